This design comes from an exercise in tuning for a short achievable clock period and few clock cycles on the open sky130 flow, not from production work.
The RTL was checked by simulation tests, not by an equivalence proof against the original design.
The runs stand in the order in which they began. Some may have run side by side, so a run need not build on the results above it, and the first need not be the original design.
Some runs may be left out. An edit can pass the tests and still lose a function that they never use.
No activity file was given, so power comes from the tool's default toggle rates.

==> design/flow/design.v <==
package mc_pkg;
  localparam logic [5:0] OP_RTYPE = 6'h00, OP_J = 6'h02, OP_BEQ = 6'h04, OP_ADDI = 6'h08, OP_LW = 6'h23, OP_SW = 6'h2B;
  localparam logic [5:0] FN_ADD = 6'h20, FN_SUB = 6'h22, FN_AND = 6'h24, FN_OR = 6'h25, FN_SLT = 6'h2A;
  localparam logic [3:0] ALU_AND = 4'b0000, ALU_OR = 4'b0001, ALU_ADD = 4'b0010, ALU_SUB = 4'b0110, ALU_SLT = 4'b0111;
  typedef enum logic [2:0] {FETCH, DECODE, EXEC, MEM, WB, HALT} state_e;
endpackage
import mc_pkg::*;
module alu
(
  input  logic [3:0]  op_i,
  input  logic [31:0] a_i,
  input  logic [31:0] b_i,
  output logic [31:0] y_o
);
  always_comb
    y_o = op_i == ALU_SUB ? a_i - b_i :
          op_i == ALU_AND ? a_i & b_i :
          op_i == ALU_OR  ? a_i | b_i :
          op_i == ALU_SLT ? {31'd0, $signed(a_i) < $signed(b_i)} : a_i + b_i;
endmodule
module reg_file #(
  parameter bit ZERO_ON_RESET = 1'b1
) (
  input  logic        clk,
  input  logic        reset,
  input  logic [4:0]  ra_i,
  input  logic [4:0]  rb_i,
  input  logic [4:0]  wa_i,
  input  logic [31:0] wd_i,
  input  logic        we_i,
  output logic [31:0] rda_o,
  output logic [31:0] rdb_o
);
  logic [31:0] r_q [32];
  always_ff @(posedge clk)
    if (reset && ZERO_ON_RESET) for (int i = 0; i < 32; i++) r_q[i] <= '0;
    else if (we_i && wa_i != 5'd0) r_q[wa_i] <= wd_i;
  always_comb begin
    rda_o = ra_i == 5'd0 ? '0 : r_q[ra_i];
    rdb_o = rb_i == 5'd0 ? '0 : r_q[rb_i];
  end
endmodule
import mc_pkg::*;
module mc_control
(
  input  logic       clk,
  input  logic       reset,
  input  logic [5:0] op_i,
  input  logic [5:0] funct_i,
  input  logic       inst_ready_i,
  input  logic       mem_ready_i,
  input  logic       eq_i,
  output mc_pkg::state_e state_o,
  output logic [3:0] alu_op_o,
  output logic       reg_we_o,
  output logic       wr_rd_o,
  output logic       wd_mdr_o,
  output logic       pc_inc_o,
  output logic       pc_br_o,
  output logic       pc_jmp_o,
  output logic       inst_req_o,
  output logic       mem_read_o,
  output logic       mem_write_o,
  output logic       retire_o,
  output logic       halted_o
);
  mc_pkg::state_e state_q;
  mc_pkg::state_e state_d;
  logic boot_q, rtype, mem_op, ctl_op, legal;
  always_ff @(posedge clk)
    if (reset) begin
      state_q <= FETCH;
      boot_q  <= 1'b1;
    end else begin
      state_q <= state_d;
      boot_q  <= 1'b0;
    end
  always_comb begin
    rtype       = op_i == OP_RTYPE;
    mem_op      = op_i == OP_LW || op_i == OP_SW;
    ctl_op      = op_i == OP_BEQ || op_i == OP_J;
    legal       = rtype ? (funct_i == FN_ADD || funct_i == FN_SUB || funct_i == FN_AND || funct_i == FN_OR || funct_i == FN_SLT)
                        : (op_i == OP_J || op_i == OP_BEQ || op_i == OP_ADDI || op_i == OP_LW || op_i == OP_SW);
    inst_req_o  = state_q == FETCH && !boot_q;
    pc_inc_o    = inst_req_o && inst_ready_i;
    alu_op_o    = state_q == EXEC && rtype ? (funct_i == FN_SUB ? ALU_SUB : funct_i == FN_AND ? ALU_AND : funct_i == FN_OR ? ALU_OR :
                   funct_i == FN_SLT ? ALU_SLT : ALU_ADD) : ALU_ADD;
    pc_br_o     = state_q == EXEC && op_i == OP_BEQ && eq_i;
    pc_jmp_o    = state_q == EXEC && op_i == OP_J;
    mem_read_o  = state_q == MEM && op_i == OP_LW;
    mem_write_o = state_q == MEM && op_i == OP_SW;
    reg_we_o    = state_q == WB;
    retire_o    = reg_we_o || (state_q == EXEC && ctl_op) || (mem_write_o && mem_ready_i);
    halted_o    = state_q == HALT;
    wr_rd_o     = rtype;
    wd_mdr_o    = op_i == OP_LW;
    state_o     = state_q;
    case (state_q)
      FETCH:   state_d = pc_inc_o ? DECODE : FETCH;
      DECODE:  state_d = legal ? EXEC : HALT;
      EXEC:    state_d = ctl_op ? FETCH : mem_op ? MEM : WB;
      MEM:     state_d = !mem_ready_i ? MEM : mem_write_o ? FETCH : WB;
      WB:      state_d = FETCH;
      default: state_d = HALT;
    endcase
  end
endmodule
import mc_pkg::*;
module mc_processor
#(
  parameter logic [31:0] RESET_ADDR         = 32'h0000_0000,
  parameter bit          ZERO_REGS_ON_RESET = 1'b1
) (
  input  logic        clk,
  input  logic        reset,
  output logic [31:0] inst_addr,
  output logic        inst_req,
  input  logic [31:0] instr,
  input  logic        inst_ready,
  output logic [31:0] data_addr,
  output logic [31:0] data_in,
  output logic        mem_read,
  output logic        mem_write,
  input  logic [31:0] data_out,
  input  logic        mem_ready,
  output logic        retire,
  output logic        halted
);
  mc_pkg::state_e      state;
  logic [31:0] pc_q, ir_q, a_q, b_q, alu_q, mdr_q, tgt_q;
  logic [31:0] sext, alu_a, alu_b, alu_y, rs_data, rt_data;
  logic [3:0]  alu_op;
  logic        reg_we, wr_rd, wd_mdr, pc_inc, pc_br, pc_jmp;
  mc_control u_ctl (
    .clk(clk), .reset(reset), .op_i(ir_q[31:26]), .funct_i(ir_q[5:0]),
    .inst_ready_i(inst_ready), .mem_ready_i(mem_ready), .eq_i(a_q == b_q),
    .state_o(state), .alu_op_o(alu_op), .reg_we_o(reg_we), .wr_rd_o(wr_rd), .wd_mdr_o(wd_mdr),
    .pc_inc_o(pc_inc), .pc_br_o(pc_br), .pc_jmp_o(pc_jmp), .inst_req_o(inst_req),
    .mem_read_o(mem_read), .mem_write_o(mem_write), .retire_o(retire), .halted_o(halted)
  );
  always_comb begin
    sext  = {{16{ir_q[15]}}, ir_q[15:0]};
    alu_a = state == FETCH || state == DECODE ? pc_q : a_q;
    alu_b = state == FETCH ? 32'd4 : state == DECODE ? {sext[29:0], 2'b00} : ir_q[31:26] == OP_RTYPE ? b_q : sext;
  end
  alu u_alu (.op_i(alu_op), .a_i(alu_a), .b_i(alu_b), .y_o(alu_y));
  reg_file #(.ZERO_ON_RESET(ZERO_REGS_ON_RESET)) u_rf (
    .clk(clk), .reset(reset), .ra_i(ir_q[25:21]), .rb_i(ir_q[20:16]),
    .wa_i(wr_rd ? ir_q[15:11] : ir_q[20:16]), .wd_i(wd_mdr ? mdr_q : alu_q),
    .we_i(reg_we && !reset), .rda_o(rs_data), .rdb_o(rt_data)
  );
  always_ff @(posedge clk)
    if (reset) begin
      pc_q  <= RESET_ADDR;
      ir_q  <= '0;
      a_q   <= '0;
      b_q   <= '0;
      alu_q <= '0;
      mdr_q <= '0;
      tgt_q <= '0;
    end else begin
      if (pc_inc) begin
        pc_q <= alu_y;
        ir_q <= instr;
      end
      if (pc_br) pc_q <= tgt_q;
      if (pc_jmp) pc_q <= {pc_q[31:28], ir_q[25:0], 2'b00};
      if (state == DECODE) begin
        a_q   <= rs_data;
        b_q   <= rt_data;
        tgt_q <= alu_y;
      end
      if (state == EXEC) alu_q <= alu_y;
      if (mem_read && mem_ready) mdr_q <= data_out;
    end
  always_comb begin
    inst_addr = pc_q;
    data_addr = alu_q;
    data_in   = b_q;
  end
endmodule
==> design/flow/run.sh <==
#!/bin/bash
# synth_recipe.tcl (not shown) runs the flow's synth.tcl, then flattens the netlist and writes it again
# the make line also repeats each setting of config.mk as NAME=value (left out here)
make -C /OpenROAD-flow-scripts/flow DESIGN_CONFIG=/design/flow/config.mk WORK_HOME=/design/flow/orfs CLKGATE_MAP_FILE= SYNTH_SCRIPT=/design/flow/synth_recipe.tcl finish
==> design/flow/config.mk <==
export PLATFORM = sky130hd
export DESIGN_NAME = mc_processor
export DESIGN_NICKNAME = mc_processor
export VERILOG_FILES = /design/flow/design.v
export SDC_FILE = /design/flow/constraint.sdc
export NUM_CORES = 4
export LEC_CHECK = 0
export CAP_MARGIN = 20
export CORE_MARGIN = 2
export CORE_UTILIZATION = 40
export SLEW_MARGIN = 20
==> design/flow/constraint.sdc <==
create_clock -name core_clock -period 6.0 [get_ports {clk}]
set_input_delay 1.2000 -clock core_clock [delete_from_list [all_inputs] [get_ports {clk}]]
set_output_delay 1.2000 -clock core_clock [all_outputs]
set_load 0.01 [all_outputs]
==> results.json, run 1 <==
{
  "outcome": "timing/DRC/antenna clean",
  "core_area_um2": 167000,
  "maxSlewViolCount": 0,
  "nets": 5449,
  "drcViolationCount": 0,
  "drive_above_1_share": 0.212,
  "path_cells": "nor2b_1 -> nor2b_4 -> buf_4 -> o21ai_1 -> nand2_1 -> nand2_1 -> ha_1 -> and2_1 -> a32o_1 -> a211o_1 -> a221oi_1 -> nand2_1 -> a311o_1 -> a311oi_1 -> nand2b_1 -> a31oi_1",
  "max_stage_delay_ns": 0.60,
  "r2r_cells": 16,
  "drtIter0Drc": 5648,
  "clock_latency_ns": 0.80,
  "hold_class": "flop to flop",
  "fmax_mhz": 189,
  "yosysSeqAreaShare": 0.528,
  "crit_slowest_cell": "dfxtp_1",
  "die-area_um2": 171000,
  "setup_viol": 0,
  "grt_pass1_vias": 46600,
  "grtUsageTotal": 0.266,
  "skew_ns": 0.0246,
  "hp-start": "tgt_q[1]",
  "antenna_found_initial": 7,
  "period_share": 0.881,
  "place_congestion": 0.976,
  "detail-route-antenna-nets": 0,
  "vias_per_cell": 6.14,
  "crit_path_end_kind": "flop",
  "hold_viol_final": 0,
  "grt_overflow_total": 0,
  "totalWireLength_mm": 230,
  "cts.htree.levels": 4,
  "cp_max_fo": 25,
  "synth_cell_type_count": 92,
  "portBuffers": 168,
  "ff_latch_area_um2": 35500,
  "clkSinkCount": 1262,
  "critPathArrivalTime_ns": 5.92,
  "grt_max_degree": 105,
  "holdPathStages": 2,
  "worstSetupPathType": "flop to flop",
  "synthArstFlopShare": 0,
  "grt_util_met3": 0.0483,
  "p_leak_nw": 25.1,
  "fillCellCount": 14800,
  "final.setup.tns_ns": 0,
  "synth_top_cell_by_area": "edfxtp_1",
  "drt-pass1-iter-count": 6,
  "clk_pin_slew_worst_paths_ns": 0.06,
  "gr-usage-met1": 0.343,
  "place_hpwl_mm": 154,
  "maxCapViolations": 0,
  "synth_top_area_frac": 0.457,
  "relSlewSlack": 0.223,
  "io-pin-count": 169,
  "fin_util": 0.460,
  "die_height_um": 414,
  "worst_pin_slew_ns": 1.16,
  "r2r-start": "u_ctl.state_q[0]",
  "max-vdd-ir-drop_v": 0.000310,
  "root_buffer": "clkbuf_16",
  "rsz0062_at_grt": "no",
  "crit_required_ns": 6.64,
  "synth_area_per_cell_um2": 12.7,
  "cts_max_path_buffers": 3,
  "startpoint_type": "flop",
  "postCtsSetupBuffers": 0,
  "floorplan.die.width_um": 414,
  "ys_warn_count": 4,
  "grt_pass1_wl_mm": 334,
  "rows": 150,
  "netlist_instances": 5280,
  "area_growth_pct": 14.3,
  "cts_tree": "built",
  "multi_input_area_um2": 30100,
  "syn_area_um2": 67300,
  "cts_resized": 0,
  "vias": 46700,
  "cpMostUsedCell": "nand2_1",
  "worstSetupStartpoint": "u_ctl.state_q[0]",
  "synth_top_flop_cell": "edfxtp_1",
  "holdBufCountCts": 0,
  "numCtsBuffers": 137,
  "initial_core_util": 0.403,
  "globalRoute.busiestLayer": "met2",
  "use_met2": 0.447,
  "design_area_um2": 76900,
  "synth_area_leaders": "edfxtp_1 (46%), mux4_2 (21%), dfxtp_1 (7.1%)",
  "routedWlPerCell_um": 30.3,
  "period_minus_slack_ns": 5.28,
  "timing.hold.ws_ns": 0.461,
  "synth_edf_count": 1024,
  "ys_ff_latch": 1262,
  "place_area_um2": 72000,
  "p_per_area_nw_per_um2": 278
}
## cell type report
| cell class | count | share of cell area |
|---|---|---|
| multi-input combinational | 3430 | 0.392 |
| sequential | 1262 | 0.462 |
| clock inverter | 72 | 0.00880 |
| antenna | 3 | 0.0000976 |
| tap | 2204 | 0.0359 |
| inverter | 123 | 0.00600 |
| clock buffer | 175 | 0.0483 |
| timing repair buffer | 327 | 0.0470 |
## registers in the layout, summed over array words and instances (netlist names), named ones only
register / count
u_ctl.state_q: 3
ir_q: 32
pc_q: 32
b_q: 32
tgt_q: 32
u_rf.r_q: 1024
alu_q: 32
mdr_q: 32
a_q: 32
u_ctl.boot_q: 1
## cell families after synthesis
kind of cell               after synthesis  synth area share
AOI/OAI and AO/OA                      581            0.0560
xor gates and xnor gates                53           0.00690
adders and majority gates              101            0.0190
buffers and inverters                  619            0.0356
DFF                                   1262             0.528
muxes                                  815             0.240
other                                    1         0.0000558
and+or+nand+nor                       1848             0.114
## metal layers
metal	routed length (µm)	up-vias
met1	89100	24200
met3	18200	456
li1	-	19700
met2	114000	2276
met5	72	-
met4	8960	10
## worst paths after layout
| path | endpoint | slack (ns) |
|---|---|---|
| max reg2reg | pc_q[26] | 0.72 |
| min reg2reg | tgt_q[1] | 0.46 |
| min | tgt_q[1] | 0.46 |
| max | pc_q[26] | 0.72 |
## power breakdown
part	total, mW	switching (mW)	internal [mW]
registers	10.0	0.292	9.76
clock network	8.42	3.67	4.76
logic	2.89	1.67	1.22
## synthesized netlist by cell type (7+ instances only)
master / count
nor2_1: 1258
edfxtp_1: 1024
mux4_2: 640
clkbuf_1: 367
nand2_1: 317
dfxtp_1: 238
a21oi_1: 225
mux2i_1: 173
inv_1: 121
ha_1: 98
buf_1: 74
nand2b_1: 65
a211oi_1: 58
o21ai_0: 57
buf_2: 53
nand3_1: 40
nor3_1: 36
xnor2_1: 36
a31oi_1: 34
a22oi_1: 29
o21a_1: 23
a21o_1: 18
nand3b_1: 17
nor2b_1: 17
xor2_1: 17
nand4_1: 15
and3_1: 13
or3_1: 12
a221oi_1: 11
o211ai_1: 11
o31ai_1: 11
and2_1: 10
o221ai_1: 10
a221o_1: 9
o21bai_1: 9
nor4_1: 8
o22ai_1: 7
or4_1: 7
## placed cells by master (no fill, tap or decap), types with 31 or more instances in the layout
cell / count
inv_1: 121
nand2_1: 285
ha_1: 98
nand3_1: 40
dfxtp_1: 227
clkbuf_16: 142
a21oi_1: 225
xnor2_1: 36
conb_1: 32
mux2i_4: 31
nor2_1: 1256
nor3_1: 33
o21ai_0: 57
nand2_2: 32
a211oi_1: 58
a31oi_1: 34
nand2b_1: 33
buf_4: 112
mux2i_1: 141
mux4_2: 640
clkdlybuf4s50_1: 167
edfxtp_1: 1024
## critical path, delay by kind of cell (launching register included)
kind            cells  cell delay, ns
buf+inv             1            0.33
compound gates      7            2.02
fa+ha+maj           1            0.57
flops               1            0.60
simple gates        7            1.62
## per-stage QoR
stage	worst slack, ns	total power, mW	cells
floorplan	1.68	11.9	5311
global placement	0.864	13.0	7320
detailed placement	0.832	13.1	7326
CTS	0.810	21.4	7573
global route	0.289	21.9	7594
finish	0.716	21.4	7596
Testbench counts, summed over its fixed seeds: cycles 94,509.
==> inputs of run 2 (changes only) <==
==> design/flow/design.v (replaced) <==
package mc_pkg;
  localparam logic [5:0] OP_RTYPE = 6'h00, OP_J = 6'h02, OP_BEQ = 6'h04, OP_ADDI = 6'h08, OP_LW = 6'h23, OP_SW = 6'h2B;
  localparam logic [5:0] FN_ADD = 6'h20, FN_SUB = 6'h22, FN_AND = 6'h24, FN_OR = 6'h25, FN_SLT = 6'h2A;
endpackage
module alu
(
  input  logic        sub_i,    
  input  logic        and_i,
  input  logic        or_i,
  input  logic        slt_i,
  input  logic [31:0] a_i,
  input  logic [31:0] b_i,
  output logic [31:0] y_o
);
  logic [31:0] sum;
  logic        lt;
  always_comb begin
    sum = a_i + (sub_i ? ~b_i : b_i) + {31'd0, sub_i};
    lt  = a_i[31] ^ b_i[31] ? a_i[31] : sum[31];
    y_o = and_i ? a_i & b_i :
          or_i  ? a_i | b_i :
          slt_i ? {31'd0, lt} : sum;
  end
endmodule
module reg_file #(
  parameter bit ZERO_ON_RESET = 1'b1
) (
  input  logic        clk,
  input  logic        reset,
  input  logic [4:0]  ra_i,
  input  logic [4:0]  rb_i,
  input  logic [4:0]  wa_i,
  input  logic [31:0] wd_i,
  input  logic        we_i,
  output logic [31:0] rda_o,
  output logic [31:0] rdb_o
);
  logic [31:0] r_q [1:31];
  logic [31:0] r_rd [32];
  always_ff @(posedge clk)
    for (int i = 1; i < 32; i++)
      if (reset && ZERO_ON_RESET) r_q[i] <= '0;
      else if (we_i && wa_i == 5'(i)) r_q[i] <= wd_i;
  always_comb begin
    r_rd[0] = '0;
    for (int i = 1; i < 32; i++) r_rd[i] = r_q[i];
    rda_o = r_rd[ra_i];
    rdb_o = r_rd[rb_i];
  end
endmodule
import mc_pkg::*;
module mc_control
(
  input  logic [31:0] instr_i,
  output logic        legal_o,
  output logic        j_o,
  output logic        beq_o,
  output logic        lw_o,
  output logic        sw_o,
  output logic        imm_o,      
  output logic        use_rs_o,
  output logic        use_rt_o,
  output logic        we_o,       
  output logic [4:0]  dest_o,
  output logic        sub_o,
  output logic        and_o,
  output logic        or_o,
  output logic        slt_o
);
  logic [5:0] op, fn;
  logic rtype, r_ok, addi;
  always_comb begin
    op       = instr_i[31:26];
    fn       = instr_i[5:0];
    rtype    = op == OP_RTYPE;
    r_ok     = rtype && (fn == FN_ADD || fn == FN_SUB || fn == FN_AND || fn == FN_OR || fn == FN_SLT);
    addi     = op == OP_ADDI;
    j_o      = op == OP_J;
    beq_o    = op == OP_BEQ;
    lw_o     = op == OP_LW;
    sw_o     = op == OP_SW;
    legal_o  = r_ok || addi || j_o || beq_o || lw_o || sw_o;
    imm_o    = addi || lw_o || sw_o;
    use_rs_o = r_ok || addi || lw_o || sw_o || beq_o;
    use_rt_o = r_ok || sw_o || beq_o;
    dest_o   = rtype ? instr_i[15:11] : instr_i[20:16];
    we_o     = (r_ok || addi || lw_o) && dest_o != 5'd0;
    sub_o    = fn == FN_SUB || fn == FN_SLT;
    and_o    = rtype && fn == FN_AND;
    or_o     = rtype && fn == FN_OR;
    slt_o    = rtype && fn == FN_SLT;
    if (!rtype) sub_o = 1'b0;
  end
endmodule
import mc_pkg::*;
module mc_processor
#(
  parameter logic [31:0] RESET_ADDR         = 32'h0000_0000,
  parameter bit          ZERO_REGS_ON_RESET = 1'b1
) (
  input  logic        clk,
  input  logic        reset,
  output logic [31:0] inst_addr,
  output logic        inst_req,
  input  logic [31:0] instr,
  input  logic        inst_ready,
  output logic [31:0] data_addr,
  output logic [31:0] data_in,
  output logic        mem_read,
  output logic        mem_write,
  input  logic [31:0] data_out,
  input  logic        mem_ready,
  output logic        retire,
  output logic        halted
);
  logic [31:0] pc_q;
  logic        halted_q;
  logic        x_v, x_ill, x_cbr, x_lw, x_sw, x_we;
  logic        x_sub, x_and, x_or, x_slt;
  logic        x_fa, x_fb, x_fs;
  logic [4:0]  x_dest;
  logic [31:0] x_a, x_b, x_s, x_tgt;
  logic        w_v, w_ill, w_rd, w_wr, w_we;
  logic [4:0]  w_dest;
  logic [31:0] w_res, w_sd;
  logic        d_legal, d_j, d_beq, d_lw, d_sw, d_imm, d_urs, d_urt, d_we;
  logic        d_sub, d_and, d_or, d_slt;
  logic [4:0]  d_dest, rs, rt;
  logic [31:0] rf_a, rf_b, wb_data, byp_a, byp_b, sext, pc4, btgt, jtgt;
  logic [30:0] bsum;
  logic        adv, mp, stop, f_ok, ld_use, issue, d_ubr, w_wen;
  mc_control u_dec (
    .instr_i(instr), .legal_o(d_legal), .j_o(d_j), .beq_o(d_beq), .lw_o(d_lw), .sw_o(d_sw),
    .imm_o(d_imm), .use_rs_o(d_urs), .use_rt_o(d_urt), .we_o(d_we), .dest_o(d_dest),
    .sub_o(d_sub), .and_o(d_and), .or_o(d_or), .slt_o(d_slt)
  );
  assign rs = instr[25:21];
  assign rt = instr[20:16];
  reg_file #(.ZERO_ON_RESET(ZERO_REGS_ON_RESET)) u_rf (
    .clk(clk), .reset(reset), .ra_i(rs), .rb_i(rt),
    .wa_i(w_dest), .wd_i(wb_data), .we_i(w_wen), .rda_o(rf_a), .rdb_o(rf_b)
  );
  logic [31:0] xa, xb, xs, alu_y;
  assign xa = x_fa ? w_res : x_a;
  assign xb = x_fb ? w_res : x_b;
  assign xs = x_fs ? w_res : x_s;
  alu u_alu (.sub_i(x_sub), .and_i(x_and), .or_i(x_or), .slt_i(x_slt), .a_i(xa), .b_i(xb), .y_o(alu_y));
  always_comb begin
    adv     = !((w_rd || w_wr) && !mem_ready);
    mp      = x_v && x_cbr && xa == xb;
    stop    = halted_q || (x_v && x_ill) || w_ill;
    f_ok    = inst_ready && !stop;
    ld_use  = x_v && x_lw && x_we && ((d_urs && rs == x_dest) || (d_urt && rt == x_dest));
    issue   = f_ok && !mp && !ld_use;
    d_ubr   = d_beq && rs == rt;
    w_wen   = w_we && adv;
    wb_data = w_rd ? data_out : w_res;
    byp_a   = w_we && rs == w_dest ? wb_data : rf_a;
    byp_b   = w_we && rt == w_dest ? wb_data : rf_b;
    sext    = {{16{instr[15]}}, instr[15:0]};
    pc4     = pc_q + 32'd4;
    bsum    = {pc_q[31:2], 1'b1} + {sext[29:0], 1'b1};
    btgt    = {bsum[30:1], 2'b00};
    jtgt    = {pc4[31:28], instr[25:0], 2'b00};
  end
  always_ff @(posedge clk)
    if (reset) begin
      pc_q     <= RESET_ADDR;
      halted_q <= 1'b0;
      x_v      <= 1'b0;
      x_ill    <= 1'b0;
      w_v      <= 1'b0;
      w_ill    <= 1'b0;
      w_rd     <= 1'b0;
      w_wr     <= 1'b0;
      w_we     <= 1'b0;
    end else if (adv) begin
      if (mp)             pc_q <= x_tgt;
      else if (issue)     pc_q <= d_j ? jtgt : d_ubr ? btgt : pc4;
      x_v   <= issue;
      x_ill <= !d_legal;
      w_v   <= x_v;
      w_ill <= x_v && x_ill;
      w_rd  <= x_v && x_lw;
      w_wr  <= x_v && x_sw;
      w_we  <= x_v && x_we;
      if (x_v && x_ill) halted_q <= 1'b1;
    end
  always_ff @(posedge clk)
    if (adv) begin
      x_cbr  <= d_beq && !d_ubr;
      x_lw   <= d_lw;
      x_sw   <= d_sw;
      x_we   <= d_we;
      x_dest <= d_dest;
      x_sub  <= d_sub;
      x_and  <= d_and;
      x_or   <= d_or;
      x_slt  <= d_slt;
      x_fa   <= x_v && x_we && rs == x_dest;
      x_fb   <= !d_imm && x_v && x_we && rt == x_dest;
      x_fs   <= x_v && x_we && rt == x_dest;
      x_a    <= byp_a;
      x_b    <= d_imm ? sext : byp_b;
      x_s    <= byp_b;
      x_tgt  <= btgt;
      w_dest <= x_dest;
      w_res  <= alu_y;
      w_sd   <= xs;
    end
  always_comb begin
    inst_addr = pc_q;
    inst_req  = !halted_q;
    data_addr = w_res;
    data_in   = w_sd;
    mem_read  = w_rd;
    mem_write = w_wr;
    retire    = w_v && !w_ill && adv;
    halted    = halted_q;
  end
endmodule
--- a/design/flow/config.mk
+++ b/design/flow/config.mk
@@ -6,6 +6,8 @@
 export NUM_CORES = 4
 export LEC_CHECK = 0
+export ABC_CLOCK_PERIOD_IN_PS = 2500
 export CAP_MARGIN = 20
 export CORE_MARGIN = 2
 export CORE_UTILIZATION = 40
+export SETUP_SLACK_MARGIN = 3.0
 export SLEW_MARGIN = 20
==> run 2 against run 1 <==
Effect of this change: clock power increased by 9.4%; via count increased by 38%; synthesized cell count increased by 25%; clock skew increased by 0.010 ns; worst hold slack got worse by 0.0029 ns; highest routed layer unchanged.
==> results.json, run 2 <==
{
  "synth_area_per_cell_um2": 9.18,
  "largest_reg_flops": 992,
  "dp.cells": 8379,
  "final_cells": 9036,
  "gr-usage-met1": 0.527,
  "ys_warn_count": 6,
  "synth_cell_type_count": 90,
  "dp_worst_setup_slack_ns": 0.604,
  "cts_max_path_buffers": 3,
  "min_to": "w_v",
  "synth_top_area_frac": 0.341,
  "setup_viol": 0,
  "die-area_um2": 154000,
  "yosysSeqAreaShare": 0.445,
  "maxCapViolations": 0,
  "initial_core_util": 0.404,
  "die_height_um": 393,
  "clock_latency_ns": 0.83,
  "grt_pass1_vias": 57900,
  "holdBufCountCts": 0,
  "netlist_instances": 6596,
  "reg2reg_slack_ns": 2.32,
  "synth_top_flop_cell": "dfxtp_1",
  "final_cell_mix": "nor2_1 (1080), a211oi_1 (1008), dfxtp_1 (1000)",
  "worst_slack_ns": 2.32,
  "hp-start": "w_v",
  "synthArstFlopShare": 0,
  "outcome": "timing/DRC/antenna clean",
  "clk_pin_slew_worst_paths_ns": 0.06,
  "period_minus_slack_ns": 3.68,
  "cp_max_fo": 9,
  "grt_max_degree": 179,
  "max_flop_register": "u_rf.r_q",
  "crit_path_end_kind": "flop",
  "clkSinkCount": 1241,
  "r2r-start": "x_fa",
  "final.setup.tns_ns": 0,
  "detail-route-antenna-nets": 0,
  "totalWireLength_mm": 338,
  "grt_pass1_wl_mm": 453,
  "floorplan.die.width_um": 393,
  "area_growth_pct": 26.6,
  "max-vdd-ir-drop_v": 0.000281,
  "synth_common_cells": "nor2_1 (1184), dfxtp_1 (1030), a211oi_1 (1018)",
  "io-pin-count": 169,
  "drt-pass1-iter-count": 17,
  "numCtsBuffers": 140,
  "yosysMostFrequentCell": "nor2_1",
  "crit_required_ns": 6.53,
  "holdPathStages": 2,
  "grtUsageTotal": 0.414,
  "antenna_found_initial": 30,
  "synth_top_cell_by_area": "dfxtp_1",
  "place_hpwl_mm": 196,
  "r2r_cells": 15,
  "worst_pin_slew_ns": 1.13,
  "cts.htree.levels": 4,
  "portBuffers": 166,
  "drtIter0Drc": 13400,
  "syn_area_um2": 60500,
  "synth_area_leaders": "dfxtp_1 (34%), a211oi_1 (13%), edfxtp_1 (10%)",
  "drive_above_1_share": 0.208,
  "fillCellCount": 13700,
  "vias": 64400,
  "place_congestion": 1.01,
  "core_area_um2": 150000,
  "globalRoute.busiestLayer": "met2",
  "rows": 142,
  "r2r-end": "w_res[28]",
  "critPathArrivalTime_ns": 4.21,
  "use_met2": 0.557,
  "root_buffer": "clkbuf_16",
  "skew_ns": 0.0346,
  "layout_commonest_cell": "nor2_1",
  "place_area_um2": 65600,
  "drcViolationCount": 0,
  "rsz0062_at_grt": "yes",
  "worstSetupPathType": "flop to flop",
  "hold_class": "flop to flop",
  "relSlewSlack": 0.248,
  "p_leak_nw": 26.3,
  "design_area_um2": 76600,
  "maxSlewViolCount": 0,
  "timing.hold.ws_ns": 0.458,
  "ys_ff_latch": 1241,
  "synth_edf_count": 211,
  "vias_per_cell": 7.12,
  "startpoint_type": "flop",
  "fmax_mhz": 272,
  "cts_tree": "built",
  "grt_overflow_total": 0,
  "period_share": 0.613,
  "hold_viol_final": 0,
  "grt_util_met3": 0.181,
  "nets": 7078,
  "routedWlPerCell_um": 37.4,
  "p_per_area_nw_per_um2": 248
}
## run 2: cell types whose count changed in the layout (fill, tap and decap cells not counted), moves of 100 or more
cell,change
dfxtp_1,+773
a211oi_1,+950
a221oi_1,+265
a22oi_1,+303
nor2_1,-176
mux4_2,-640
a22o_1,+280
nor2_4,+100
buf_4,+379
nand4_1,+120
mux2i_1,-131
nand2_1,-195
edfxtp_1,-813
a21oi_1,-118
## run 2: routing by layer
metal,share of wire,vias to the layer above
met3,0.16,1887
li1,-,26000
met1,0.36,30500
met2,0.39,5929
met5,0.0014,-
met4,0.091,48
## run 2: power by group
| group | switching, mW | leakage, nW | internal, mW |
|---|---|---|---|
| clock network | 3.84 | 2.39 | 5.37 |
| registers | 0.0646 | 10.8 | 8.52 |
| logic | 0.831 | 13.1 | 0.406 |
| total | 4.74 | 26.3 | 14.3 |
## run 2: layout make-up
class / count / area, µm² / share of cell area
flip-flops and latches: 1241 / 27000 / 0.353
inverters: 110 / 433 / 0.00565
multi-input cells: 4569 / 33600 / 0.439
repair buffers: 822 / 8110 / 0.106
well taps: 2016 / 2520 / 0.0329
clock buffers: 207 / 4200 / 0.0548
clock inverters: 52 / 673 / 0.00879
diodes: 19 / 47.5 / 0.000621
## run 2: critical path, cell delays in order, from the launching register on
cell and delay (ns):
edfxtp_1 0.38, buf_12 0.17, buf_4 0.16, buf_4 0.15, mux2_2 0.37, ha_1 0.37, a21o_1 0.20, a21o_1 0.20
a21oi_2 0.19, nor2b_1 0.08, o21ai_2 0.18, o2bb2ai_4 0.18, o22ai_2 0.13, nor3_4 0.34, xor2_1 0.18, o21ai_1 0.07
## run 2: worst max path at each step
| stage | cells after the start | start | end |
|---|---|---|---|
| floorplan | 7 | mem_ready | u_rf.r_q[19][10] |
| global placement | 10 | instr[18] | x_b[27] |
| detailed placement | 11 | instr[18] | x_b[9] |
| CTS | 15 | x_fb | w_res[0] |
| global route | 15 | x_fa | w_res[28] |
| finish | 15 | x_fa | w_res[28] |
## run 2: timing repair
item / 4_1_cts / 5_1_grt
hold endpoints to repair: 0 / 0
setup buffers: 276 / 83
cloned: 10 / 8
endpoints found under the setup margin: 1210 / 965
resized for setup: 404 / 309
pin swaps: 105 / 136
## run 2: kinds of logic after synthesis
| family | share of synthesized area |
|---|---|
| adders and majority gates | 0.0263 |
| and+or+nand+nor | 0.124 |
| muxes | 0.0306 |
| DFF | 0.445 |
| other | 0.0000620 |
| buffers and inverters | 0.0514 |
| AOI/OAI and AO/OA | 0.302 |
| xor gates and xnor gates | 0.0204 |
## run 2: metrics by stage
step,util,power (mW)
floorplan,-,9.24
global placement,0.438,9.71
detailed placement,0.438,9.72
CTS,0.496,18.9
global route,0.511,19.4
finish,0.511,19.0
Testbench counts for the RTL of run 2, summed over its fixed seeds: cycles 26,819.
==> inputs of run 3 (changes only) <==
--- a/design/flow/design.v
+++ b/design/flow/design.v
@@ -13,8 +13,26 @@
   output logic [31:0] y_o
 );
-  logic [31:0] sum;
+  logic [31:0] bx, p, g, sum;
+  logic [31:0] gl [6];
+  logic [31:0] pl [6];
   logic        lt;
   always_comb begin
-    sum = a_i + (sub_i ? ~b_i : b_i) + {31'd0, sub_i};
+    bx = b_i ^ {32{sub_i}};
+    p  = a_i ^ bx;
+    g  = a_i & bx;
+    gl[0] = {g[31:1], g[0] | (p[0] & sub_i)};
+    pl[0] = p;
+    for (int l = 0; l < 5; l++) begin
+      for (int i = 0; i < 32; i++) begin
+        if (i >= (1 << l)) begin
+          gl[l+1][i] = gl[l][i] | (pl[l][i] & gl[l][i - (1 << l)]);
+          pl[l+1][i] = pl[l][i] & pl[l][i - (1 << l)];
+        end else begin
+          gl[l+1][i] = gl[l][i];
+          pl[l+1][i] = pl[l][i];
+        end
+      end
+    end
+    sum = p ^ {gl[5][30:0], sub_i};
     lt  = a_i[31] ^ b_i[31] ? a_i[31] : sum[31];
     y_o = and_i ? a_i & b_i :
@@ -118,5 +136,6 @@
   logic        x_v, x_ill, x_cbr, x_lw, x_sw, x_we;
   logic        x_sub, x_and, x_or, x_slt;
-  logic        x_fa, x_fb, x_fs;
+  logic        x_fa_n, x_fa_r, x_fa_l, x_fb_n, x_fb_r, x_fb_l, x_fs_n, x_fs_r, x_fs_l;
+  logic        fa, fb, fs;
   logic [4:0]  x_dest;
   logic [31:0] x_a, x_b, x_s, x_tgt;
@@ -129,5 +148,6 @@
   logic [31:0] rf_a, rf_b, wb_data, byp_a, byp_b, sext, pc4, btgt, jtgt;
   logic [30:0] bsum;
-  logic        adv, mp, stop, f_ok, ld_use, issue, d_ubr, w_wen;
+  logic        eq;
+  logic        adv, mp, stop, f_ok, issue, d_ubr, w_wen;
   mc_control u_dec (
     .instr_i(instr), .legal_o(d_legal), .j_o(d_j), .beq_o(d_beq), .lw_o(d_lw), .sw_o(d_sw),
@@ -142,15 +162,25 @@
   );
   logic [31:0] xa, xb, xs, alu_y;
-  assign xa = x_fa ? w_res : x_a;
-  assign xb = x_fb ? w_res : x_b;
-  assign xs = x_fs ? w_res : x_s;
+  always_comb begin
+    xa = ({32{x_fa_n}} & x_a) | ({32{x_fa_r}} & w_res) | ({32{x_fa_l}} & data_out);
+    xb = ({32{x_fb_n}} & x_b) | ({32{x_fb_r}} & w_res) | ({32{x_fb_l}} & data_out);
+    xs = ({32{x_fs_n}} & x_s) | ({32{x_fs_r}} & w_res) | ({32{x_fs_l}} & data_out);
+  end
   alu u_alu (.sub_i(x_sub), .and_i(x_and), .or_i(x_or), .slt_i(x_slt), .a_i(xa), .b_i(xb), .y_o(alu_y));
   always_comb begin
     adv     = !((w_rd || w_wr) && !mem_ready);
-    mp      = x_v && x_cbr && xa == xb;
+    eq      = (x_fa_n && x_fb_n && x_a == x_b) ||
+              (x_fa_r && x_fb_n && w_res == x_b) ||
+              (x_fa_l && x_fb_n && data_out == x_b) ||
+              (x_fa_n && x_fb_r && x_a == w_res) ||
+              (x_fa_n && x_fb_l && x_a == data_out) ||
+              (x_fa_r && x_fb_r) || (x_fa_l && x_fb_l);
+    mp      = x_v && x_cbr && eq;
     stop    = halted_q || (x_v && x_ill) || w_ill;
     f_ok    = inst_ready && !stop;
-    ld_use  = x_v && x_lw && x_we && ((d_urs && rs == x_dest) || (d_urt && rt == x_dest));
-    issue   = f_ok && !mp && !ld_use;
+    issue   = f_ok && !mp;
+    fa      = x_v && x_we && rs == x_dest;
+    fb      = !d_imm && x_v && x_we && rt == x_dest;
+    fs      = x_v && x_we && rt == x_dest;
     d_ubr   = d_beq && rs == rt;
     w_wen   = w_we && adv;
@@ -198,7 +228,13 @@
       x_or   <= d_or;
       x_slt  <= d_slt;
-      x_fa   <= x_v && x_we && rs == x_dest;
-      x_fb   <= !d_imm && x_v && x_we && rt == x_dest;
-      x_fs   <= x_v && x_we && rt == x_dest;
+      x_fa_n <= !fa;
+      x_fa_r <= fa && !x_lw;
+      x_fa_l <= fa && x_lw;
+      x_fb_n <= !fb;
+      x_fb_r <= fb && !x_lw;
+      x_fb_l <= fb && x_lw;
+      x_fs_n <= !fs;
+      x_fs_r <= fs && !x_lw;
+      x_fs_l <= fs && x_lw;
       x_a    <= byp_a;
       x_b    <= d_imm ? sext : byp_b;
==> run 3 against run 2 <==
Effect of this change: design area is 7.4% higher; synthesized cell count is 5.8% higher; core utilization is 2.2 points higher; clock power is 2% lower; critical path type unchanged; worst hold slack worse by 0.0021 ns; via count is 8.6% higher; setup slack worse by 0.070 ns; critical path depth is 1 higher.
==> results.json, run 3 <==
{
  "outcome": "timing/DRC/antenna clean",
  "fin_util": 0.533,
  "io-pin-count": 169,
  "detail-route-antenna-nets": 0,
  "netlist_instances": 6977,
  "yosysMostFrequentCell": "nor2_1",
  "crit_required_ns": 6.53,
  "area_growth_pct": 31.9,
  "power_frac_seq": 0.448,
  "clock_latency_ns": 0.80,
  "grt_max_degree": 176,
  "synth_top_flop_cell": "dfxtp_1",
  "final.setup.tns_ns": 0,
  "largest_reg_flops": 992,
  "critPathArrivalTime_ns": 4.28,
  "grt_pass1_vias": 63100,
  "place_hpwl_mm": 200,
  "ys_warn_count": 8,
  "synth_top_area_frac": 0.331,
  "maxCapViolations": 0,
  "worst-path-buf-inv": 4,
  "rsz0062_at_grt": "yes",
  "path_cells": "buf_6 -> buf_6 -> buf_8 -> buf_16 -> a222oi_1 -> xnor2_1 -> ha_1 -> a21o_1 -> a21o_1 -> a221o_1 -> a21oi_2 -> a2bb2oi_2 -> a31oi_2 -> nor2_1 -> xnor2_1 -> o21ai_1",
  "syn_area_um2": 62300,
  "cp_top_family": "compound AO/OA/AOI/OAI gates",
  "hold_viol_final": 0,
  "grt_pass1_wl_mm": 489,
  "nets": 7589,
  "totalWireLength_mm": 361,
  "vias": 69900,
  "initial_core_util": 0.404,
  "design_area_um2": 82200,
  "p_per_area_nw_per_um2": 235,
  "skew_ns": 0.0333,
  "cts_tree": "built",
  "max-vdd-ir-drop_v": 0.000306,
  "synth_comb_area_leader": "compound AO/OA/AOI/OAI gates",
  "yosysSeqAreaShare": 0.435,
  "synth_common_cells": "nor2_1 (1202), dfxtp_1 (1030), a211oi_1 (1011)",
  "crit_slowest_cell": "edfxtp_1",
  "final_cell_mix": "nor2_1 (1095), dfxtp_1 (1002), a211oi_1 (999)",
  "period_minus_slack_ns": 3.75,
  "die-area_um2": 159000,
  "place_congestion": 0.988,
  "dp_worst_setup_slack_ns": 0.687,
  "synth_area_leaders": "dfxtp_1 (33%), a211oi_1 (12%), edfxtp_1 (10%)",
  "core_area_um2": 154000,
  "vias_per_cell": 7.25,
  "grtUsageTotal": 0.430,
  "relSlewSlack": 0.225,
  "gr-usage-met1": 0.545,
  "max_stage_delay_ns": 0.45,
  "grt_util_met3": 0.189,
  "grt_overflow_total": 0,
  "totalPowerFinal_mw": 19.3,
  "place_area_um2": 68400,
  "holdBufCountCts": 0,
  "setup_viol": 0,
  "synth-compound-area-share": 0.309,
  "root_buffer": "clkbuf_16",
  "synth_top_cell_by_area": "dfxtp_1",
  "worst_pin_slew_ns": 1.16,
  "worst_slack_ns": 2.25,
  "use_met2": 0.575,
  "intPower_mw": 14.3,
  "drtIter0Drc": 15800,
  "clkSinkCount": 1247,
  "sw_frac_of_total": 0.260,
  "numCtsBuffers": 141,
  "synth_fa_ha_area_frac": 0.0131,
  "globalRoute.busiestLayer": "met2",
  "crit_path_end_kind": "flop",
  "layout_commonest_cell": "nor2_1",
  "timing.hold.ws_ns": 0.456,
  "ys_ff_latch": 1247,
  "routedWlPerCell_um": 37.5,
  "p_comb_frac": 0.084,
  "cts_max_path_buffers": 3,
  "clkPwrFrac": 0.468,
  "switching_power_mw": 5.02,
  "maxSlewViolCount": 0,
  "hold_class": "flop to flop",
  "cts.htree.levels": 4,
  "synth-simple-area-share": 0.134,
  "max_flop_register": "u_rf.r_q",
  "dp.cells": 8681,
  "worstSetupPathType": "flop to flop",
  "cp_max_fo": 6,
  "startpoint_type": "flop",
  "period_share": 0.625,
  "final_cells": 9638,
  "floorplan.die.width_um": 399,
  "synth_edf_count": 217,
  "synth_area_per_cell_um2": 8.93,
  "portBuffers": 166,
  "antenna_found_initial": 25,
  "drt-pass1-iter-count": 14,
  "muxShareOfSynthArea": 0.0128,
  "drcViolationCount": 0,
  "die_height_um": 399,
  "clk_pin_slew_worst_paths_ns": 0.06,
  "synth_xor_area_frac": 0.0399,
  "drive_above_1_share": 0.242,
  "p_leak_nw": 29.2,
  "fmax_mhz": 267,
  "synth_cell_type_count": 87,
  "rows": 144,
  "synthArstFlopShare": 0
}
[run 3: what timing repair did]
item | 4_1_cts | 5_1_grt
setup endpoints to repair | 877 | 369
cloned | 19 | 10
gates resized for setup | 618 | 263
hold endpoints to repair | 0 | 0
pin swaps | 252 | 175
setup buffers | 511 | 132
[run 3: kinds of logic (layout without fill, tap and decap cells)]
kind of cell / Yosys count / count (layout)
AOI/OAI and AO/OA: 2496 / 2498
and+or+nand+nor: 1909 / 1917
DFF: 1247 / 1247
buffers and inverters: 901 / 1481
xor gates and xnor gates: 284 / 284
muxes: 75 / 76
adders and majority gates: 64 / 64
other: 1 / 27
[run 3: metal layers]
layer	wire length [µm]	up-vias
li1	-	27800
met1	130000	33100
met2	138000	6773
met3	59100	2223
met4	33900	28
met5	393	-
[run 3: power by group through the flow]
stage	Combinational [mW]	Clock, mW	Sequential, mW
6_report	1.63	9.04	8.65
5_1_grt	1.64	9.36	8.65
4_1_cts	1.42	8.99	8.64
3_5_place_dp	1.16	0	8.86
3_3_place_gp	1.14	0	8.86
2_1_floorplan	0.680	0	8.80
[run 3: worst min-delay path: cells and delay by family (launching register included)]
kind               cells  cell delay [ns]
DFF                    1             0.31
and+or+nand+nor        1             0.05
AOI/OAI and AO/OA      1             0.05
[run 3: worst paths after layout]
path,start,endpoint,slack [ns],cells past startpoint
worst min register to register,w_v,w_v,0.46,2
worst min-delay path,w_v,w_v,0.46,2
worst max-delay path,x_fb_l,w_res[31],2.25,16
worst max register to register,x_fb_l,w_res[31],2.25,16
[run 3: final cells by class]
| cell class | instances | area, µm² |
|---|---|---|
| repair buffers | 1097 | 11300 |
| clock inverters | 53 | 642 |
| clock buffers | 202 | 4050 |
| well taps | 2044 | 2560 |
| diodes | 25 | 62.6 |
| inverters | 129 | 504 |
| fillers | 13600 | 72200 |
| flip-flops and latches | 1247 | 27200 |
| multi-input cells | 4841 | 35900 |
Testbench counts for the RTL of run 3, summed over its fixed seeds: cycles 26,303.
==> inputs of run 4 (changes only) <==
--- a/design/flow/design.v
+++ b/design/flow/design.v
@@ -13,27 +13,11 @@
   output logic [31:0] y_o
 );
-  logic [31:0] bx, p, g, sum;
-  logic [31:0] gl [6];
-  logic [31:0] pl [6];
+  logic [32:0] s33;
+  logic [31:0] sum;
   logic        lt;
   always_comb begin
-    bx = b_i ^ {32{sub_i}};
-    p  = a_i ^ bx;
-    g  = a_i & bx;
-    gl[0] = {g[31:1], g[0] | (p[0] & sub_i)};
-    pl[0] = p;
-    for (int l = 0; l < 5; l++) begin
-      for (int i = 0; i < 32; i++) begin
-        if (i >= (1 << l)) begin
-          gl[l+1][i] = gl[l][i] | (pl[l][i] & gl[l][i - (1 << l)]);
-          pl[l+1][i] = pl[l][i] & pl[l][i - (1 << l)];
-        end else begin
-          gl[l+1][i] = gl[l][i];
-          pl[l+1][i] = pl[l][i];
-        end
-      end
-    end
-    sum = p ^ {gl[5][30:0], sub_i};
-    lt  = a_i[31] ^ b_i[31] ? a_i[31] : sum[31];
+    s33 = {a_i, 1'b1} + {b_i, sub_i};
+    sum = s33[32:1];
+    lt  = a_i[31] == b_i[31] ? a_i[31] : sum[31];
     y_o = and_i ? a_i & b_i :
           or_i  ? a_i | b_i :
@@ -136,6 +120,5 @@
   logic        x_v, x_ill, x_cbr, x_lw, x_sw, x_we;
   logic        x_sub, x_and, x_or, x_slt;
-  logic        x_fa_n, x_fa_r, x_fa_l, x_fb_n, x_fb_r, x_fb_l, x_fs_n, x_fs_r, x_fs_l;
-  logic        fa, fb, fs;
+  logic        fa, fb, ld_use;
   logic [4:0]  x_dest;
   logic [31:0] x_a, x_b, x_s, x_tgt;
@@ -148,5 +131,4 @@
   logic [31:0] rf_a, rf_b, wb_data, byp_a, byp_b, sext, pc4, btgt, jtgt;
   logic [30:0] bsum;
-  logic        eq;
   logic        adv, mp, stop, f_ok, issue, d_ubr, w_wen;
   mc_control u_dec (
@@ -161,26 +143,15 @@
     .wa_i(w_dest), .wd_i(wb_data), .we_i(w_wen), .rda_o(rf_a), .rdb_o(rf_b)
   );
-  logic [31:0] xa, xb, xs, alu_y;
-  always_comb begin
-    xa = ({32{x_fa_n}} & x_a) | ({32{x_fa_r}} & w_res) | ({32{x_fa_l}} & data_out);
-    xb = ({32{x_fb_n}} & x_b) | ({32{x_fb_r}} & w_res) | ({32{x_fb_l}} & data_out);
-    xs = ({32{x_fs_n}} & x_s) | ({32{x_fs_r}} & w_res) | ({32{x_fs_l}} & data_out);
-  end
-  alu u_alu (.sub_i(x_sub), .and_i(x_and), .or_i(x_or), .slt_i(x_slt), .a_i(xa), .b_i(xb), .y_o(alu_y));
+  logic [31:0] alu_y;
+  alu u_alu (.sub_i(x_sub), .and_i(x_and), .or_i(x_or), .slt_i(x_slt), .a_i(x_a), .b_i(x_b), .y_o(alu_y));
   always_comb begin
     adv     = !((w_rd || w_wr) && !mem_ready);
-    eq      = (x_fa_n && x_fb_n && x_a == x_b) ||
-              (x_fa_r && x_fb_n && w_res == x_b) ||
-              (x_fa_l && x_fb_n && data_out == x_b) ||
-              (x_fa_n && x_fb_r && x_a == w_res) ||
-              (x_fa_n && x_fb_l && x_a == data_out) ||
-              (x_fa_r && x_fb_r) || (x_fa_l && x_fb_l);
-    mp      = x_v && x_cbr && eq;
+    mp      = x_v && x_cbr && x_a == x_b;
     stop    = halted_q || (x_v && x_ill) || w_ill;
     f_ok    = inst_ready && !stop;
-    issue   = f_ok && !mp;
+    ld_use  = x_v && x_lw && x_we && ((d_urs && rs == x_dest) || (d_urt && rt == x_dest));
+    issue   = f_ok && !mp && !ld_use;
     fa      = x_v && x_we && rs == x_dest;
-    fb      = !d_imm && x_v && x_we && rt == x_dest;
-    fs      = x_v && x_we && rt == x_dest;
+    fb      = x_v && x_we && rt == x_dest;
     d_ubr   = d_beq && rs == rt;
     w_wen   = w_we && adv;
@@ -228,20 +199,11 @@
       x_or   <= d_or;
       x_slt  <= d_slt;
-      x_fa_n <= !fa;
-      x_fa_r <= fa && !x_lw;
-      x_fa_l <= fa && x_lw;
-      x_fb_n <= !fb;
-      x_fb_r <= fb && !x_lw;
-      x_fb_l <= fb && x_lw;
-      x_fs_n <= !fs;
-      x_fs_r <= fs && !x_lw;
-      x_fs_l <= fs && x_lw;
-      x_a    <= byp_a;
-      x_b    <= d_imm ? sext : byp_b;
-      x_s    <= byp_b;
+      x_a    <= fa ? alu_y : byp_a;
+      x_b    <= d_imm ? sext : fb ? alu_y ^ {32{d_sub}} : byp_b ^ {32{d_sub}};
+      x_s    <= fb ? alu_y : byp_b;
       x_tgt  <= btgt;
       w_dest <= x_dest;
       w_res  <= alu_y;
-      w_sd   <= xs;
+      w_sd   <= x_s;
     end
   always_comb begin
==> run 4 against run 3 <==
Effect of this change: global-route usage is 1.5 points higher; routed wire length is 2.8% higher; core utilization is 0.63 points higher; combinational power is 7% lower; still clean.
==> results.json, run 4 <==
{
  "area_growth_pct": 33.8,
  "crit_slowest_cell": "nor4_4",
  "met3_wirelength_mm": 54.6,
  "numCtsBuffers": 142,
  "cp_max_fo": 8,
  "wl_met2_mm": 147,
  "top_layer": "met5",
  "totalPowerFinal_mw": 19.3,
  "netlist_instances": 7132,
  "cts.htree.levels": 4,
  "worst-path-buf-inv": 3,
  "startpoint_type": "input port",
  "syn_area_um2": 62000,
  "root_buffer": "clkbuf_16",
  "crit_required_ns": 6.57,
  "max-vdd-ir-drop_v": 0.000267,
  "layout_commonest_cell": "nor2_1",
  "fmax_mhz": 288,
  "synth_top_area_frac": 0.332,
  "final_cell_mix": "nor2_1 (1120), a211oi_1 (1012), dfxtp_1 (1000)",
  "maxSlewViolCount": 0,
  "vias": 69100,
  "initial_core_util": 0.403,
  "period_minus_slack_ns": 3.48,
  "rsz0062_at_grt": "yes",
  "clock_latency_ns": 0.88,
  "grt_pass1_vias": 61800,
  "largest_reg_flops": 992,
  "r2r-start": "x_b[18]",
  "worstSetupStartpoint": "instr[19]",
  "max_stage_delay_ns": 0.65,
  "place_area_um2": 68000,
  "maxCapViolations": 0,
  "ys_warn_count": 6,
  "drt-pass1-iter-count": 11,
  "grt_pass1_wl_mm": 499,
  "core_area_um2": 154000,
  "drcViolationCount": 0,
  "max_flop_register": "u_rf.r_q",
  "critPathArrivalTime_ns": 4.04,
  "p_leak_nw": 29.8,
  "cpMostUsedCell": "and2_4",
  "setup_viol": 0,
  "synth_top_flop_cell": "dfxtp_1",
  "grt_max_degree": 206,
  "place_hpwl_mm": 228,
  "period_share": 0.579,
  "drt-met1-wl_mm": 136,
  "hold_class": "flop to flop",
  "path_cells": "buf_16 -> and2_4 -> buf_12 -> and2_4 -> a222oi_1 -> nand3_1 -> nor4_4 -> buf_4 -> o221ai_2 -> o21a_1 -> a221o_1",
  "synth_area_leaders": "dfxtp_1 (33%), a211oi_1 (12%), edfxtp_1 (10%)",
  "die-area_um2": 158000,
  "cts_tree": "built",
  "design_area_um2": 83000,
  "worstSetupPathType": "input port to flop",
  "cp_top_family": "simple AND/OR/NAND/NOR gates",
  "synth_area_per_cell_um2": 8.70,
  "synth_edf_count": 208,
  "synth_cell_type_count": 94,
  "hp-start": "x_s[31]",
  "p_per_area_nw_per_um2": 233,
  "floorplan.die.width_um": 398,
  "rows": 144,
  "hold_viol_final": 0,
  "totalWireLength_mm": 372,
  "grtUsageTotal": 0.445,
  "yosysMostFrequentCell": "nor2_1",
  "die_height_um": 398,
  "synth_top_cell_by_area": "dfxtp_1",
  "synthArstFlopShare": 0,
  "synth_common_cells": "nor2_1 (1213), dfxtp_1 (1030), a211oi_1 (1025)",
  "yosysSeqAreaShare": 0.433,
  "reg2reg_slack_ns": 2.73,
  "portBuffers": 166,
  "drtIter0Drc": 12700,
  "drive_above_1_share": 0.252,
  "worst_pin_slew_ns": 1.20,
  "io-pin-count": 169,
  "skew_ns": 0.0705,
  "fillCellCount": 13900,
  "grt_overflow_total": 0,
  "relSlewSlack": 0.198,
  "vias_per_cell": 7.10,
  "detail-route-antenna-nets": 0,
  "place_congestion": 1.01,
  "nets": 7731,
  "clkSinkCount": 1238,
  "final.setup.tns_ns": 0,
  "antenna_found_initial": 19,
  "outcome": "timing/DRC/antenna clean",
  "clk_pin_slew_worst_paths_ns": 0.06,
  "routedWlPerCell_um": 38.2,
  "cts_max_path_buffers": 3,
  "ys_ff_latch": 1238,
  "crit_path_end_kind": "flop"
}
## run 4: power breakdown
part           switching (mW)  leakage, nW  internal [mW]
logic                   0.983         16.6          0.541
registers              0.0643         10.8           8.50
clock network            3.99         2.36           5.24
## run 4: metal layers
metal | up-vias | global-route usage
met5 | - | 0.0160
li1 | 27900 | -
met1 | 33100 | 0.555
met4 | 28 | 0.313
met3 | 1927 | 0.181
met2 | 6136 | 0.618
## run 4: cells by family (layout without fill, tap and decap cells)
logic type / Yosys count / after routing / synth area share
adder cells (fa/ha/maj): 96 / 96 / 0.0196
XOR/XNOR: 90 / 90 / 0.0127
AO/OA/AOI/OAI: 2476 / 2476 / 0.302
other: 1 / 12 / 0.0000605
AND/OR/NAND/NOR: 2290 / 2302 / 0.165
flip-flops: 1238 / 1238 / 0.433
buffers and inverters: 866 / 1398 / 0.0553
multiplexers: 75 / 75 / 0.0127
## run 4: what timing repair did
item,4_1_cts,5_1_grt
hold buffers,0,0
setup buffers,349,149
endpoints found under the setup margin,1083,435
gates cloned,16,9
resized for setup,905,384
pin swaps,266,250
## run 4: worst reg2reg max path, cell delays in order, from the launching register on
cell and delay [ns]:
edfxtp_1 0.57, inv_2 0.08, ha_4 0.31, buf_12 0.11
clkinvlp_4 0.12, nor2_4 0.13, buf_4 0.13, nand2_1 0.18
or3_1 0.38, a211oi_2 0.30, a211oi_4 0.12, or3_1 0.38
and4b_1 0.19, a21oi_1 0.13
## run 4: per-stage QoR
stage                     hold slack [ns]   util  cells  setup slack, ns
after global routing                0.428  0.539   9721             2.58
after floorplan                     0.400      -   7133             2.26
final                               0.417  0.539   9731             2.52
after global placement              0.401  0.441   8936          -0.0556
after detailed placement            0.405  0.442   8941          -0.0757
after CTS                           0.418  0.517   9560             2.73
## run 4: worst paths after layout
check        endpoint  cells after the start
max reg2reg   x_b[21]                     13
max           x_b[11]                     11
min          w_sd[31]                      0
min reg2reg  w_sd[31]                      0
## run 4: layout make-up
cell class	count	area (µm²)	share of cell area
Antenna cell	10	25.0	0.000301
Clock buffer	189	3950	0.0476
Clock inverter	65	935	0.0113
Inverter	121	509	0.00613
Multi-Input combinational cell	5041	37000	0.446
Sequential cell	1238	26900	0.324
Tap cell	2044	2560	0.0308
Timing Repair Buffer	1023	11100	0.133
Testbench counts for the RTL of run 4, summed over its fixed seeds: cycles 26,819.
==> inputs of run 5 (changes only) <==
--- a/design/flow/design.v
+++ b/design/flow/design.v
@@ -32,7 +32,7 @@
   input  logic [4:0]  ra_i,
   input  logic [4:0]  rb_i,
-  input  logic [4:0]  wa_i,
   input  logic [31:0] wd_i,
   input  logic        we_i,
+  input  logic [31:1] wsel_i,   
   output logic [31:0] rda_o,
   output logic [31:0] rdb_o
@@ -43,5 +43,5 @@
     for (int i = 1; i < 32; i++)
       if (reset && ZERO_ON_RESET) r_q[i] <= '0;
-      else if (we_i && wa_i == 5'(i)) r_q[i] <= wd_i;
+      else if (we_i && wsel_i[i]) r_q[i] <= wd_i;
   always_comb begin
     r_rd[0] = '0;
@@ -122,7 +122,8 @@
   logic        fa, fb, ld_use;
   logic [4:0]  x_dest;
-  logic [31:0] x_a, x_b, x_s, x_tgt;
+  logic [31:0] x_a, x_b, x_s, x_tgt, x_pc;
   logic        w_v, w_ill, w_rd, w_wr, w_we;
   logic [4:0]  w_dest;
+  logic [31:1] w_wsel;
   logic [31:0] w_res, w_sd;
   logic        d_legal, d_j, d_beq, d_lw, d_sw, d_imm, d_urs, d_urt, d_we;
@@ -141,5 +142,5 @@
   reg_file #(.ZERO_ON_RESET(ZERO_REGS_ON_RESET)) u_rf (
     .clk(clk), .reset(reset), .ra_i(rs), .rb_i(rt),
-    .wa_i(w_dest), .wd_i(wb_data), .we_i(w_wen), .rda_o(rf_a), .rdb_o(rf_b)
+    .wd_i(wb_data), .we_i(w_wen), .wsel_i(w_wsel), .rda_o(rf_a), .rdb_o(rf_b)
   );
   logic [31:0] alu_y;
@@ -170,5 +171,4 @@
       halted_q <= 1'b0;
       x_v      <= 1'b0;
-      x_ill    <= 1'b0;
       w_v      <= 1'b0;
       w_ill    <= 1'b0;
@@ -176,9 +176,11 @@
       w_wr     <= 1'b0;
       w_we     <= 1'b0;
-    end else if (adv) begin
+    end else if (!adv) begin
+      if (x_v) pc_q <= x_pc;
+      x_v <= 1'b0;
+    end else begin
       if (mp)             pc_q <= x_tgt;
       else if (issue)     pc_q <= d_j ? jtgt : d_ubr ? btgt : pc4;
       x_v   <= issue;
-      x_ill <= !d_legal;
       w_v   <= x_v;
       w_ill <= x_v && x_ill;
@@ -188,20 +190,25 @@
       if (x_v && x_ill) halted_q <= 1'b1;
     end
+  always_ff @(posedge clk) begin
+    x_ill  <= !d_legal;
+    x_cbr  <= d_beq && !d_ubr;
+    x_lw   <= d_lw;
+    x_sw   <= d_sw;
+    x_we   <= d_we;
+    x_dest <= d_dest;
+    x_sub  <= d_sub;
+    x_and  <= d_and;
+    x_or   <= d_or;
+    x_slt  <= d_slt;
+    x_a    <= fa ? alu_y : byp_a;
+    x_b    <= d_imm ? sext : fb ? alu_y ^ {32{d_sub}} : byp_b ^ {32{d_sub}};
+    x_s    <= fb ? alu_y : byp_b;
+    x_tgt  <= btgt;
+    x_pc   <= pc_q;
+  end
   always_ff @(posedge clk)
     if (adv) begin
-      x_cbr  <= d_beq && !d_ubr;
-      x_lw   <= d_lw;
-      x_sw   <= d_sw;
-      x_we   <= d_we;
-      x_dest <= d_dest;
-      x_sub  <= d_sub;
-      x_and  <= d_and;
-      x_or   <= d_or;
-      x_slt  <= d_slt;
-      x_a    <= fa ? alu_y : byp_a;
-      x_b    <= d_imm ? sext : fb ? alu_y ^ {32{d_sub}} : byp_b ^ {32{d_sub}};
-      x_s    <= fb ? alu_y : byp_b;
-      x_tgt  <= btgt;
       w_dest <= x_dest;
+      for (int i = 1; i < 32; i++) w_wsel[i] <= x_dest == 5'(i);
       w_res  <= alu_y;
       w_sd   <= x_s;
==> run 5 against run 4 <==
Effect of this change: synthesized area is 0.82% higher; routed wire length is 1.5% lower; first-iteration DRC count is 16% higher; sequential power is 4.3% higher; maximum frequency is 0.45% higher; clock power is 0.9% higher; critical path type unchanged; largest cell class unchanged; non-clock buffer count is 71 lower; critical endpoint is now x_b[11]; register-to-register slack better by 0.11 ns; sequential cell count is 65 higher; die area is 0.81% higher; count of clock-buffer cells in the layout is 22 higher.
==> results.json, run 5 <==
{
  "outcome": "timing/DRC/antenna clean",
  "synth_common_cells": "dfxtp_1 (1203), nor2_1 (1199), a211oi_1 (1031)",
  "drive_above_1_share": 0.226,
  "period_minus_slack_ns": 3.46,
  "startpoint_type": "input port",
  "r2r-start": "x_b[0]",
  "hold_viol_final": 0,
  "crit_slowest_cell": "nor4_4",
  "p_leak_nw": 29.5,
  "detail-route-antenna-nets": 0,
  "dp_worst_setup_slack_ns": 0.710,
  "skew_ns": 0.0531,
  "netlist_instances": 7354,
  "totalWireLength_mm": 366,
  "die-area_um2": 160000,
  "synth_area_leaders": "dfxtp_1 (39%), a211oi_1 (12%), a22oi_1 (9.1%)",
  "antenna_found_initial": 31,
  "max-vdd-ir-drop_v": 0.000263,
  "max_flop_register": "u_rf.r_q",
  "cpMostUsedCell": "buf_4",
  "die_height_um": 399,
  "portBuffers": 168,
  "worst_slack_ns": 2.54,
  "synth_edf_count": 100,
  "floorplan.die.width_um": 399,
  "clkSinkCount": 1303,
  "core_area_um2": 156000,
  "ys_ff_latch": 1303,
  "yosysMostFrequentCell": "dfxtp_1",
  "root_buffer": "clkbuf_16",
  "numCtsBuffers": 144,
  "r2r-end": "w_res[25]",
  "synth_top_cell_by_area": "dfxtp_1",
  "routedWlPerCell_um": 36.9,
  "final_cell_mix": "dfxtp_1 (1154), nor2_1 (1153), a211oi_1 (1011)",
  "synth_area_per_cell_um2": 8.50,
  "maxCapViolations": 0,
  "place_hpwl_mm": 208,
  "io-pin-count": 169,
  "cts_max_path_buffers": 3,
  "r2r_cells": 14,
  "vias": 70400,
  "vias_per_cell": 7.10,
  "design_area_um2": 81900,
  "place_area_um2": 68100,
  "drtIter0Drc": 14700,
  "holdPathStages": 0,
  "area_growth_pct": 30.9,
  "worst_pin_slew_ns": 1.30,
  "fmax_mhz": 289,
  "syn_area_um2": 62500,
  "grt_pass1_wl_mm": 489,
  "fin_util": 0.526,
  "grt_overflow_total": 0,
  "hold_class": "flop to flop",
  "layout_commonest_cell": "dfxtp_1",
  "initial_core_util": 0.402,
  "maxSlewViolCount": 0,
  "totalPowerFinal_mw": 19.8,
  "clock_latency_ns": 0.86,
  "final.setup.tns_ns": 0,
  "grtUsageTotal": 0.430,
  "reg2reg_slack_ns": 2.84,
  "relSlewSlack": 0.131,
  "hp-start": "pc_q[1]",
  "largest_reg_flops": 992,
  "grt_max_degree": 182,
  "synth_top_area_frac": 0.385,
  "crit_path_end_kind": "flop",
  "period_share": 0.577,
  "ys_warn_count": 6,
  "rsz0062_at_grt": "yes",
  "cp_max_fo": 16,
  "synth_top_flop_cell": "dfxtp_1",
  "yosysSeqAreaShare": 0.433,
  "nets": 7872,
  "worstSetupPathType": "input port to flop",
  "grt_pass1_vias": 62500,
  "cts_tree": "built",
  "rows": 145,
  "setup_viol": 0,
  "p_per_area_nw_per_um2": 242,
  "crit_required_ns": 6.72,
  "path_cells": "buf_16 -> buf_4 -> and3b_2 -> and2_4 -> a22oi_1 -> nand3_2 -> nor4_4 -> buf_4 -> o22a_1 -> o22ai_2 -> xnor2_1 -> o21ai_1",
  "clk_pin_slew_worst_paths_ns": 0.06,
  "max_stage_delay_ns": 0.82,
  "cts.htree.levels": 4,
  "min_to": "x_pc[1]",
  "synth_cell_type_count": 93,
  "drt-pass1-iter-count": 28,
  "critPathArrivalTime_ns": 4.18,
  "place_congestion": 1.02,
  "synthArstFlopShare": 0,
  "drcViolationCount": 0
}
==> run 5: cell type report <==
type	instances	area (µm²)
diodes	32	80.1
clock buffers	211	4120
clock inverters	49	719
fillers	14100	73800
inverters	119	483
multi-input cells	5187	36700
flip-flops and latches	1303	27200
well taps	2058	2570
repair buffers	952	10000
repair inverters	1	8.76
==> run 5: worst max-delay path, delay by kind of cell <==
kind,cells,cell delay [ns]
buf+inv,3,0.54
xor+xnor,1,0.16
compound gates,4,0.59
simple gates,4,1.63
==> run 5: worst max-delay path by stage <==
| stage | start | slack [ns] | end | depth (start not counted) |
|---|---|---|---|---|
| global placement | instr[19] | 0.42 | x_b[11] | 13 |
| CTS | instr[17] | 2.89 | x_b[1] | 14 |
| floorplan | instr[16] | 2.54 | x_b[29] | 11 |
| detailed placement | instr[17] | 0.71 | x_b[4] | 12 |
| global route | instr[17] | 2.64 | x_b[11] | 13 |
| finish | instr[17] | 2.54 | x_b[11] | 12 |
==> run 5: kinds of logic (layout without fill, tap and decap cells) <==
kind of cell | after synthesis | in the layout | share of synthesized area
flops | 1303 | 1303 | 0.433
xor+xnor | 99 | 99 | 0.0139
simple gates | 2421 | 2455 | 0.175
mux | 60 | 60 | 0.00986
fa+ha+maj | 96 | 96 | 0.0194
other cells | 0 | 32 | 0
compound gates | 2477 | 2477 | 0.293
buf+inv | 898 | 1332 | 0.0555
==> run 5: routing by layer <==
layer	vias to the layer above	global-route usage	wire, µm
li1	28300	-	-
met2	6650	0.581	138000
met1	33200	0.549	133000
met5	-	0.00515	943
met3	2197	0.183	58500
met4	30	0.290	34700
==> run 5: stage by stage <==
step / hold slack, ns / std cells
detailed placement: 0.368 / 9059
global route: 0.381 / 9887
floorplan: 0.386 / 7354
global placement: 0.363 / 9059
CTS: 0.376 / 9697
finish: 0.377 / 9912
==> run 5: power breakdown <==
group          switching [mW]  internal (mW)
logic                   0.991          0.561
registers              0.0848           8.85
clock network            4.03           5.29
==> run 5: what timing repair did <==
item | 4_1_cts | 5_1_grt
setup buffers | 342 | 168
pin swaps | 191 | 219
hold buffers | 0 | 0
resized for setup | 615 | 360
endpoints found under the setup margin | 404 | 163
cloned | 36 | 13
Testbench counts for the RTL of run 5, summed over its fixed seeds: cycles 26,819.
==> inputs of run 6 (changes only) <==
--- a/design/flow/design.v
+++ b/design/flow/design.v
@@ -39,14 +39,18 @@
 );
   logic [31:0] r_q [1:31];
-  logic [31:0] r_rd [32];
+  logic [31:1] v_q;
   always_ff @(posedge clk)
     for (int i = 1; i < 32; i++)
-      if (reset && ZERO_ON_RESET) r_q[i] <= '0;
-      else if (we_i && wsel_i[i]) r_q[i] <= wd_i;
-  always_comb begin
-    r_rd[0] = '0;
-    for (int i = 1; i < 32; i++) r_rd[i] = r_q[i];
-    rda_o = r_rd[ra_i];
-    rdb_o = r_rd[rb_i];
+      if (we_i && wsel_i[i]) r_q[i] <= wd_i;
+  always_ff @(posedge clk)
+    if (reset) v_q <= ZERO_ON_RESET ? '0 : '1;
+    else v_q <= v_q | ({31{we_i}} & wsel_i);
+  always_comb begin
+    rda_o = '0;
+    rdb_o = '0;
+    for (int i = 1; i < 32; i++) begin
+      rda_o = rda_o | ({32{ra_i == 5'(i) && v_q[i]}} & r_q[i]);
+      rdb_o = rdb_o | ({32{rb_i == 5'(i) && v_q[i]}} & r_q[i]);
+    end
   end
 endmodule
@@ -123,4 +127,9 @@
   logic [4:0]  x_dest;
   logic [31:0] x_a, x_b, x_s, x_tgt, x_pc;
+  logic        x_pred;
+  logic [3:0]  x_bidx;
+  logic [1:0]  bp_q [16];
+  logic        bp_t, x_eq, u_v, u_eq;
+  logic [3:0]  u_idx;
   logic        w_v, w_ill, w_rd, w_wr, w_we;
   logic [4:0]  w_dest;
@@ -130,5 +139,6 @@
   logic        d_sub, d_and, d_or, d_slt;
   logic [4:0]  d_dest, rs, rt;
-  logic [31:0] rf_a, rf_b, wb_data, byp_a, byp_b, sext, pc4, btgt, jtgt;
+  logic [31:0] rf_a, rf_b, wb_data, sext, pc4, btgt, jtgt, wb_sub, alu_sub;
+  logic        wa, wb;
   logic [30:0] bsum;
   logic        adv, mp, stop, f_ok, issue, d_ubr, w_wen;
@@ -148,5 +158,7 @@
   always_comb begin
     adv     = !((w_rd || w_wr) && !mem_ready);
-    mp      = x_v && x_cbr && x_a == x_b;
+    x_eq    = x_a == x_b;
+    mp      = x_v && x_cbr && x_eq != x_pred;
+    bp_t    = bp_q[pc_q[5:2]][1];
     stop    = halted_q || (x_v && x_ill) || w_ill;
     f_ok    = inst_ready && !stop;
@@ -158,7 +170,9 @@
     w_wen   = w_we && adv;
     wb_data = w_rd ? data_out : w_res;
-    byp_a   = w_we && rs == w_dest ? wb_data : rf_a;
-    byp_b   = w_we && rt == w_dest ? wb_data : rf_b;
+    wa      = w_we && rs == w_dest;
+    wb      = w_we && rt == w_dest;
     sext    = {{16{instr[15]}}, instr[15:0]};
+    wb_sub  = wb_data ^ {32{d_sub}};
+    alu_sub = alu_y ^ {32{d_sub}};
     pc4     = pc_q + 32'd4;
     bsum    = {pc_q[31:2], 1'b1} + {sext[29:0], 1'b1};
@@ -179,7 +193,8 @@
       if (x_v) pc_q <= x_pc;
       x_v <= 1'b0;
+      pc_q[1:0] <= 2'b00;
     end else begin
-      if (mp)             pc_q <= x_tgt;
-      else if (issue)     pc_q <= d_j ? jtgt : d_ubr ? btgt : pc4;
+      if (mp)             pc_q <= x_pred ? x_pc + 32'd4 : x_tgt;
+      else if (issue)     pc_q <= d_j ? jtgt : d_ubr || (d_beq && bp_t) ? btgt : pc4;
       x_v   <= issue;
       w_v   <= x_v;
@@ -189,4 +204,5 @@
       w_we  <= x_v && x_we;
       if (x_v && x_ill) halted_q <= 1'b1;
+      pc_q[1:0] <= 2'b00;
     end
   always_ff @(posedge clk) begin
@@ -201,9 +217,12 @@
     x_or   <= d_or;
     x_slt  <= d_slt;
-    x_a    <= fa ? alu_y : byp_a;
-    x_b    <= d_imm ? sext : fb ? alu_y ^ {32{d_sub}} : byp_b ^ {32{d_sub}};
-    x_s    <= fb ? alu_y : byp_b;
+    x_a    <= ({32{fa}} & alu_y) | ({32{!fa && wa}} & wb_data) | ({32{!fa && !wa}} & rf_a);
+    x_b    <= ({32{d_imm}} & sext) | ({32{!d_imm && fb}} & alu_sub) |
+              ({32{!d_imm && !fb && wb}} & wb_sub) | ({32{!d_imm && !fb && !wb}} & (rf_b ^ {32{d_sub}}));
+    x_s    <= ({32{fb}} & alu_y) | ({32{!fb && wb}} & wb_data) | ({32{!fb && !wb}} & rf_b);
     x_tgt  <= btgt;
     x_pc   <= pc_q;
+    x_pred <= bp_t;
+    x_bidx <= pc_q[5:2];
   end
   always_ff @(posedge clk)
@@ -213,4 +232,18 @@
       w_res  <= alu_y;
       w_sd   <= x_s;
+    end
+  always_ff @(posedge clk)
+    if (reset) begin
+      u_v <= 1'b0;
+      for (int i = 0; i < 16; i++) bp_q[i] <= 2'b01;
+    end else begin
+      u_v   <= adv && x_v && x_cbr;
+      u_eq  <= x_eq;
+      u_idx <= x_bidx;
+      for (int i = 0; i < 16; i++)
+        if (u_v && u_idx == 4'(i)) begin
+          if (u_eq && bp_q[i] != 2'b11)       bp_q[i] <= bp_q[i] + 2'd1;
+          else if (!u_eq && bp_q[i] != 2'b00) bp_q[i] <= bp_q[i] - 2'd1;
+        end
     end
   always_comb begin
--- a/design/flow/config.mk
+++ b/design/flow/config.mk
@@ -6,8 +6,7 @@
 export NUM_CORES = 4
 export LEC_CHECK = 0
-export ABC_CLOCK_PERIOD_IN_PS = 2500
 export CAP_MARGIN = 20
 export CORE_MARGIN = 2
 export CORE_UTILIZATION = 40
-export SETUP_SLACK_MARGIN = 3.0
+export SETUP_SLACK_MARGIN = 4.0
 export SLEW_MARGIN = 20
==> run 6 against run 5 <==
Effect of this change: die area up 0.45%; sequential cell count up 66; via count down 11%; still clean; non-clock buffer count up 170; count of clock-buffer cells in the layout down 23; setup slack better by 0.34 ns; clock power down 2%; final cell count down 17%; synthesized area up 0.45%; global-route usage about the same; register-to-register slack better by 0.06 ns.
==> results.json, run 6 <==
{
  "switching_power_mw": 4.92,
  "synth_top_cell_by_area": "edfxtp_1",
  "io-pin-count": 169,
  "clkSinkCount": 1369,
  "yosysMostFrequentCell": "edfxtp_1",
  "synth_top_flop_cell": "edfxtp_1",
  "worst-path-buf-inv": 2,
  "cp_max_fo": 7,
  "antenna_found_initial": 24,
  "hold_class": "flop to flop",
  "vias": 62400,
  "final_cells": 8190,
  "synth_area_per_cell_um2": 12.4,
  "die_height_um": 400,
  "max_stage_delay_ns": 0.56,
  "synth_common_cells": "edfxtp_1 (1097), a22oi_1 (468), dfxtp_1 (272)",
  "cpMostUsedCell": "and3_4",
  "drcViolationCount": 0,
  "layout_commonest_cell": "edfxtp_1",
  "rsz0062_at_grt": "yes",
  "worst_pin_slew_ns": 1.18,
  "setup_viol": 0,
  "netlist_instances": 5069,
  "sw_frac_of_total": 0.236,
  "cts_max_path_buffers": 3,
  "cts.htree.levels": 4,
  "p_per_area_nw_per_um2": 238,
  "hold_viol_final": 0,
  "cts_tree": "built",
  "nets": 6141,
  "drtIter0Drc": 15300,
  "crit_path_end_kind": "flop",
  "grtUsageTotal": 0.430,
  "totalWireLength_mm": 367,
  "critPathArrivalTime_ns": 3.85,
  "final.setup.tns_ns": 0,
  "fillCellCount": 12300,
  "holdBufCountCts": 0,
  "intPower_mw": 15.9,
  "die-area_um2": 160000,
  "numCtsBuffers": 148,
  "portBuffers": 166,
  "p_comb_frac": 0.064,
  "max_flop_register": "u_rf.r_q",
  "timing.hold.ws_ns": 0.403,
  "drt-pass1-iter-count": 19,
  "clk_pin_slew_worst_paths_ns": 0.06,
  "p_leak_nw": 31.9,
  "startpoint_type": "input port",
  "worstSetupPathType": "input port to flop",
  "yosysSeqAreaShare": 0.611,
  "place_hpwl_mm": 181,
  "synth_top_area_frac": 0.524,
  "skew_ns": 0.0438,
  "area_growth_pct": 39.3,
  "outcome": "timing/DRC/antenna clean",
  "final_cell_mix": "edfxtp_1 (1097), buf_4 (531), a22oi_1 (428)",
  "ff_latch_area_um2": 38600,
  "synth_edf_count": 1097,
  "period_minus_slack_ns": 3.12,
  "initial_core_util": 0.403,
  "place_congestion": 1.00,
  "vias_per_cell": 7.62,
  "clkPwrFrac": 0.439,
  "fmax_mhz": 321,
  "core_area_um2": 156000,
  "grt_overflow_total": 0,
  "grt_pass1_vias": 55600,
  "crit_slowest_cell": "nand4_1",
  "routedWlPerCell_um": 44.9,
  "grt_pass1_wl_mm": 473,
  "ys_ff_latch": 1369,
  "synth_cell_type_count": 100,
  "ys_warn_count": 6,
  "period_share": 0.520,
  "clock_latency_ns": 0.86,
  "root_buffer": "clkbuf_16",
  "floorplan.die.width_um": 400,
  "crit_required_ns": 6.73,
  "cp_top_family": "simple AND/OR/NAND/NOR gates",
  "power_frac_seq": 0.497,
  "multi_input_area_um2": 27800,
  "synth_area_leaders": "edfxtp_1 (52%), dfxtp_1 (8.7%), a22oi_1 (5.6%)",
  "grt_max_degree": 65,
  "path_cells": "buf_12 -> and3_4 -> and3_4 -> buf_16 -> a22o_1 -> a221oi_2 -> nand4_1 -> o221ai_4 -> nand2_1 -> mux2_2 -> o211ai_1",
  "syn_area_um2": 62800,
  "detail-route-antenna-nets": 0,
  "largest_reg_flops": 992,
  "maxSlewViolCount": 0,
  "synthArstFlopShare": 0,
  "relSlewSlack": 0.216,
  "rows": 145,
  "dp.cells": 7118,
  "drive_above_1_share": 0.378,
  "maxCapViolations": 0,
  "max-vdd-ir-drop_v": 0.000294
}
run 6: cell count changes after synthesis, moves of 46 or more:
cell,previous run,this run
a2111oi_0,47,1
edfxtp_1,100,1097
a22oi_1,760,468
o21ai_0,99,164
nor2_1,1199,214
nand2_1,397,222
dfxtp_1,1203,272
a22o_1,32,224
a211oi_1,1031,17
a221oi_1,29,240
clkbuf_1,689,262
run 6: layout make-up:
type | instances | share of cell area
Antenna cell | 39 | 0.00111
Clock buffer | 188 | 0.0451
Clock inverter | 82 | 0.00838
Inverter | 124 | 0.00616
Multi-Input combinational cell | 3204 | 0.318
Sequential cell | 1369 | 0.441
Tap cell | 2058 | 0.0294
Timing Repair Buffer | 1122 | 0.150
Timing Repair inverter | 4 | 0.000457
run 6: routing by layer:
metal | global-route usage | share of wire
met5 | 0.0303 | 0.0038
met4 | 0.360 | 0.12
met3 | 0.250 | 0.18
met1 | 0.473 | 0.31
met2 | 0.590 | 0.39
run 6: repair_timing:
| action | 4_1_cts | 5_1_grt |
|---|---|---|
| gates resized for setup | 1850 | 383 |
| pin swaps | 452 | 285 |
| setup endpoints to repair | 1659 | 1671 |
| setup buffers | 511 | 158 |
| gates cloned | 69 | 25 |
run 6: power by group through the flow:
stage | Combinational, mW | Sequential [mW] | Clock (mW)
after floorplan | 0.546 | 10.6 | 0
after global placement | 0.837 | 10.6 | 0
after detailed placement | 0.847 | 10.6 | 0
after CTS | 1.18 | 10.4 | 9.05
after global routing | 1.39 | 10.4 | 9.45
final | 1.33 | 10.4 | 9.15
run 6: worst reg2reg max path: cells and delay by family, from the launching register on:
| family | cells | cell delay (ns) |
|---|---|---|
| AOI/OAI and AO/OA | 5 | 1.06 |
| and+or+nand+nor | 4 | 0.68 |
| buffers and inverters | 5 | 0.62 |
| DFF | 1 | 0.34 |
| adders and majority gates | 1 | 0.27 |
run 6: worst paths after layout:
path                                start  endpoint  slack (ns)  cells past startpoint
worst min register to register    x_s[24]  w_sd[24]        0.40                      0
worst max-delay path            instr[19]   x_b[16]        2.88                     11
worst min-delay path              x_s[24]  w_sd[24]        0.40                      0
worst max register to register    x_a[19]  pc_q[29]        2.90                     15
run 6: through the flow:
| stage | total power [mW] | utilization | setup slack [ns] | area, µm² |
|---|---|---|---|---|
| final | 20.9 | 0.561 | 2.88 | 87500 |
| after global routing | 21.2 | 0.560 | 2.83 | 87400 |
| after CTS | 20.6 | 0.536 | 2.94 | 83700 |
| after detailed placement | 11.4 | 0.437 | 0.949 | 68200 |
| after global placement | 11.4 | 0.437 | 0.958 | 68200 |
| after floorplan | 11.1 | - | 2.57 | 64400 |
run 6: cells by family after synthesis:
kind of cell / Yosys count / share of synthesized area
AND/OR/NAND/NOR: 1153 / 0.0948
adder cells (fa/ha/maj): 100 / 0.0202
buffers and inverters: 522 / 0.0352
multiplexers: 93 / 0.0161
XOR/XNOR: 132 / 0.0184
flip-flops: 1369 / 0.611
AO/OA/AOI/OAI: 1699 / 0.204
other: 1 / 0.0000597
Testbench counts for the RTL of run 6, summed over its fixed seeds: cycles 26,541.

afterwards: timing with drivers on the ports:
The flow's constraints put no driver on any port. The routed layouts listed below were extracted and timed again, unchanged, in two steps.
Step 1, drivers: a clkbuf_16 drives clk and a buf_2 each remaining input, both assumed.
Step 2 also shifts input and output timing later by t, the mid clock arrival at the registers, as if the neighbouring blocks saw the same clock.
a / b / c = ideal ports / drivers / drivers and shift; a / b = the first two.
run | t (ns) | setup slack, ns | worst hold slack (ns)
run 1 | 0.869 | 0.716 / 0.716 / 0.716 | 0.461 / 0.461 / 0.461
run 2 | 0.897 | 2.320 / 2.320 / 1.798 | 0.458 / 0.458 / 0.458
run 3 | 0.887 | 2.250 / 2.250 / 1.469 | 0.456 / 0.456 / 0.456
run 4 | 0.923 | 2.525 / 2.355 / 1.432 | 0.417 / 0.417 / 0.417
run 5 | 0.923 | 2.541 / 2.495 / 1.571 | 0.377 / 0.377 / 0.377
run 6 | 0.932 | 2.881 / 2.833 / 1.953 | 0.403 / 0.403 / 0.403
After both steps every run listed still meets setup and hold. The setup slack of run 4, which loses most, moves by -0.170 ns with the drivers and by -1.093 ns with both steps.
